Background: an optimization exercise with open tools, aiming at small area. Do not read the settings as production practice.
Where RTL was checked, it was by simulation tests only, not by an equivalence proof against the original.
Order is by start time. A run may have started before the one above it ended, and the first run may already hold edits.
Some runs may be left out. An edit can pass the tests and still lose a function that they never use.
Function not checked in runs 5 and 14: the RTL went through the layout flow alone.
The flow treats the clock pin as an ideal source, which a real chip does not have.
Power and IR drop assume default switching activity.

`flow/run.sh`:
```
#!/bin/bash
# synth_recipe.tcl (not shown) runs the flow's synth.tcl, then flattens the netlist and writes it again
# the make line also repeats each setting of config.mk as NAME=value (left out here)
make -C /OpenROAD-flow-scripts/flow DESIGN_CONFIG=/design/flow/config.mk WORK_HOME=/design/flow/orfs CLKGATE_MAP_FILE= SYNTH_SCRIPT=/design/flow/synth_recipe.tcl finish
```
`flow/config.mk`:
```
export PLATFORM = sky130hd
export DESIGN_NAME = ntrpt_cam_fifo
export DESIGN_NICKNAME = ntrpt_cam_fifo
export VERILOG_FILES = /design/flow/design.v
export SDC_FILE = /design/flow/constraint.sdc
export NUM_CORES = 4
export LEC_CHECK = 0
export CAP_MARGIN = 20
export CORE_MARGIN = 2
export CORE_UTILIZATION = 40
export SLEW_MARGIN = 20
```
`flow/constraint.sdc`:
```
create_clock -name core_clock -period 6.0 [get_ports {clk}]
set_input_delay 1.2000 -clock core_clock [delete_from_list [all_inputs] [get_ports {clk}]]
set_output_delay 1.2000 -clock core_clock [all_outputs]
set_load 0.01 [all_outputs]
```
`flow/design.v`:
```
`default_nettype none
package ntrpt_pkg;
  localparam int DATA_W = 32;
  localparam int DEPTH = 16;
  localparam int CNT_W = $clog2(DEPTH + 1);
  localparam int CAUSE_W = 16;
  localparam logic [CAUSE_W-1:0] MTIP_CAUSE = 16'h0080;
  typedef logic [CNT_W-1:0] count_t;
endpackage
`default_nettype wire
`timescale 1ns/1ps
`default_nettype none
module fifo_occupancy (
  input  logic        clk,
  input  logic        reset,
  input  logic        push,
  input  logic        pop,
  output logic        push_acc,
  output logic        pop_acc,
  output ntrpt_pkg::count_t count,
  output logic        pndng,
  output logic        full
);
  ntrpt_pkg::count_t cnt_q;
  ntrpt_pkg::count_t cnt_d;
  logic   push_ok;
  logic   pop_ok;
  assign pop_ok  = pop && (cnt_q != '0);
  assign push_ok = push && ((cnt_q < ntrpt_pkg::count_t'(ntrpt_pkg::DEPTH)) || pop_ok);
  always_comb begin
    cnt_d = cnt_q;
    if (push_ok && !pop_ok) begin
      cnt_d = cnt_q + 1'b1;
    end else if (pop_ok && !push_ok) begin
      cnt_d = cnt_q - 1'b1;
    end
  end
  always_ff @(posedge clk or posedge reset) begin
    if (reset) begin
      cnt_q <= '0;
    end else begin
      cnt_q <= cnt_d;
    end
  end
  assign push_acc = push_ok;
  assign pop_acc  = pop_ok;
  assign count    = cnt_q;
  assign pndng = (cnt_q != '0);
  assign full  = (cnt_q == ntrpt_pkg::count_t'(ntrpt_pkg::DEPTH));
endmodule
`default_nettype wire
`timescale 1ns/1ps
`default_nettype none
module shift_store (
  input  logic                            clk,
  input  logic                            reset,
  input  logic                            push_acc,
  input  logic                            pop_acc,
  input  ntrpt_pkg::count_t count,
  input  logic [ntrpt_pkg::DATA_W-1:0]               wr_data,
  output logic [ntrpt_pkg::DEPTH-1:0][ntrpt_pkg::DATA_W-1:0]    entries,
  output logic [ntrpt_pkg::DEPTH-1:0]                valid
);
  logic [ntrpt_pkg::DEPTH-1:0][ntrpt_pkg::DATA_W-1:0] nxt_entries;
  logic [ntrpt_pkg::DEPTH-1:0]             nxt_valid;
  always_comb begin
    nxt_entries = entries;
    nxt_valid   = valid;
    if (pop_acc) begin
      for (int i = 0; i < ntrpt_pkg::DEPTH; i++) begin
        if (count == ntrpt_pkg::count_t'(i + 1)) begin
          nxt_entries[i] = '0;
          nxt_valid[i]   = 1'b0;
        end
      end
    end
    if (push_acc) begin
      for (int i = ntrpt_pkg::DEPTH - 1; i > 0; i--) begin
        nxt_entries[i] = nxt_entries[i-1];
        nxt_valid[i]   = nxt_valid[i-1];
      end
      nxt_entries[0] = wr_data;
      nxt_valid[0]   = 1'b1;
    end
  end
  always_ff @(posedge clk or posedge reset) begin
    if (reset) begin
      entries <= '0;
      valid   <= '0;
    end else begin
      entries <= nxt_entries;
      valid   <= nxt_valid;
    end
  end
endmodule
`default_nettype wire
`timescale 1ns/1ps
`default_nettype none
module read_select (
  input  logic [ntrpt_pkg::DEPTH-1:0][ntrpt_pkg::DATA_W-1:0] entries,
  input  logic [ntrpt_pkg::DEPTH-1:0]             valid,
  output logic [ntrpt_pkg::DATA_W-1:0]            dout
);
  always_comb begin
    dout = '0;
    for (int i = 0; i < ntrpt_pkg::DEPTH; i++) begin
      if (valid[i]) begin
        dout = entries[i];
      end
    end
  end
endmodule
`default_nettype wire
`timescale 1ns/1ps
`default_nettype none
module cause_scan (
  input  logic [ntrpt_pkg::DEPTH-1:0][ntrpt_pkg::DATA_W-1:0] entries,
  input  logic [ntrpt_pkg::DEPTH-1:0]             valid,
  output logic                         mtip
);
  logic [ntrpt_pkg::DEPTH-1:0] hit;
  always_comb begin
    for (int i = 0; i < ntrpt_pkg::DEPTH; i++) begin
      hit[i] = valid[i] && (entries[i][ntrpt_pkg::CAUSE_W-1:0] == ntrpt_pkg::MTIP_CAUSE);
    end
  end
  assign mtip = |hit;
endmodule
`default_nettype wire
`timescale 1ns/1ps
`default_nettype none
module ntrpt_cam_fifo (
  input  logic              clk,
  input  logic              reset,
  input  logic              push,
  input  logic              pop,
  input  logic [31:0]       din,
  output logic [31:0]       dout,
  output logic              pndng,
  output logic              full,
  output logic              mtip
);
  logic   push_acc;
  logic   pop_acc;
  ntrpt_pkg::count_t count;
  logic [ntrpt_pkg::DEPTH-1:0][ntrpt_pkg::DATA_W-1:0] entries;
  logic [ntrpt_pkg::DEPTH-1:0]             valid;
  fifo_occupancy i_occupancy (
    .clk      (clk),
    .reset    (reset),
    .push     (push),
    .pop      (pop),
    .push_acc (push_acc),
    .pop_acc  (pop_acc),
    .count    (count),
    .pndng    (pndng),
    .full     (full)
  );
  shift_store i_store (
    .clk      (clk),
    .reset    (reset),
    .push_acc (push_acc),
    .pop_acc  (pop_acc),
    .count    (count),
    .wr_data  (din),
    .entries  (entries),
    .valid    (valid)
  );
  read_select i_read (
    .entries (entries),
    .valid   (valid),
    .dout    (dout)
  );
  cause_scan i_scan (
    .entries (entries),
    .valid   (valid),
    .mtip    (mtip)
  );
endmodule
`default_nettype wire
```
==> flow_summary.ini, run 1 <==
[global_route]
grt_pass1_wl_um = 127000
grt_pass1_vias = 20307
antenna_found_initial = 0
gr-total-overflow = 0
grt_max_degree = 260
grt_util_all_layers_pct = 25.1

[sta]
tightest_slew_ps = 1120
clock_skew_ps = 29.9
fin_hold_ws_ps = 505
setup_viol_count_final = 0
rsz0062_at_grt = no
slew_headroom_pct = 25.5
setup_tns_ps = 0
period_share_pct = 87.0
hold_violations = 0
drv_slew = 0
finalCriticalPeriod_ps = 5220
fmax_mhz = 192
setup_ws_ps = 781

[logic_synthesis]
synth-seq-cells = 533
synth_edf_count = 0
yosysWarnings = 4
yosys.area.top_type = dfrtp_1
yosysTopAreaCellShare_pct = 53.1
synth_fp_nets = 2674
ys_types = 70
yosysSeqAreaShare_pct = 53.1
ys_top_cells_by_area = dfrtp_1 53%, nand3_1 9.3%, a22o_1 7.0%, nand2_1 5.0%, o21ai_0 3.7%
synthesis.area_sq_mm = 0.0251
avgSynthCellArea_sq_um = 9.55
async_flop_share_pct = 100
synth_ff_type = dfrtp_1
syn_inst = 2630

[worst_hold_path]
min_to = i_store.entries[504]$_DFFE_PP0P_
worstHoldStart = i_store.entries[504]$_DFFE_PP0P_
hp-class = reg -> reg
whs_path_depth = 1

[worst_setup_path]
critical_path.top_delay_family = compound AO/OA/AOI/OAI gates
crit_arrival_ps = 4020
critPathCaptureType = primary output
worstSetupPathDepth = 6
crit_path_start_kind = register
cp_common_cell = a221oi_1
r2r_cells = 5
r2r_setup_slack_ps = 3270
worstSetupStartpoint = i_store.valid[0]$_DFF_PP0_
crit_path_max_fanout = 16
rr_startpoint = i_occupancy.cnt_q[4]$_DFFE_PP0P_
path_buf_inv = 1
cp.required_ps = 4800
timing.rr.end = i_store.entries[477]$_DFF_PP0_
cpPeakStageDelay_ps = 770
slowest_stage = o311ai_0
cp_cell_sequence = nor2b_2 -> a221oi_1 -> o311ai_0 -> a221oi_1 -> o21ai_0 -> clkdlybuf4s50_1
crit_type = reg -> out

[detailed_routing]
num_vias = 21175
wire_per_inst_um = 23.6
route.detailed.drc = 0
drtIter0Drc = 2563
antenna_left = 0
wl_um = 81300
vias_per_cell = 6.15
drt_first_pass_iters = 9

[place]
dp_slack_ps = 1450
place_area_sq_mm = 0.0262
port_buffers = 70
place.gp.congestion = 0.950
dp.cells = 3338
dpl.hpwl_um = 55500

[cts]
post_cts_buffers = 0
cts.sinks = 533
clk_latency_ps = 640
cts-htree-levels = 2
ctsHoldBuffers = 0
numCtsBuffers = 58
cts_resized = 0
cts_buffer_depth = 3
cts_tree = done
cts_root_buffer = clkbuf_16
path_clk_slew_ps = 60

[power]
power_density_mw_per_mm2 = 668
power_frac_comb_pct = 42.4
switching_share_pct = 43.7
ir_worst_vdd_v = 0.000304
seq_power_share_pct = 37.4
netSwitchingPower_mw = 8.28
p_leak_nw = 12.4
total_power_mw = 18.9
p_int_mw = 10.7
clockPowerShare_pct = 20.2

[layout]
diodes = 0
area_delta_synth_final_pct = 12.8
design_area_sq_mm = 0.0283
fillers = 5960
fin_nets = 2606
layout.cells.non_filler = 3444
drive_gt1_share_pct = 7.33
final_cell_mix = 532 x dfrtp_1, 465 x nand3_1, 334 x nand2_1, 201 x a22o_1, 185 x o21ai_0
utilization_pct = 45.7
layout_commonest_cell = dfrtp_1

[die]
core_sq_mm = 0.0619
dieArea_sq_mm = 0.0648
boundaryPins = 71
start_util_pct = 40.6
row_count = 91
die_x_um = 255
die_y_um = 255

[outcome]
status = finished clean

[flow_run]
maxCapViolCount = 0
==> power groups by stage <==
stage	clock network (mW)	logic (mW)	registers, mW
floorplan	0	4.92	6.30
global placement	0	7.76	7.03
detailed placement	0	7.86	7.08
CTS	3.87	7.88	7.03
global route	4.03	8.65	7.29
finish	3.81	8.03	7.08
==> layout make-up <==
cell class                 instances  area [sq um]  share of cell area, %
sequential                       533         13300                   47.1
multi-input combinational       1832         10600                   37.5
clock buffer                      83          1740                   6.13
timing repair buffer             124          1210                   4.28
tap                              837          1050                   3.70
clock inverter                    22           315                   1.11
inverter                          13          60.1                  0.212
==> cell usage after synthesis, types with 39 or more instances <==
cell type and instances:
dfrtp_1 533, nand3_1 469, nand2_1 336, a22o_1 201, o21ai_0 185, clkbuf_1 118, buf_2 98, o21ai_1 90
nor2_1 67, a22oi_1 49, a21oi_1 40, nor2b_1 39, o22ai_1 39
==> logic make-up after synthesis <==
| group | Yosys count | synth area share (%) |
|---|---|---|
| AOI/OAI and AO/OA | 753 | 20.9 |
| muxes | 3 | 0.129 |
| xor gates and xnor gates | 4 | 0.139 |
| buffers and inverters | 265 | 4.94 |
| DFF | 533 | 53.1 |
| and+or+nand+nor | 1064 | 20.4 |
| adders and majority gates | 8 | 0.398 |
==> per-layer routing <==
| layer | GRT usage, % | wire, um | vias up |
|---|---|---|---|
| met2 | 37.5 | 35800 | 853 |
| li1 | - | - | 9627 |
| met3 | 4.79 | 6330 | 131 |
| met5 | 0 | 0 | - |
| met4 | 7.02 | 2300 | 0 |
| met1 | 37.2 | 36900 | 10564 |
==> sequential cells by signal, summed over array words and instances, names as in the netlist <==
name               cells
i_store.valid         16
i_store.entries      512
i_occupancy.cnt_q      5
==> worst max path at each step <==
stage	to	slack, ps
after floorplan	i_occupancy.cnt_q[0]$_DFFE_PP0P_	-2450
after global placement	dout[11]	1440
after detailed placement	dout[11]	1450
after CTS	dout[11]	760
after global routing	dout[2]	680
final	dout[11]	780
==> worst reg2reg max path, cell delays in order, from the launching register on <==
cell,delay [ps]
dfrtp_1,450
inv_2,90
o21ai_4,590
inv_8,260
a31oi_4,930
a22o_1,320
==> inputs of run 2 (changes only) <==
==> flow/design.v (replaced) <==
`default_nettype none
package ntrpt_pkg;
  localparam int DATA_W = 32;
  localparam int DEPTH = 16;
  localparam int PTR_W = $clog2(DEPTH);
  localparam int CNT_W = $clog2(DEPTH + 1);
  localparam int CAUSE_W = 16;
  localparam logic [CAUSE_W-1:0] MTIP_CAUSE = 16'h0080;
  typedef logic [CNT_W-1:0] count_t;
  typedef logic [PTR_W:0] ptr_t;
endpackage
`default_nettype wire
`timescale 1ns/1ps
`default_nettype none
module fifo_occupancy (
  input  logic                           clk,
  input  logic                           reset,
  input  logic                           push,
  input  logic                           pop,
  output logic                           push_acc,
  output logic                           pop_acc,
  output logic [ntrpt_pkg::PTR_W-1:0]    wr_slot,
  output logic [ntrpt_pkg::PTR_W-1:0]    rd_slot,
  output logic                           pndng,
  output logic                           full
);
  ntrpt_pkg::ptr_t wr_q;
  ntrpt_pkg::ptr_t rd_q;
  logic            same_slot;
  assign same_slot = (wr_q[ntrpt_pkg::PTR_W-1:0] == rd_q[ntrpt_pkg::PTR_W-1:0]);
  assign pndng     = !(same_slot && (wr_q[ntrpt_pkg::PTR_W] == rd_q[ntrpt_pkg::PTR_W]));
  assign full      = same_slot && (wr_q[ntrpt_pkg::PTR_W] != rd_q[ntrpt_pkg::PTR_W]);
  assign pop_acc  = pop && pndng;
  assign push_acc = push && (!full || pop_acc);
  always_ff @(posedge clk or posedge reset) begin
    if (reset) begin
      wr_q <= '0;
    end else if (push_acc) begin
      wr_q <= wr_q + 1'b1;
    end
  end
  always_ff @(posedge clk or posedge reset) begin
    if (reset) begin
      rd_q <= '0;
    end else if (pop_acc) begin
      rd_q <= rd_q + 1'b1;
    end
  end
  assign wr_slot = wr_q[ntrpt_pkg::PTR_W-1:0];
  assign rd_slot = rd_q[ntrpt_pkg::PTR_W-1:0];
endmodule
`default_nettype wire
`timescale 1ns/1ps
`default_nettype none
module shift_store (
  input  logic                                               clk,
  input  logic                                               push_acc,
  input  logic [ntrpt_pkg::PTR_W-1:0]                        wr_slot,
  input  logic [ntrpt_pkg::DATA_W-1:0]                       wr_data,
  output logic [ntrpt_pkg::DEPTH-1:0][ntrpt_pkg::DATA_W-1:0] entries
);
  always_ff @(posedge clk) begin
    for (int i = 0; i < ntrpt_pkg::DEPTH; i++) begin
      if (push_acc && (wr_slot == ntrpt_pkg::PTR_W'(i))) begin
        entries[i] <= wr_data;
      end
    end
  end
endmodule
`default_nettype wire
`timescale 1ns/1ps
`default_nettype none
module read_select (
  input  logic [ntrpt_pkg::DEPTH-1:0][ntrpt_pkg::DATA_W-1:0] entries,
  input  logic [ntrpt_pkg::PTR_W-1:0]                        rd_slot,
  input  logic                                               pndng,
  output logic [ntrpt_pkg::DATA_W-1:0]                       dout
);
  logic [ntrpt_pkg::DEPTH-1:0] sel;
  always_comb begin
    for (int i = 0; i < ntrpt_pkg::DEPTH; i++) begin
      sel[i] = pndng && (rd_slot == ntrpt_pkg::PTR_W'(i));
    end
  end
  always_comb begin
    dout = '0;
    for (int i = 0; i < ntrpt_pkg::DEPTH; i++) begin
      dout = dout | (entries[i] & {ntrpt_pkg::DATA_W{sel[i]}});
    end
  end
endmodule
`default_nettype wire
`timescale 1ns/1ps
`default_nettype none
module cause_scan (
  input  logic                          clk,
  input  logic                          reset,
  input  logic                          push_acc,
  input  logic                          pop_acc,
  input  logic [ntrpt_pkg::DATA_W-1:0]  wr_data,
  input  logic [ntrpt_pkg::DATA_W-1:0]  head,
  output logic                          mtip
);
  ntrpt_pkg::count_t tcnt_q;
  logic              inc;
  logic              dec;
  assign inc = push_acc && (wr_data[ntrpt_pkg::CAUSE_W-1:0] == ntrpt_pkg::MTIP_CAUSE);
  assign dec = pop_acc  && (head[ntrpt_pkg::CAUSE_W-1:0]    == ntrpt_pkg::MTIP_CAUSE);
  always_ff @(posedge clk or posedge reset) begin
    if (reset) begin
      tcnt_q <= '0;
    end else if (inc && !dec) begin
      tcnt_q <= tcnt_q + 1'b1;
    end else if (dec && !inc) begin
      tcnt_q <= tcnt_q - 1'b1;
    end
  end
  assign mtip = (tcnt_q != '0);
endmodule
`default_nettype wire
`timescale 1ns/1ps
`default_nettype none
module ntrpt_cam_fifo (
  input  logic              clk,
  input  logic              reset,
  input  logic              push,
  input  logic              pop,
  input  logic [31:0]       din,
  output logic [31:0]       dout,
  output logic              pndng,
  output logic              full,
  output logic              mtip
);
  logic                        push_acc;
  logic                        pop_acc;
  logic [ntrpt_pkg::PTR_W-1:0] wr_slot;
  logic [ntrpt_pkg::PTR_W-1:0] rd_slot;
  logic [ntrpt_pkg::DEPTH-1:0][ntrpt_pkg::DATA_W-1:0] entries;
  fifo_occupancy i_occupancy (
    .clk      (clk),
    .reset    (reset),
    .push     (push),
    .pop      (pop),
    .push_acc (push_acc),
    .pop_acc  (pop_acc),
    .wr_slot  (wr_slot),
    .rd_slot  (rd_slot),
    .pndng    (pndng),
    .full     (full)
  );
  shift_store i_store (
    .clk      (clk),
    .push_acc (push_acc),
    .wr_slot  (wr_slot),
    .wr_data  (din),
    .entries  (entries)
  );
  read_select i_read (
    .entries (entries),
    .rd_slot (rd_slot),
    .pndng   (pndng),
    .dout    (dout)
  );
  cause_scan i_scan (
    .clk      (clk),
    .reset    (reset),
    .push_acc (push_acc),
    .pop_acc  (pop_acc),
    .wr_data  (din),
    .head     (dout),
    .mtip     (mtip)
  );
endmodule
`default_nettype wire
==> run 2 against run 1 <==
Effect of this change: still clean on timing, DRC and antenna; synthesized cell count down 57%; wire length down 30%; synthesized area down 21%; fmax down 7.2%; critical endpoint is now dout[26]; largest power group is now sequential cells.
==> flow_summary.ini, run 2 <==
[die]
die_x_um = 227
start_util_pct = 40.5
dieArea_sq_mm = 0.0514
core_sq_mm = 0.0490
die_y_um = 227
boundaryPins = 71
row_count = 81

[global_route]
gr-total-overflow = 0
grt_max_degree = 31
grt_pass1_vias = 11749
antenna_found_initial = 2
grt_pass1_wl_um = 82500
grt_util_all_layers_pct = 22.6

[place]
dpl.hpwl_um = 34000
port_buffers = 70
place_area_sq_mm = 0.0217
dp.cells = 1856
place.gp.congestion = 0.868

[layout]
largest_reg_flops = 512
layout.cells.non_filler = 1949
area_delta_synth_final_pct = 17.1
drive_gt1_share_pct = 12.7
final_cell_mix = 512 x edfxtp_1, 128 x a22oi_1, 70 x clkdlybuf4s50_1, 68 x nand2_1
design_area_sq_mm = 0.0232
fin_nets = 1295
layout_commonest_cell = edfxtp_1
top_register = i_store.entries

[worst_setup_path]
r2r_cells = 16
crit_path_start_kind = register
crit_type = reg -> out
cp.required_ps = 4800
crit_path_max_fanout = 14
critPathCaptureType = primary output
r2r_setup_slack_ps = 1050
crit_arrival_ps = 4430

[logic_synthesis]
synthTopCellsByCount = 512 x edfxtp_1, 128 x a22oi_1, 68 x nand2_1
yosysMostFrequentCell = edfxtp_1
synthesis.area_sq_mm = 0.0198
synth_ff_type = edfxtp_1
ys_types = 62
synth-seq-cells = 527
syn_inst = 1131
yosysWarnings = 4
async_flop_share_pct = 2.85
yosys.area.top_type = edfxtp_1
synth_fp_nets = 1180
avgSynthCellArea_sq_um = 17.5
synth_edf_count = 512
ys_top_cells_by_area = edfxtp_1 78%, a22oi_1 4.8%, a222oi_1 2.1%, dfrtp_1 1.9%, nand2_1 1.3%
yosysSeqAreaShare_pct = 79.4
yosysTopAreaCellShare_pct = 77.5

[sta]
period_share_pct = 93.8
fmax_mhz = 178
setup_viol_count_final = 0
rsz0062_at_grt = no
drv_slew = 0
clock_skew_ps = 22.8
slew_headroom_pct = 28.1
fin_hold_ws_ps = 481
setup_tns_ps = 0
finalCriticalPeriod_ps = 5630
hold_violations = 0
tightest_slew_ps = 1080

[power]
power_density_mw_per_mm2 = 499
p_leak_nw = 7.47
total_power_mw = 11.6
ir_worst_vdd_v = 0.000270

[cts]
post_cts_buffers = 0
cts_buffer_depth = 3
numCtsBuffers = 51
cts-htree-levels = 2
path_clk_slew_ps = 60
cts_tree = done
cts_root_buffer = clkbuf_16
clk_latency_ps = 610
cts.sinks = 527
cts_resized = 0
ctsHoldBuffers = 0

[worst_hold_path]
whs_path_depth = 1
hp-class = reg -> reg

[detailed_routing]
num_vias = 11738
antenna_left = 0
wire_per_inst_um = 29.4
vias_per_cell = 6.02
drt_first_pass_iters = 7
drtIter0Drc = 1700
wl_um = 57200
route.detailed.drc = 0

[flow_run]
maxCapViolCount = 0

[outcome]
status = finished clean
==> run 2: cell count changes after synthesis, sizes merged, moves of 76 or more <==
cell    previous run  this run
dfrtp            533        15
edfxtp             0       512
nand3            471        14
o21ai            276         5
nand2            336        68
a22o             201        17
buf              134        21
a22oi             49       128
clkbuf           118        42
==> run 2: where the power goes <==
group          leakage (nW)  internal, mW  switching (mW)
logic                  1.92          1.44            2.57
registers              4.81          4.45           0.130
clock network         0.743          1.68            1.34
total                  7.47          7.57            4.04
==> run 2: through the flow <==
stage / utilization (%) / setup WS, ps
2_1_floorplan: - / 2200
3_3_place_gp: 44.2 / 1020
3_5_place_dp: 44.2 / 1090
4_1_cts: 47.4 / 448
5_1_grt: 47.5 / 280
6_report: 47.5 / 375
==> run 2: per-layer routing <==
layer  vias up  global-route usage (%)  part of all wire, %
met5         -                       0                0.023
met4         2                    7.24                  2.7
met3       112                    5.07                   10
li1       4915                       -                    -
met1      6014                    32.3                   42
met2       695                    34.5                   45
==> run 2: final cells by class <==
cell class | count | area (sq um)
Antenna cell | 1 | 2.50
Clock inverter | 15 | 110
Sequential cell | 527 | 15800
Fill cell | 4088 | 25700
Multi-Input combinational cell | 526 | 3910
Inverter | 15 | 56.3
Timing Repair Buffer | 125 | 1150
Tap cell | 664 | 831
Clock buffer | 76 | 1420
==> run 2: cells by family (layout without fill, tap and decap cells) <==
logic type | count (synthesis) | after routing | share of synthesized area (%)
muxes | 14 | 14 | 0.719
buffers and inverters | 78 | 231 | 1.70
DFF | 527 | 527 | 79.4
AOI/OAI and AO/OA | 264 | 264 | 11.0
xor gates and xnor gates | 19 | 19 | 0.877
other | 0 | 1 | 0
and+or+nand+nor | 216 | 216 | 5.39
adders and majority gates | 13 | 13 | 0.858
==> run 2: path summary, 6_finish.rpt <==
path,start,endpoint
worst min register to register,i_scan.tcnt_q[4]$_DFFE_PP0P_,i_scan.tcnt_q[4]$_DFFE_PP0P_
worst max register to register,i_occupancy.wr_q[2]$_DFFE_PP0P_,i_scan.tcnt_q[4]$_DFFE_PP0P_
min in group asynchronous,reset,i_occupancy.rd_q[1]$_DFFE_PP0P_
worst max-delay path,i_occupancy.rd_q[0]$_DFFE_PP0P_,dout[26]
worst min-delay path,i_scan.tcnt_q[4]$_DFFE_PP0P_,i_scan.tcnt_q[4]$_DFFE_PP0P_
max in group asynchronous,reset,i_occupancy.wr_q[4]$_DFFE_PP0P_
==> run 2: worst max-delay path, cell delays in order (launching register included) <==
cell and delay (ps):
dfrtp_1 470, inv_1 140, ha_1 480, clkinv_1 570
nor2_2 750, buf_4 400, a222oi_1 150, nand3_1 180
a211o_1 140, clkdlybuf4s50_1 540
==> inputs of run 3 (changes only) <==
--- a/flow/config.mk
+++ b/flow/config.mk
@@ -8,4 +8,7 @@
 export CAP_MARGIN = 20
 export CORE_MARGIN = 2
 export CORE_UTILIZATION = 40
+export CTS_BUF_LIST = sky130_fd_sc_hd__clkbuf_8
+export CTS_CLUSTER_DIAMETER = 45
+export CTS_CLUSTER_SIZE = 16
 export SLEW_MARGIN = 20
==> run 3 against run 2 <==
Effect of this change: wire length rose by 0.23%; worst setup slack got worse by 93 ps; largest cell class unchanged; still clean; design area fell by 1.8%; cell count barely moved; fmax fell by 1.6%; die area did not move; clock power fell by about 20%; highest routed layer is now met4; critical path type unchanged.
==> flow_summary.ini, run 3 <==
[cts]
ctsHoldBuffers = 0
cts_buffer_depth = 3
post_cts_buffers = 0
cts_root_buffer = clkbuf_8
cts-htree-levels = 2
cts.sinks = 527
path_clk_slew_ps = 80
cts_resized = 0
cts_tree = done
numCtsBuffers = 51
clk_latency_ps = 680

[layout]
layout_commonest_cell = edfxtp_1
fillers = 4145
drive_gt1_share_pct = 14.3
area_delta_synth_final_pct = 15.0
top_register = i_store.entries
layout.area.seq_sq_mm = 0.0158
fin_nets = 1295
largest_reg_flops = 512
final_cell_mix = 512 x edfxtp_1, 128 x a22oi_1, 70 x clkdlybuf4s50_1, 68 x nand2_1, 53 x buf_4
multi_input_area_sq_mm = 0.00391

[worst_hold_path]
hp-class = reg -> reg
whs_path_depth = 1

[worst_setup_path]
critPathCaptureType = primary output
crit_arrival_ps = 4520
crit_path_start_kind = register
crit_path_max_fanout = 19
r2r_cells = 16
crit_type = reg -> out
cp.required_ps = 4800

[place]
dpl.hpwl_um = 34000
place.gp.congestion = 0.868
port_buffers = 70
dp_slack_ps = 1090

[logic_synthesis]
yosysWarnings = 4
synth_ff_type = edfxtp_1
synth_fp_nets = 1180
async_flop_share_pct = 2.85
avgSynthCellArea_sq_um = 17.5
yosysSeqAreaShare_pct = 79.4
synth_edf_count = 512
ys_top_cells_by_area = edfxtp_1 78%, a22oi_1 4.8%, a222oi_1 2.1%, dfrtp_1 1.9%, nand2_1 1.3%
synthesis.area_sq_mm = 0.0198
synthTopCellsByCount = 512 x edfxtp_1, 128 x a22oi_1, 68 x nand2_1
yosys.area.top_type = edfxtp_1
yosysMostFrequentCell = edfxtp_1
synth-seq-cells = 527
syn_inst = 1131
ys_types = 62
yosysTopAreaCellShare_pct = 77.5

[power]
power_density_mw_per_mm2 = 482
ir_worst_vdd_v = 0.000243
p_leak_nw = 7.31

[global_route]
grt_max_degree = 31
gr-total-overflow = 0
grt_pass1_wl_um = 82500
grt_pass1_vias = 11707
antenna_found_initial = 1
grt_util_all_layers_pct = 22.7

[detailed_routing]
drt_first_pass_iters = 8
drtIter0Drc = 1560
wl_um = 57400
vias_per_cell = 6.01
wire_per_inst_um = 29.5
num_vias = 11712
route.detailed.drc = 0
antenna_left = 0

[sta]
clock_skew_ps = 34.4
setup_tns_ps = 0
setup_viol_count_final = 0
fin_hold_ws_ps = 487
drv_slew = 0
fmax_mhz = 175
setup_ws_ps = 282
slew_headroom_pct = 28.2
rsz0062_at_grt = no
hold_violations = 0
period_share_pct = 95.3
finalCriticalPeriod_ps = 5720
tightest_slew_ps = 1080

[die]
core_sq_mm = 0.0490
die_y_um = 227
dieArea_sq_mm = 0.0514
boundaryPins = 71
die_x_um = 227
row_count = 81
start_util_pct = 40.5

[flow_run]
maxCapViolCount = 0

[outcome]
status = finished clean
-- run 3: power by group --
part	leakage [nW]	switching, mW	internal, mW
registers	4.81	0.131	4.44
clock network	0.579	1.33	1.08
logic	1.92	2.57	1.44
total	7.31	4.04	6.96
-- run 3: area by class of cell --
type	count	area share [%]
Clock inverter	37	1.74
Timing Repair Buffer	125	5.02
Clock buffer	52	3.14
Tap cell	664	3.64
Inverter	15	0.247
Multi-Input combinational cell	526	17.1
Antenna cell	2	0.0219
Sequential cell	527	69.0
-- run 3: final timing paths --
check                                           startpoint                              end  slack, ps
max in group asynchronous                            reset  i_occupancy.wr_q[1]$_DFFE_PP0P_       4640
setup / recovery           i_occupancy.rd_q[2]$_DFFE_PP0P_                         dout[28]        280
hold reg to reg               i_scan.tcnt_q[4]$_DFFE_PP0P_     i_scan.tcnt_q[4]$_DFFE_PP0P_        490
hold / removal                i_scan.tcnt_q[4]$_DFFE_PP0P_     i_scan.tcnt_q[4]$_DFFE_PP0P_        490
setup reg to reg           i_occupancy.wr_q[2]$_DFFE_PP0P_     i_scan.tcnt_q[4]$_DFFE_PP0P_       1070
min in group asynchronous                            reset  i_occupancy.wr_q[3]$_DFFE_PP0P_        930
-- run 3: metal layers --
metal	track usage, %	part of all wire (%)	up-vias
met2	34.8	46	705
met3	5.88	10	88
met1	31.9	41	6011
li1	-	-	4908
met4	6.60	2.3	0
met5	0	0	-
-- run 3: cells by family after synthesis --
kind of cell / count (synthesis) / share of synthesized area, %
AOI/OAI and AO/OA: 264 / 11.0
xor gates and xnor gates: 19 / 0.877
adders and majority gates: 13 / 0.858
buffers and inverters: 78 / 1.70
DFF: 527 / 79.4
muxes: 14 / 0.719
and+or+nand+nor: 216 / 5.39
-- run 3: critical path, cell delays in order, from the launching register on --
cell and delay (ps):
dfrtp_1 380, buf_4 330, and2_1 720, o41a_1 560, and2_1 610, buf_4 300, a22oi_1 110, nand4_1 130
or3_1 160, clkdlybuf4s50_1 550
-- run 3: metrics by stage --
step	power, mW	util [%]	std cells	cell area, sq um
floorplan	6.60	-	1131	19800
CTS	11.0	46.5	1945	22800
detailed placement	8.59	44.2	1856	21700
global route	11.4	46.6	1946	22800
global placement	8.57	44.2	1856	21700
finish	11.0	46.6	1948	22800
==> inputs of run 4 (changes only) <==
--- a/flow/config.mk
+++ b/flow/config.mk
@@ -8,7 +8,7 @@
 export CAP_MARGIN = 20
 export CORE_MARGIN = 2
 export CORE_UTILIZATION = 40
-export CTS_BUF_LIST = sky130_fd_sc_hd__clkbuf_8
-export CTS_CLUSTER_DIAMETER = 45
-export CTS_CLUSTER_SIZE = 16
+export CTS_BUF_LIST = sky130_fd_sc_hd__clkbuf_16
+export CTS_CLUSTER_DIAMETER = 70
+export CTS_CLUSTER_SIZE = 35
 export SLEW_MARGIN = 20
==> run 4 against run 3 <==
Effect of this change: still clean on timing, DRC and antenna; global-route usage is 0.55 points lower; fmax is 1.3% higher; clock power is 6% lower; critical path depth stayed put; design area is 0.44% lower; critical path type unchanged.
==> flow_summary.ini, run 4 <==
[detailed_routing]
drt_first_pass_iters = 7
wl_met1_um = 23300
antenna_left = 0
vias_per_cell = 6.02
num_vias = 11491
top_layer_used = met4
wl_met2_um = 25500
drtIter0Drc = 1521
wl_um = 56200
wire_per_inst_um = 29.5
route.detailed.drc = 0
dr_wl_met3_um = 5710

[logic_synthesis]
synth_edf_count = 512
synthesis.area_sq_mm = 0.0198
yosysSeqAreaShare_pct = 79.4
ys_top_cells_by_area = edfxtp_1 78%, a22oi_1 4.8%, a222oi_1 2.1%, dfrtp_1 1.9%, nand2_1 1.3%
yosysWarnings = 4
yosysMostFrequentCell = edfxtp_1
synth_ff_type = edfxtp_1
syn_inst = 1131
synth-seq-cells = 527
avgSynthCellArea_sq_um = 17.5
async_flop_share_pct = 2.85
yosys.area.top_type = edfxtp_1
yosysTopAreaCellShare_pct = 77.5
ys_types = 62
synthTopCellsByCount = 512 x edfxtp_1, 128 x a22oi_1, 68 x nand2_1
synth_fp_nets = 1180

[worst_setup_path]
critPathCaptureType = primary output
crit_path_start_kind = register
worstSetupStartpoint = i_occupancy.rd_q[2]$_DFFE_PP0P_
crit_path_max_fanout = 19
crit_type = reg -> out
crit_arrival_ps = 4450
rr_startpoint = i_occupancy.wr_q[2]$_DFFE_PP0P_
cp.required_ps = 4800

[layout]
utilization_pct = 46.4
layout_commonest_cell = edfxtp_1
largest_reg_flops = 512
fin_nets = 1271
drive_gt1_share_pct = 12.0
top_register = i_store.entries
fillers = 4125
area_delta_synth_final_pct = 14.5
final_cell_mix = 512 x edfxtp_1, 128 x a22oi_1, 70 x clkdlybuf4s50_1, 68 x nand2_1, 53 x buf_4

[sta]
slew_headroom_pct = 27.3
hold_violations = 0
setup_tns_ps = 0
drv_slew = 0
finalCriticalPeriod_ps = 5650
fmax_mhz = 177
tightest_slew_ps = 1090
setup_viol_count_final = 0
period_share_pct = 94.1
rsz0062_at_grt = no
clock_skew_ps = 29.0

[cts]
cts_buffer_depth = 3
numCtsBuffers = 27
post_cts_buffers = 0
clk_latency_ps = 610
cts_root_buffer = clkbuf_16
cts-htree-levels = 1
ctsHoldBuffers = 0
path_clk_slew_ps = 100
cts_resized = 0
cts_tree = done
cts.sinks = 527

[power]
power_frac_comb_pct = 36.9
p_leak_nw = 7.20
seq_power_share_pct = 42.1
ir_worst_vdd_v = 0.000247
power_density_mw_per_mm2 = 477
netSwitchingPower_mw = 4.03
p_int_mw = 6.81
switching_share_pct = 37.1
clockPowerShare_pct = 20.9

[die]
start_util_pct = 40.5
dieArea_sq_mm = 0.0514
core_sq_mm = 0.0490
row_count = 81
die_x_um = 227
boundaryPins = 71
die_y_um = 227

[flow_run]
maxCapViolCount = 0

[place]
place.gp.congestion = 0.868
port_buffers = 70
dpl.hpwl_um = 34000

[worst_hold_path]
hp-class = reg -> reg
worstHoldStart = i_scan.tcnt_q[4]$_DFFE_PP0P_

[global_route]
grt_max_degree = 34
grt_util_all_layers_pct = 22.1
grt_pass1_vias = 11495
gr-total-overflow = 0
antenna_found_initial = 1
grt_pass1_wl_um = 81100

[outcome]
status = finished clean
==> run 4: worst max-delay path, cell delays in order, from the launching register on <==
cell and delay, ps:
dfrtp_1 390, buf_4 330, and2_1 690, o41a_1 560
and2_1 610, buf_4 290, a22oi_1 110, nand4_1 130
or3_1 170, clkdlybuf4s50_1 550
==> run 4: path summary, 6_finish.rpt <==
| path | to | slack, ps | depth (start not counted) |
|---|---|---|---|
| worst max-delay path | dout[28] | 350 | 9 |
| worst min-delay path | i_scan.tcnt_q[4]$_DFFE_PP0P_ | 490 | 1 |
| worst max register to register | i_scan.tcnt_q[4]$_DFFE_PP0P_ | 1020 | 16 |
| worst min register to register | i_scan.tcnt_q[4]$_DFFE_PP0P_ | 490 | 1 |
| max in group asynchronous | i_occupancy.wr_q[4]$_DFFE_PP0P_ | 4610 | 2 |
| min in group asynchronous | i_occupancy.rd_q[1]$_DFFE_PP0P_ | 970 | 2 |
==> run 4: logic make-up (layout without fill, tap and decap cells) <==
kind of cell	after synthesis	after routing	share of synthesized area, %
flip-flops	527	527	79.4
AO/OA/AOI/OAI	264	264	11.0
AND/OR/NAND/NOR	216	216	5.39
buffers and inverters	78	190	1.70
XOR/XNOR	19	19	0.877
multiplexers	14	14	0.719
adder cells (fa/ha/maj)	13	13	0.858
other	0	1	0
==> run 4: metrics by stage <==
| step | std cells | worst slack, ps | instance area (sq um) | total power, mW | hold WS, ps |
|---|---|---|---|---|---|
| global route | 1907 | 250 | 22700 | 11.2 | 516 |
| detailed placement | 1856 | 1090 | 21700 | 8.59 | 471 |
| CTS | 1906 | 436 | 22700 | 10.8 | 492 |
| global placement | 1856 | 1020 | 21700 | 8.57 | 476 |
| floorplan | 1131 | 2200 | 19800 | 6.60 | 443 |
| finish | 1908 | 353 | 22700 | 10.8 | 489 |
==> run 4: cell type report <==
type                       count  area [sq um]  share of cell area (%)
antenna                        1          2.50                  0.0110
timing repair buffer         125          1150                    5.05
multi-input combinational    526          3910                    17.2
tap                          664           831                    3.66
clock inverter                23           339                    1.49
clock buffer                  27           676                    2.97
inverter                      15          56.3                   0.248
sequential                   527         15800                    69.3
==> run 4: per-layer routing <==
layer  vias up  GRT usage (%)
met2       639           34.3
met1      5902           31.7
met4         0           6.03
met3       108           4.69
li1       4842              -
met5         -              0
==> run 4: power by group through the flow <==
stage | Clock (mW) | Combinational [mW] | Sequential, mW
global route | 2.42 | 4.22 | 4.60
finish | 2.27 | 4.00 | 4.57
global placement | 0 | 3.93 | 4.63
CTS | 2.29 | 3.97 | 4.56
floorplan | 0 | 1.99 | 4.62
detailed placement | 0 | 3.95 | 4.65
==> inputs of run 5 (changes only) <==
--- a/flow/design.v
+++ b/flow/design.v
@@ -54,17 +54,35 @@
 `default_nettype none
 module shift_store (
   input  logic                                               clk,
+  input  logic                                               reset,
   input  logic                                               push_acc,
+  input  logic                                               pop_acc,
   input  logic [ntrpt_pkg::PTR_W-1:0]                        wr_slot,
+  input  logic [ntrpt_pkg::PTR_W-1:0]                        rd_slot,
   input  logic [ntrpt_pkg::DATA_W-1:0]                       wr_data,
   output logic [ntrpt_pkg::DEPTH-1:0][ntrpt_pkg::DATA_W-1:0] entries
 );
+  logic                                               wipe_q;
+  logic [ntrpt_pkg::DEPTH-1:0]                        we;
+  logic [ntrpt_pkg::DEPTH-1:0]                        keep;
+  logic [ntrpt_pkg::DEPTH-1:0][ntrpt_pkg::DATA_W-1:0] nxt_entries;
+  always_ff @(posedge clk or posedge reset) begin
+    if (reset) begin
+      wipe_q <= 1'b1;
+    end else begin
+      wipe_q <= 1'b0;
+    end
+  end
+  always_comb begin
+    for (int i = 0; i < ntrpt_pkg::DEPTH; i++) begin
+      we[i]   = push_acc && (wr_slot == ntrpt_pkg::PTR_W'(i));
+      keep[i] = !wipe_q && !(pop_acc && (rd_slot == ntrpt_pkg::PTR_W'(i)));
+      nxt_entries[i] = (entries[i] & {ntrpt_pkg::DATA_W{keep[i]}})
+                     | (wr_data    & {ntrpt_pkg::DATA_W{we[i]}});
+    end
+  end
   always_ff @(posedge clk) begin
-    for (int i = 0; i < ntrpt_pkg::DEPTH; i++) begin
-      if (push_acc && (wr_slot == ntrpt_pkg::PTR_W'(i))) begin
-        entries[i] <= wr_data;
-      end
-    end
+    entries <= nxt_entries;
   end
 endmodule
 `default_nettype wire
@@ -150,8 +168,11 @@
   );
   shift_store i_store (
     .clk      (clk),
+    .reset    (reset),
     .push_acc (push_acc),
+    .pop_acc  (pop_acc),
     .wr_slot  (wr_slot),
+    .rd_slot  (rd_slot),
     .wr_data  (din),
     .entries  (entries)
   );
==> run 5 against run 4 <==
Effect of this change: global-route usage up 6.7 points; still clean; via count up 49%; wire length up 39%; clock-buffer cell count up 4; first-iteration DRC count up 76%; hold slack worse by 12 ps; sequential cell count up 1; critical endpoint is now dout[18]; worst setup slack better by 98 ps.
==> flow_summary.ini, run 5 <==
[flow_run]
maxCapViolCount = 0

[logic_synthesis]
ys_types = 83
yosysMostFrequentCell = a22o_1
synthTopCellsByCount = 530 x a22o_1, 512 x dfxtp_1, 104 x a22oi_1
async_flop_share_pct = 3.03
yosysTopAreaCellShare_pct = 50.2
yosysSeqAreaShare_pct = 52.2
ys_top_cells_by_area = dfxtp_1 50%, a22o_1 23%, a22oi_1 3.8%, a222oi_1 2.4%, buf_2 2.3%
syn_inst = 1825
synth_edf_count = 0
synth-seq-cells = 528
avgSynthCellArea_sq_um = 11.2
yosys.area.top_type = dfxtp_1
yosysWarnings = 4
synth_ff_type = dfxtp_1
synthesis.area_sq_mm = 0.0204
synth_fp_nets = 1874

[worst_setup_path]
cpPeakStageDelay_ps = 770
worstSetupPathDepth = 8
slowest_stage = dfrtp_1
timing.rr.end = i_scan.tcnt_q[4]$_DFFE_PP0P_
worstSetupStartpoint = i_occupancy.wr_q[3]$_DFFE_PP0P_
critical_path.top_delay_family = compound AO/OA/AOI/OAI gates
critPathCaptureType = primary output
r2r_cells = 15
cp.required_ps = 4800
crit_path_start_kind = register
rr_startpoint = i_occupancy.wr_q[3]$_DFFE_PP0P_
crit_end = dout[18]
crit_arrival_ps = 4350
cp_cell_sequence = xnor2_1 -> and2_1 -> a21oi_2 -> a22o_1 -> a221oi_1 -> and3_1 -> nand4_1 -> clkdlybuf4s50_1
path_buf_inv = 1
crit_path_max_fanout = 13
r2r_setup_slack_ps = 910
crit_type = reg -> out

[sta]
setup_ws_ps = 451
slew_headroom_pct = 23.1
drv_slew = 0
rsz0062_at_grt = no
clock_skew_ps = 29.4
setup_viol_count_final = 0
tightest_slew_ps = 1150
fmax_mhz = 180
finalCriticalPeriod_ps = 5550
fin_hold_ws_ps = 477
period_share_pct = 92.5
setup_tns_ps = 0
hold_violations = 0

[layout]
area_delta_synth_final_pct = 12.7
largest_reg_flops = 512
diodes = 0
top_register = i_store.entries
fin_nets = 1829
layout_commonest_cell = a22o_1
utilization_pct = 45.8
drive_gt1_share_pct = 12.1
fillers = 4535
final_cell_mix = 530 x a22o_1, 512 x dfxtp_1, 104 x a22oi_1, 82 x buf_4, 70 x clkdlybuf4s50_1
layout.cells.non_filler = 2476
design_area_sq_mm = 0.0230

[global_route]
grt_max_degree = 33
grt_pass1_wl_um = 115000
grt_util_all_layers_pct = 28.8
grt_pass1_vias = 16710
gr-total-overflow = 0
antenna_found_initial = 1

[power]
power_density_mw_per_mm2 = 461
ir_worst_vdd_v = 0.000295
total_power_mw = 10.6
p_leak_nw = 8.40

[die]
die_y_um = 230
boundaryPins = 71
die_x_um = 230
row_count = 82
dieArea_sq_mm = 0.0529
core_sq_mm = 0.0503
start_util_pct = 40.6

[place]
dp.cells = 2418
port_buffers = 70
dpl.hpwl_um = 46000
dp_slack_ps = 1090
place_area_sq_mm = 0.0218
place.gp.congestion = 0.872

[detailed_routing]
drt_first_pass_iters = 6
num_vias = 17080
drtIter0Drc = 2680
antenna_left = 0
route.detailed.drc = 0
wl_um = 78300
wire_per_inst_um = 31.6
vias_per_cell = 6.90

[worst_hold_path]
whs_path_depth = 1
hp-class = reg -> reg

[cts]
cts_root_buffer = clkbuf_16
post_cts_buffers = 0
cts.sinks = 528
cts-htree-levels = 1
cts_resized = 0
cts_tree = done
cts_buffer_depth = 3
numCtsBuffers = 31
path_clk_slew_ps = 90
clk_latency_ps = 640
ctsHoldBuffers = 0

[outcome]
status = finished clean
-- run 5: layer usage --
layer,up-vias,track usage [%],wire length [um]
met5,-,0,13
met1,8536,40.7,32800
li1,7108,-,-
met2,1193,42.5,33100
met4,2,12.6,3510
met3,241,5.67,8840
-- run 5: cell families after synthesis --
group / share of synthesized area (%)
other: 0.0184
adders and majority gates: 0.833
AOI/OAI and AO/OA: 34.0
DFF: 52.2
xor gates and xnor gates: 0.882
buffers and inverters: 5.63
muxes: 1.60
and+or+nand+nor: 4.88
-- run 5: layout make-up --
class                      count  area [sq um]  share of cell area [%]
tap                          672           841                    3.65
clock inverter                26           359                    1.56
timing repair buffer         153          1340                    5.84
multi-input combinational   1054          8990                    39.1
inverter                      12          47.5                   0.207
sequential                   528         10700                    46.3
clock buffer                  31           776                    3.37
-- run 5: how the worst min path moves through the flow --
| stage | endpoint | start |
|---|---|---|
| floorplan | i_store.entries[163]$_DFF_P_ | i_store.entries[163]$_DFF_P_ |
| global placement | i_store.entries[163]$_DFF_P_ | i_store.entries[163]$_DFF_P_ |
| detailed placement | i_store.entries[260]$_DFF_P_ | i_store.entries[260]$_DFF_P_ |
| CTS | i_store.entries[484]$_DFF_P_ | i_store.entries[484]$_DFF_P_ |
| global route | i_store.entries[385]$_DFF_P_ | i_store.entries[385]$_DFF_P_ |
| finish | i_store.entries[480]$_DFF_P_ | i_store.entries[480]$_DFF_P_ |
-- run 5: where the power goes --
group / internal, mW / total [mW] / switching, mW
Combinational: 1.19 / 3.61 / 2.42
Clock: 1.09 / 2.51 / 1.42
Sequential: 4.04 / 4.48 / 0.437
==> inputs of run 6 (changes only) <==
--- a/flow/design.v
+++ b/flow/design.v
@@ -54,35 +54,17 @@
 `default_nettype none
 module shift_store (
   input  logic                                               clk,
-  input  logic                                               reset,
   input  logic                                               push_acc,
-  input  logic                                               pop_acc,
   input  logic [ntrpt_pkg::PTR_W-1:0]                        wr_slot,
-  input  logic [ntrpt_pkg::PTR_W-1:0]                        rd_slot,
   input  logic [ntrpt_pkg::DATA_W-1:0]                       wr_data,
   output logic [ntrpt_pkg::DEPTH-1:0][ntrpt_pkg::DATA_W-1:0] entries
 );
-  logic                                               wipe_q;
-  logic [ntrpt_pkg::DEPTH-1:0]                        we;
-  logic [ntrpt_pkg::DEPTH-1:0]                        keep;
-  logic [ntrpt_pkg::DEPTH-1:0][ntrpt_pkg::DATA_W-1:0] nxt_entries;
-  always_ff @(posedge clk or posedge reset) begin
-    if (reset) begin
-      wipe_q <= 1'b1;
-    end else begin
-      wipe_q <= 1'b0;
+  always_ff @(posedge clk) begin
+    for (int i = 0; i < ntrpt_pkg::DEPTH; i++) begin
+      if (push_acc && (wr_slot == ntrpt_pkg::PTR_W'(i))) begin
+        entries[i] <= wr_data;
+      end
     end
-  end
-  always_comb begin
-    for (int i = 0; i < ntrpt_pkg::DEPTH; i++) begin
-      we[i]   = push_acc && (wr_slot == ntrpt_pkg::PTR_W'(i));
-      keep[i] = !wipe_q && !(pop_acc && (rd_slot == ntrpt_pkg::PTR_W'(i)));
-      nxt_entries[i] = (entries[i] & {ntrpt_pkg::DATA_W{keep[i]}})
-                     | (wr_data    & {ntrpt_pkg::DATA_W{we[i]}});
-    end
-  end
-  always_ff @(posedge clk) begin
-    entries <= nxt_entries;
   end
 endmodule
 `default_nettype wire
@@ -168,11 +150,8 @@
   );
   shift_store i_store (
     .clk      (clk),
-    .reset    (reset),
     .push_acc (push_acc),
-    .pop_acc  (pop_acc),
     .wr_slot  (wr_slot),
-    .rd_slot  (rd_slot),
     .wr_data  (din),
     .entries  (entries)
   );
==> flow/flow/run.sh (new file) <==
#!/bin/bash
# Own layout flow: the standard ORFS flow (standard.sh), with
#  - port buffers of the smallest buffer cell instead of the default pick
#  - clock tree built from one buffer type with larger sink clusters,
#    and without dummy loads
# Each tool's output goes to its own log in this folder.
set -e
cp standard.sh standard_sh_copy.log
export BUFFER_PORTS_ARGS="-buffer_cell sky130_fd_sc_hd__buf_1"
export CTS_ARGS="-sink_clustering_enable -repair_clock_nets -dont_use_dummy_load -buf_list sky130_fd_sc_hd__clkbuf_16 -sink_clustering_size 35 -sink_clustering_max_diameter 70"
bash standard.sh > standard.log 2>&1
==> flow/standard.sh (new file) <==
#!/bin/bash
# synth_recipe.tcl (not shown) runs the flow's synth.tcl, then flattens the netlist and writes it again
# the make line also repeats each setting of config.mk as NAME=value (left out here)
make -C /OpenROAD-flow-scripts/flow DESIGN_CONFIG=/design/flow/config.mk WORK_HOME=/design/flow/orfs CLKGATE_MAP_FILE= SYNTH_SCRIPT=/design/flow/synth_recipe.tcl "${@:-finish}"
--- a/flow/config.mk
+++ b/flow/config.mk
@@ -5,10 +5,10 @@
 export SDC_FILE = /design/flow/constraint.sdc
 export NUM_CORES = 4
 export LEC_CHECK = 0
-export CAP_MARGIN = 20
+export CAP_MARGIN = 0
 export CORE_MARGIN = 2
 export CORE_UTILIZATION = 40
 export CTS_BUF_LIST = sky130_fd_sc_hd__clkbuf_16
 export CTS_CLUSTER_DIAMETER = 70
 export CTS_CLUSTER_SIZE = 35
-export SLEW_MARGIN = 20
+export SLEW_MARGIN = 0
removed: flow/run.sh
==> run 6 against run 5 <==
Effect of this change: core utilization is 1.1 points lower; sequential cell count is 1 lower; global-route usage is 7.3 points lower; clock-buffer cell count is 5 lower; sequential power is 3% higher; synthesized area is 2.9% lower; first-iteration DRC count is 36% lower; power is 5.8% lower; sequential share of layout area is 26 points higher.
==> flow_summary.ini, run 6 <==
[worst_setup_path]
cpPeakStageDelay_ps = 1110
r2r_cells = 15
crit_type = reg -> out
crit_end = dout[19]
crit_path_start_kind = register
slowest_stage = o41ai_4
worstSetupStartpoint = i_occupancy.rd_q[1]$_DFFE_PP0P_
timing.rr.end = i_scan.tcnt_q[4]$_DFFE_PP0P_
cp_cell_sequence = xor2_1 -> o41ai_4 -> nor2_2 -> buf_4 -> a222oi_1 -> nand4_1 -> or3_1 -> buf_1
crit_path_max_fanout = 14
critPathCaptureType = primary output
r2r_setup_slack_ps = 760
cp.required_ps = 4800
rr_startpoint = i_occupancy.rd_q[1]$_DFFE_PP0P_
crit_arrival_ps = 4250

[sta]
drv_slew = 0
setup_tns_ps = 0
tightest_slew_ps = 1230
setup_viol_count_final = 0
setup_ws_ps = 549
clock_skew_ps = 54.5
slew_headroom_pct = 18.1
finalCriticalPeriod_ps = 5450
period_share_pct = 90.8
fmax_mhz = 183
hold_violations = 0
rsz0062_at_grt = no

[detailed_routing]
drt_first_pass_iters = 6
num_vias = 11406
antenna_left = 0
route.detailed.drc = 0
vias_per_cell = 6.06
wire_per_inst_um = 29.4
wl_um = 55400
drtIter0Drc = 1723

[global_route]
grt_pass1_wl_um = 78600
grt_pass1_vias = 10973
antenna_found_initial = 1
grt_max_degree = 46
gr-total-overflow = 0
grt_util_all_layers_pct = 21.5

[place]
dpl.hpwl_um = 33700
dp_slack_ps = 872
port_buffers = 70
place.gp.congestion = 0.869

[logic_synthesis]
ys_top_cells_by_area = edfxtp_1 78%, a22oi_1 4.8%, a222oi_1 2.1%, dfrtp_1 1.9%, nand2_1 1.3%
yosysWarnings = 4
syn_inst = 1131
yosysTopAreaCellShare_pct = 77.5
synth-seq-cells = 527
async_flop_share_pct = 2.85
synth_edf_count = 512
yosysSeqAreaShare_pct = 79.4
synthTopCellsByCount = 512 x edfxtp_1, 128 x a22oi_1, 68 x nand2_1
avgSynthCellArea_sq_um = 17.5
synthesis.area_sq_mm = 0.0198
synth_fp_nets = 1180
yosysMostFrequentCell = edfxtp_1
yosys.area.top_type = edfxtp_1
synth_ff_type = edfxtp_1
ys_types = 62

[die]
dieArea_sq_mm = 0.0514
boundaryPins = 71
row_count = 81
die_y_um = 227
start_util_pct = 40.5
die_x_um = 227
core_sq_mm = 0.0490

[layout]
layout_commonest_cell = edfxtp_1
drive_gt1_share_pct = 9.87
area_delta_synth_final_pct = 10.2
top_register = i_store.entries
final_cell_mix = 512 x edfxtp_1, 128 x a22oi_1, 70 x buf_1, 68 x nand2_1, 51 x buf_4
fin_nets = 1267
largest_reg_flops = 512

[cts]
cts_root_buffer = clkbuf_16
cts_tree = done
path_clk_slew_ps = 80
cts.sinks = 527
cts_resized = 0
post_cts_buffers = 0
ctsHoldBuffers = 0
clk_latency_ps = 600
cts_buffer_depth = 3
cts-htree-levels = 1
numCtsBuffers = 26

[flow_run]
maxCapViolCount = 0

[power]
total_power_mw = 9.99
p_leak_nw = 6.83
ir_worst_vdd_v = 0.000290
power_density_mw_per_mm2 = 457

[outcome]
status = finished clean

[worst_hold_path]
hp-class = reg -> reg
[run 6: report_power, final]
group	internal [mW]	total [mW]	switching, mW
combinational	1.03	3.54	2.52
clock	0.773	1.83	1.06
sequential	4.44	4.61	0.169
total	6.24	9.99	3.75
[run 6: kinds of logic after synthesis]
kind of cell    count (synthesis)  synth area share, %
flops                         527                 79.4
simple gates                  216                 5.39
fa+ha+maj                      13                0.858
buf+inv                        78                 1.70
compound gates                264                 11.0
mux                            14                0.719
xor+xnor                       19                0.877
[run 6: final cells by class]
| class | instances | area (sq um) |
|---|---|---|
| Timing Repair Buffer | 122 | 666 |
| Sequential cell | 527 | 15800 |
| Tap cell | 664 | 831 |
| Clock buffer | 26 | 651 |
| Inverter | 15 | 56.3 |
| Fill cell | 4172 | 27100 |
| Multi-Input combinational cell | 526 | 3890 |
| Antenna cell | 1 | 2.50 |
[run 6: worst min path at each step]
stage                                      start  slack (ps)  cells after the start                           end
CTS                 i_scan.tcnt_q[4]$_DFFE_PP0P_         480                      1  i_scan.tcnt_q[4]$_DFFE_PP0P_
finish              i_scan.tcnt_q[4]$_DFFE_PP0P_         480                      1  i_scan.tcnt_q[4]$_DFFE_PP0P_
floorplan           i_scan.tcnt_q[4]$_DFFE_PP0P_         440                      1  i_scan.tcnt_q[4]$_DFFE_PP0P_
global placement    i_scan.tcnt_q[4]$_DFFE_PP0P_         470                      1  i_scan.tcnt_q[4]$_DFFE_PP0P_
detailed placement  i_scan.tcnt_q[4]$_DFFE_PP0P_         460                      1  i_scan.tcnt_q[4]$_DFFE_PP0P_
global route        i_scan.tcnt_q[4]$_DFFE_PP0P_         500                      1  i_scan.tcnt_q[4]$_DFFE_PP0P_
[run 6: worst max-delay path, delay by kind of cell (launching register included)]
kind | cells | cell delay (ps)
XOR/XNOR | 1 | 360
AND/OR/NAND/NOR | 3 | 990
flip-flops | 1 | 460
buffers and inverters | 2 | 460
AO/OA/AOI/OAI | 2 | 1410
[run 6: per-stage QoR]
stage | util [%] | cell area [sq um] | hold slack [ps] | cells
floorplan | - | 19800 | 443 | 1131
global placement | 43.3 | 21200 | 465 | 1854
detailed placement | 43.3 | 21200 | 464 | 1854
CTS | 44.6 | 21800 | 482 | 1880
global route | 44.6 | 21800 | 496 | 1880
finish | 44.6 | 21900 | 481 | 1881
[run 6: metal layers]
| layer | global-route usage, % | vias up | share of wire [%] |
|---|---|---|---|
| met3 | 4.37 | 79 | 9.7 |
| met2 | 33.8 | 605 | 46 |
| li1 | - | 4808 | - |
| met5 | 0 | - | 0 |
| met1 | 31.2 | 5914 | 42 |
| met4 | 4.29 | 0 | 2.1 |
==> inputs of run 7 (changes only) <==
--- a/flow/design.v
+++ b/flow/design.v
@@ -19,51 +19,90 @@
   input  logic                           pop,
   output logic                           push_acc,
   output logic                           pop_acc,
-  output logic [ntrpt_pkg::PTR_W-1:0]    wr_slot,
-  output logic [ntrpt_pkg::PTR_W-1:0]    rd_slot,
+  output logic [ntrpt_pkg::DEPTH-1:0]    we,
+  output logic [ntrpt_pkg::DEPTH-1:0]    we_n,
+  output logic [ntrpt_pkg::DEPTH-1:0]    sel,
   output logic                           pndng,
   output logic                           full
 );
-  ntrpt_pkg::ptr_t wr_q;
-  ntrpt_pkg::ptr_t rd_q;
-  logic            same_slot;
-  assign same_slot = (wr_q[ntrpt_pkg::PTR_W-1:0] == rd_q[ntrpt_pkg::PTR_W-1:0]);
-  assign pndng     = !(same_slot && (wr_q[ntrpt_pkg::PTR_W] == rd_q[ntrpt_pkg::PTR_W]));
-  assign full      = same_slot && (wr_q[ntrpt_pkg::PTR_W] != rd_q[ntrpt_pkg::PTR_W]);
-  assign pop_acc  = pop && pndng;
-  assign push_acc = push && (!full || pop_acc);
+  logic [ntrpt_pkg::PTR_W-1:0] wr_q;
+  logic [ntrpt_pkg::PTR_W-1:0] rd_q;
+  logic [ntrpt_pkg::PTR_W-1:0] wr_inc;
+  logic [ntrpt_pkg::PTR_W-1:0] rd_inc;
+  logic                        pndng_q;
+  logic                        full_q;
+  assign pop_acc  = pop && pndng_q;
+  assign push_acc = push && (!full_q || pop_acc);
+  assign wr_inc = wr_q + 1'b1;
+  assign rd_inc = rd_q + 1'b1;
   always_ff @(posedge clk or posedge reset) begin
     if (reset) begin
       wr_q <= '0;
     end else if (push_acc) begin
-      wr_q <= wr_q + 1'b1;
+      wr_q <= wr_inc;
     end
   end
   always_ff @(posedge clk or posedge reset) begin
     if (reset) begin
       rd_q <= '0;
     end else if (pop_acc) begin
-      rd_q <= rd_q + 1'b1;
-    end
-  end
-  assign wr_slot = wr_q[ntrpt_pkg::PTR_W-1:0];
-  assign rd_slot = rd_q[ntrpt_pkg::PTR_W-1:0];
-endmodule
-`default_nettype wire
-`timescale 1ns/1ps
-`default_nettype none
+      rd_q <= rd_inc;
+    end
+  end
+  always_ff @(posedge clk or posedge reset) begin
+    if (reset) begin
+      pndng_q <= 1'b0;
+      full_q  <= 1'b0;
+    end else if (push_acc && !pop_acc) begin
+      pndng_q <= 1'b1;
+      full_q  <= (wr_inc == rd_q);
+    end else if (pop_acc && !push_acc) begin
+      pndng_q <= (rd_inc != wr_q);
+      full_q  <= 1'b0;
+    end
+  end
+  always_comb begin
+    for (int i = 0; i < ntrpt_pkg::DEPTH; i++) begin
+      we[i]   = push_acc && (wr_q == ntrpt_pkg::PTR_W'(i));
+      we_n[i] = !we[i];
+      sel[i]  = pndng_q && (rd_q == ntrpt_pkg::PTR_W'(i));
+    end
+  end
+  assign pndng = pndng_q;
+  assign full  = full_q;
+endmodule
+`default_nettype wire
+`timescale 1ns/1ps
+`default_nettype none
+module store_phase (
+  input  logic                          clk,
+  input  logic                          reset,
+  input  logic [ntrpt_pkg::DATA_W-1:0]  wr_data,
+  output logic [ntrpt_pkg::DATA_W-1:0]  wr_enc,
+  output logic                          phase
+);
+  logic phase_q;
+  always_ff @(posedge clk or posedge reset) begin
+    if (reset) begin
+      phase_q <= 1'b0;
+    end else begin
+      phase_q <= !phase_q;
+    end
+  end
+  assign wr_enc = wr_data ^ {ntrpt_pkg::DATA_W{phase_q}};
+  assign phase  = phase_q;
+endmodule
 module shift_store (
   input  logic                                               clk,
-  input  logic                                               push_acc,
-  input  logic [ntrpt_pkg::PTR_W-1:0]                        wr_slot,
-  input  logic [ntrpt_pkg::DATA_W-1:0]                       wr_data,
+  input  logic [ntrpt_pkg::DEPTH-1:0]                        we,
+  input  logic [ntrpt_pkg::DEPTH-1:0]                        we_n,
+  input  logic [ntrpt_pkg::DATA_W-1:0]                       wr_enc,
   output logic [ntrpt_pkg::DEPTH-1:0][ntrpt_pkg::DATA_W-1:0] entries
 );
   always_ff @(posedge clk) begin
     for (int i = 0; i < ntrpt_pkg::DEPTH; i++) begin
-      if (push_acc && (wr_slot == ntrpt_pkg::PTR_W'(i))) begin
-        entries[i] <= wr_data;
-      end
+      entries[i] <= ~((entries[i] | {ntrpt_pkg::DATA_W{we[i]}})
+                    & (wr_enc     | {ntrpt_pkg::DATA_W{we_n[i]}}));
     end
   end
 endmodule
@@ -72,22 +111,19 @@
 `default_nettype none
 module read_select (
   input  logic [ntrpt_pkg::DEPTH-1:0][ntrpt_pkg::DATA_W-1:0] entries,
-  input  logic [ntrpt_pkg::PTR_W-1:0]                        rd_slot,
+  input  logic [ntrpt_pkg::DEPTH-1:0]                        sel,
+  input  logic                                               phase,
   input  logic                                               pndng,
   output logic [ntrpt_pkg::DATA_W-1:0]                       dout
 );
-  logic [ntrpt_pkg::DEPTH-1:0] sel;
+  logic [ntrpt_pkg::DATA_W-1:0] raw;
   always_comb begin
+    raw = '0;
     for (int i = 0; i < ntrpt_pkg::DEPTH; i++) begin
-      sel[i] = pndng && (rd_slot == ntrpt_pkg::PTR_W'(i));
-    end
-  end
-  always_comb begin
-    dout = '0;
-    for (int i = 0; i < ntrpt_pkg::DEPTH; i++) begin
-      dout = dout | (entries[i] & {ntrpt_pkg::DATA_W{sel[i]}});
-    end
-  end
+      raw = raw | (entries[i] & {ntrpt_pkg::DATA_W{sel[i]}});
+    end
+  end
+  assign dout = raw ^ {ntrpt_pkg::DATA_W{phase && pndng}};
 endmodule
 `default_nettype wire
 `timescale 1ns/1ps
@@ -133,8 +169,11 @@
 );
   logic                        push_acc;
   logic                        pop_acc;
-  logic [ntrpt_pkg::PTR_W-1:0] wr_slot;
-  logic [ntrpt_pkg::PTR_W-1:0] rd_slot;
+  logic [ntrpt_pkg::DEPTH-1:0] we;
+  logic [ntrpt_pkg::DEPTH-1:0] we_n;
+  logic [ntrpt_pkg::DEPTH-1:0] sel;
+  logic [ntrpt_pkg::DATA_W-1:0]                       wr_enc;
+  logic                                               phase;
   logic [ntrpt_pkg::DEPTH-1:0][ntrpt_pkg::DATA_W-1:0] entries;
   fifo_occupancy i_occupancy (
     .clk      (clk),
@@ -143,21 +182,30 @@
     .pop      (pop),
     .push_acc (push_acc),
     .pop_acc  (pop_acc),
-    .wr_slot  (wr_slot),
-    .rd_slot  (rd_slot),
+    .we       (we),
+    .we_n     (we_n),
+    .sel      (sel),
     .pndng    (pndng),
     .full     (full)
   );
+  store_phase i_phase (
+    .clk     (clk),
+    .reset   (reset),
+    .wr_data (din),
+    .wr_enc  (wr_enc),
+    .phase   (phase)
+  );
   shift_store i_store (
-    .clk      (clk),
-    .push_acc (push_acc),
-    .wr_slot  (wr_slot),
-    .wr_data  (din),
-    .entries  (entries)
+    .clk     (clk),
+    .we      (we),
+    .we_n    (we_n),
+    .wr_enc  (wr_enc),
+    .entries (entries)
   );
   read_select i_read (
     .entries (entries),
-    .rd_slot (rd_slot),
+    .sel     (sel),
+    .phase   (phase),
     .pndng   (pndng),
     .dout    (dout)
   );
--- a/flow/config.mk
+++ b/flow/config.mk
@@ -12,3 +12,4 @@
 export CTS_CLUSTER_DIAMETER = 70
 export CTS_CLUSTER_SIZE = 35
 export SLEW_MARGIN = 0
+export SYNTH_HIERARCHICAL = 1
==> run 7 against run 6 <==
Effect of this change: clock skew is 46 ps higher; critical path type is now reg -> reg; critical endpoint is now i_scan.tcnt_q[3]$_DFFE_PP0P_; critical path depth rose by 8; sequential cell count is 1 higher; hold slack lost 34 ps; largest power group unchanged; non-clock buffer count decreased by 19; synthesized area increased by 1.0%.
==> flow_summary.ini, run 7 <==
[sta]
fmax_mhz = 195
drv_slew = 0
slew_headroom_pct = 9.44
finalCriticalPeriod_ps = 5130
period_share_pct = 85.4
setup_tns_ps = 0
clock_skew_ps = 101
rsz0062_at_grt = no
setup_viol_count_final = 0
hold_violations = 0
tightest_slew_ps = 1350

[logic_synthesis]
synth_fp_nets = 1823
synth-seq-cells = 528
yosysTopAreaCellShare_pct = 51.2
syn_inst = 1773
yosysWarnings = 11
yosys.area.top_type = dfxtp_1
yosysMostFrequentCell = dfxtp_1
yosysSeqAreaShare_pct = 53.2
ys_types = 56
synth_edf_count = 0
ys_top_cells_by_area = dfxtp_1 51%, o22ai_1 16%, buf_6 6.4%, a221oi_1 5.5%, a22o_1 5.5%
avgSynthCellArea_sq_um = 11.3
synth_ff_type = dfxtp_1
synthesis.area_sq_mm = 0.0200
async_flop_share_pct = 3.03
synthTopCellsByCount = 512 x dfxtp_1, 503 x o22ai_1, 125 x a221oi_1, 125 x a22o_1, 114 x buf_6

[detailed_routing]
vias_per_cell = 6.55
antenna_left = 0
wl_um = 62400
wire_per_inst_um = 26.5
route.detailed.drc = 0
drt_first_pass_iters = 5
num_vias = 15428
drtIter0Drc = 1375

[worst_setup_path]
cpPeakStageDelay_ps = 880
crit_type = reg -> reg
cp.required_ps = 6530
slowest_stage = and2_1
crit_path_start_kind = register
path_buf_inv = 3
cp_cell_sequence = inv_1 -> nor3b_1 -> and2_1 -> buf_4 -> a22o_1 -> a221oi_1 -> nand4_1 -> xnor2_1 -> nor3_1 -> nand4_1 -> ha_1 -> inv_1 -> ha_1 -> a21o_1 -> a2111oi_0 -> nand3b_1
critical_path.top_delay_family = simple AND/OR/NAND/NOR gates
crit_path_max_fanout = 17
critPathCaptureType = register
crit_arrival_ps = 5660

[layout]
final_cell_mix = 512 x dfxtp_1, 503 x o22ai_1, 125 x a22o_1, 125 x a221oi_1, 70 x buf_1
fin_nets = 1736
area_delta_synth_final_pct = 1.36
design_area_sq_mm = 0.0203
drive_gt1_share_pct = 7.66
fillers = 4688
top_register = i_store.entries
layout_commonest_cell = dfxtp_1
diodes = 0
reg_top3 = i_store.entries x512, i_scan.tcnt_q x5
largest_reg_flops = 512

[cts]
numCtsBuffers = 29
cts.sinks = 528
ctsHoldBuffers = 0
cts_resized = 0
cts_root_buffer = clkbuf_16
cts_tree = done
cts-htree-levels = 1
post_cts_buffers = 0
path_clk_slew_ps = 80
clk_latency_ps = 640
cts_buffer_depth = 3

[global_route]
grt_util_all_layers_pct = 23.3
gr-total-overflow = 0
grt_pass1_vias = 15400
antenna_found_initial = 1
grt_pass1_wl_um = 95000
grt_max_degree = 36

[place]
place.gp.congestion = 0.811
dpl.hpwl_um = 37100
port_buffers = 70
place_area_sq_mm = 0.0196

[die]
boundaryPins = 71
row_count = 82
die_x_um = 228
die_y_um = 228
core_sq_mm = 0.0498
dieArea_sq_mm = 0.0519
start_util_pct = 40.3

[power]
power_density_mw_per_mm2 = 653
p_leak_nw = 7.12
total_power_mw = 13.3
ir_worst_vdd_v = 0.000437

[outcome]
status = finished clean

[flow_run]
maxCapViolCount = 0

[worst_hold_path]
hp-class = reg -> reg
run 7: per-stage QoR:
stage	utilization (%)	setup slack [ps]	std cells	hold slack [ps]
floorplan	-	2000	1773	422
global placement	39.3	1230	2327	430
detailed placement	39.3	1080	2327	438
CTS	40.8	1090	2356	449
global route	40.8	589	2356	462
finish	40.8	875	2356	447
run 7: per-layer routing:
metal | global-route usage (%) | share of wire [%]
met4 | 9.54 | 4.1
met3 | 4.59 | 8.1
met2 | 37.8 | 46
met5 | 0 | 0.029
met1 | 30.4 | 42
run 7: power by group:
part	internal, mW	switching [mW]
Sequential	5.41	1.03
Combinational	1.94	2.92
Clock	0.856	1.10
Total	8.21	5.05
run 7: modules after synthesis, one instance, submodules excluded, excerpt:
module          flip-flops and latches  cells inside
cause_scan                           5            53
fifo_occupancy                      10           125
read_select                          0           372
shift_store                        512          1184
store_phase                          1            39
run 7: cells by family after synthesis:
family | synth area share [%]
simple gates | 3.83
buf+inv | 10.3
mux | 0.106
compound gates | 28.1
flops | 53.2
xor+xnor | 3.58
fa+ha+maj | 0.912
run 7: final cells by class:
class                   instances  area, sq um  share of cell area, %
repair buffers                103          510                   2.51
well taps                     672          841                   4.14
multi-input cells            1012         7530                   37.1
clock buffers                  29          726                   3.57
flip-flops and latches        528        10700                   52.5
inverters                      12         45.0                  0.222
run 7: worst paths after layout:
| path | start | endpoint | slack (ps) | cells after the start |
|---|---|---|---|---|
| max | i_occupancy.pndng_q$_DFFE_PP0P_ | i_scan.tcnt_q[3]$_DFFE_PP0P_ | 870 | 16 |
| min | i_store.entries[23]$_DFF_P_ | i_store.entries[23]$_DFF_P_ | 450 | 1 |
| max reg2reg | i_occupancy.pndng_q$_DFFE_PP0P_ | i_scan.tcnt_q[3]$_DFFE_PP0P_ | 870 | 16 |
| min reg2reg | i_store.entries[23]$_DFF_P_ | i_store.entries[23]$_DFF_P_ | 450 | 1 |
| max in group asynchronous | reset | i_occupancy.rd_q[0]$_DFFE_PP0P_ | 4970 | 2 |
| min in group asynchronous | reset | i_phase.phase_q$_DFF_PP0_ | 580 | 2 |
==> inputs of run 8 (changes only) <==
--- a/flow/design.v
+++ b/flow/design.v
@@ -33,32 +33,29 @@
   logic                        full_q;
   assign pop_acc  = pop && pndng_q;
   assign push_acc = push && (!full_q || pop_acc);
+  logic [ntrpt_pkg::PTR_W-1:0] wr_d;
+  logic [ntrpt_pkg::PTR_W-1:0] rd_d;
+  logic                        same_d;
+  logic                        push_only;
+  logic                        pop_only;
   assign wr_inc = wr_q + 1'b1;
   assign rd_inc = rd_q + 1'b1;
+  assign wr_d   = push_acc ? wr_inc : wr_q;
+  assign rd_d   = pop_acc  ? rd_inc : rd_q;
+  assign push_only = push_acc && !pop_acc;
+  assign pop_only  = pop_acc && !push_acc;
+  assign same_d = (wr_d == rd_d);
   always_ff @(posedge clk or posedge reset) begin
     if (reset) begin
-      wr_q <= '0;
-    end else if (push_acc) begin
-      wr_q <= wr_inc;
-    end
-  end
-  always_ff @(posedge clk or posedge reset) begin
-    if (reset) begin
-      rd_q <= '0;
-    end else if (pop_acc) begin
-      rd_q <= rd_inc;
-    end
-  end
-  always_ff @(posedge clk or posedge reset) begin
-    if (reset) begin
+      wr_q    <= '0;
+      rd_q    <= '0;
       pndng_q <= 1'b0;
       full_q  <= 1'b0;
-    end else if (push_acc && !pop_acc) begin
-      pndng_q <= 1'b1;
-      full_q  <= (wr_inc == rd_q);
-    end else if (pop_acc && !push_acc) begin
-      pndng_q <= (rd_inc != wr_q);
-      full_q  <= 1'b0;
+    end else begin
+      wr_q    <= wr_d;
+      rd_q    <= rd_d;
+      full_q  <= same_d && (push_only || (full_q && !pop_only));
+      pndng_q <= !same_d || push_only || (full_q && !pop_only);
     end
   end
   always_comb begin
@@ -109,6 +106,20 @@
 `default_nettype wire
 `timescale 1ns/1ps
 `default_nettype none
+module sel3_n (
+  input  logic [2:0] d,
+  input  logic [2:0] s,
+  output logic       y_n
+);
+  assign y_n = !((d[0] && s[0]) || (d[1] && s[1]) || (d[2] && s[2]));
+endmodule
+module sel1_n (
+  input  logic d,
+  input  logic s,
+  output logic y_n
+);
+  assign y_n = !(d && s);
+endmodule
 module read_select (
   input  logic [ntrpt_pkg::DEPTH-1:0][ntrpt_pkg::DATA_W-1:0] entries,
   input  logic [ntrpt_pkg::DEPTH-1:0]                        sel,
@@ -116,14 +127,24 @@
   input  logic                                               pndng,
   output logic [ntrpt_pkg::DATA_W-1:0]                       dout
 );
-  logic [ntrpt_pkg::DATA_W-1:0] raw;
-  always_comb begin
-    raw = '0;
-    for (int i = 0; i < ntrpt_pkg::DEPTH; i++) begin
-      raw = raw | (entries[i] & {ntrpt_pkg::DATA_W{sel[i]}});
-    end
-  end
-  assign dout = raw ^ {ntrpt_pkg::DATA_W{phase && pndng}};
+  logic flip;
+  assign flip = phase && pndng;
+  for (genvar b = 0; b < ntrpt_pkg::DATA_W; b++) begin : g_bit
+    logic [5:0] part_n;
+    for (genvar g = 0; g < 5; g++) begin : g_grp
+      sel3_n i_sel3 (
+        .d   ({entries[3*g+2][b], entries[3*g+1][b], entries[3*g][b]}),
+        .s   (sel[3*g+2:3*g]),
+        .y_n (part_n[g])
+      );
+    end
+    sel1_n i_sel1 (
+      .d   (entries[15][b]),
+      .s   (sel[15]),
+      .y_n (part_n[5])
+    );
+    assign dout[b] = !(&part_n) ^ flip;
+  end
 endmodule
 `default_nettype wire
 `timescale 1ns/1ps
@@ -138,17 +159,26 @@
   output logic                          mtip
 );
   ntrpt_pkg::count_t tcnt_q;
+  ntrpt_pkg::count_t tgl;
   logic              inc;
   logic              dec;
+  logic              up;
+  logic              dn;
   assign inc = push_acc && (wr_data[ntrpt_pkg::CAUSE_W-1:0] == ntrpt_pkg::MTIP_CAUSE);
   assign dec = pop_acc  && (head[ntrpt_pkg::CAUSE_W-1:0]    == ntrpt_pkg::MTIP_CAUSE);
+  assign up  = inc && !dec;
+  assign dn  = dec && !inc;
+  always_comb begin
+    for (int k = 0; k < ntrpt_pkg::CNT_W; k++) begin
+      tgl[k] = (up && (&(tcnt_q | ~ntrpt_pkg::count_t'((1 << k) - 1))))
+            || (dn && !(|(tcnt_q & ntrpt_pkg::count_t'((1 << k) - 1))));
+    end
+  end
   always_ff @(posedge clk or posedge reset) begin
     if (reset) begin
       tcnt_q <= '0;
-    end else if (inc && !dec) begin
-      tcnt_q <= tcnt_q + 1'b1;
-    end else if (dec && !inc) begin
-      tcnt_q <= tcnt_q - 1'b1;
+    end else begin
+      tcnt_q <= tcnt_q ^ tgl;
     end
   end
   assign mtip = (tcnt_q != '0);
--- a/flow/flow/run.sh
+++ b/flow/flow/run.sh
@@ -7,5 +7,5 @@
 set -e
 cp standard.sh standard_sh_copy.log
 export BUFFER_PORTS_ARGS="-buffer_cell sky130_fd_sc_hd__buf_1"
-export CTS_ARGS="-sink_clustering_enable -repair_clock_nets -dont_use_dummy_load -buf_list sky130_fd_sc_hd__clkbuf_16 -sink_clustering_size 35 -sink_clustering_max_diameter 70"
+export CTS_ARGS="-sink_clustering_enable -repair_clock_nets -dont_use_dummy_load -buf_list sky130_fd_sc_hd__clkbuf_16 -sink_clustering_size 30 -sink_clustering_max_diameter 60"
 bash standard.sh > standard.log 2>&1
--- a/flow/config.mk
+++ b/flow/config.mk
@@ -9,7 +9,7 @@
 export CORE_MARGIN = 2
 export CORE_UTILIZATION = 40
 export CTS_BUF_LIST = sky130_fd_sc_hd__clkbuf_16
-export CTS_CLUSTER_DIAMETER = 70
-export CTS_CLUSTER_SIZE = 35
+export CTS_CLUSTER_DIAMETER = 60
+export CTS_CLUSTER_SIZE = 30
 export SLEW_MARGIN = 0
 export SYNTH_HIERARCHICAL = 1
==> run 8 against run 7 <==
Effect of this change: still clean; register-to-register slack gained 460 ps; sequential cell count is the same; critical path depth shrank 7; cell count shrank 2.8%; sequential power shrank 0.9%; global-route usage grew 0.88 points; critical endpoint is now dout[14]; highest routed layer unchanged.
==> flow_summary.ini, run 8 <==
[global_route]
antenna_found_initial = 1
grt_pass1_vias = 14942
grt_pass1_wl_um = 93900
grt_util_all_layers_pct = 24.2
gr-total-overflow = 0
grt_max_degree = 34

[logic_synthesis]
ys_top_cells_by_area = dfxtp_1 54%, o22ai_1 16%, a222oi_1 8.4%, buf_6 5.5%, dfrtp_1 2.1%
syn_inst = 1677
ys_types = 49
yosysWarnings = 10
synth_ff_type = dfxtp_1
yosysTopAreaCellShare_pct = 53.5
synth-seq-cells = 528
avgSynthCellArea_sq_um = 11.4
synth_fp_nets = 1724
yosys.area.top_type = dfxtp_1
yosysMostFrequentCell = dfxtp_1
yosysSeqAreaShare_pct = 55.6
async_flop_share_pct = 3.03
synth_edf_count = 0
synthTopCellsByCount = 512 x dfxtp_1, 503 x o22ai_1, 160 x a222oi_1
synthesis.area_sq_mm = 0.0192

[place]
dp.cells = 2257
port_buffers = 70
dpl.hpwl_um = 37700
place.gp.congestion = 0.878

[detailed_routing]
drtIter0Drc = 2306
vias_per_cell = 6.71
route.detailed.drc = 0
antenna_left = 0
wire_per_inst_um = 27.1
num_vias = 15384
wl_um = 62100
drt_first_pass_iters = 10

[cts]
cts_tree = done
cts.sinks = 528
path_clk_slew_ps = 90
cts-htree-levels = 2
ctsHoldBuffers = 0
numCtsBuffers = 34
post_cts_buffers = 0
clk_latency_ps = 550
cts_root_buffer = clkbuf_16
cts_resized = 0
cts_buffer_depth = 3

[worst_setup_path]
slowest_stage = a222oi_1
crit_end = dout[14]
crit_type = reg -> out
crit_path_start_kind = register
critical_path.top_delay_family = simple AND/OR/NAND/NOR gates
cp.required_ps = 4800
rr_startpoint = i_occupancy.pndng_q$_DFF_PP0_
timing.rr.end = i_scan.tcnt_q[4]$_DFF_PP0_
r2r_setup_slack_ps = 1330
crit_path_max_fanout = 32
worstSetupPathDepth = 9
cp_cell_sequence = inv_1 -> ha_1 -> and2_1 -> buf_4 -> a222oi_1 -> and4_1 -> nand3_1 -> xnor2_1 -> buf_1
r2r_cells = 14
worstSetupStartpoint = i_occupancy.rd_q[0]$_DFF_PP0_
path_buf_inv = 3
crit_arrival_ps = 3510
critPathCaptureType = primary output
cpPeakStageDelay_ps = 580

[outcome]
status = finished clean

[layout]
diodes = 0
utilization_pct = 42.4
area_delta_synth_final_pct = 5.19
layout_commonest_cell = dfxtp_1
drive_gt1_share_pct = 8.35
largest_reg_flops = 512
layout.cells.non_filler = 2291
layout.area.seq_sq_mm = 0.0107
reg_top3 = i_store.entries x512, i_scan.tcnt_q x5
fin_nets = 1725
top_register = i_store.entries
fillers = 4466
final_cell_mix = 512 x dfxtp_1, 503 x o22ai_1, 160 x a222oi_1, 70 x buf_1, 65 x buf_4
multi_input_area_sq_mm = 0.00700

[sta]
fmax_mhz = 212
setup_tns_ps = 0
clock_skew_ps = 48.8
rsz0062_at_grt = no
period_share_pct = 78.5
setup_viol_count_final = 0
slew_headroom_pct = 11.4
drv_slew = 0
fin_hold_ws_ps = 446
finalCriticalPeriod_ps = 4710
hold_violations = 0
tightest_slew_ps = 1330

[worst_hold_path]
hp-class = reg -> reg

[power]
p_leak_nw = 7.21
power_density_mw_per_mm2 = 648
total_power_mw = 13.1
ir_worst_vdd_v = 0.000208

[die]
die_y_um = 223
core_sq_mm = 0.0475
boundaryPins = 71
dieArea_sq_mm = 0.0497
row_count = 80
die_x_um = 223
start_util_pct = 40.3

[flow_run]
maxCapViolCount = 0
-- run 8: cell count changes in the layout (fill, tap and decap cells not counted), moves of 13 or more --
cell      before  now
a22o_1       125    0
buf_4         33   65
a221oi_1     125    0
and4_1         0   32
nand3_1       11   35
nand2_1        6   45
nand3_2       13    0
nand4_1       34    6
a222oi_1       0  160
inv_1         12   31
-- run 8: cells by family (layout without fill, tap and decap cells) --
| logic type | count (synthesis) | in the layout | share of synthesized area, % |
|---|---|---|---|
| adders and majority gates | 11 | 11 | 0.719 |
| DFF | 528 | 528 | 55.6 |
| AOI/OAI and AO/OA | 680 | 680 | 25.7 |
| muxes | 3 | 3 | 0.183 |
| xor gates and xnor gates | 81 | 81 | 3.86 |
| buffers and inverters | 202 | 201 | 8.43 |
| and+or+nand+nor | 172 | 172 | 5.55 |
-- run 8: final cells by class --
type	instances	share of cell area, %
flip-flops and latches	528	52.9
multi-input cells	947	34.7
clock buffers	34	4.22
well taps	615	3.82
repair buffers	135	3.73
inverters	32	0.621
-- run 8: per-module statistics from Yosys, one instance, submodules excluded, a selection --
module | cells inside | cell area [sq um] | flip-flops and latches | copies in the design
fifo_occupancy | 123 | 997 | 10 | 1
read_select | 100 | 781 | 0 | 1
shift_store | 1184 | 14900 | 512 | 1
cause_scan | 39 | 390 | 5 | 1
sel1_n | 1 | 3.75 | 0 | 32
store_phase | 39 | 384 | 1 | 1
sel3_n | 1 | 10.0 | 0 | 160
-- run 8: metrics by stage --
stage	instance area [sq um]	setup WS [ps]
floorplan	19200	2300
global placement	19300	1550
detailed placement	19300	1500
CTS	20100	1330
global route	20100	1030
finish	20100	1290
-- run 8: power by group --
part	switching [mW]	internal (mW)	total, mW
clock	1.15	1.01	2.16
combinational	2.67	1.85	4.52
sequential	1.00	5.38	6.38
-- run 8: how the worst min path moves through the flow --
stage                                       startpoint                      endpoint  slack (ps)  cells past startpoint
after detailed placement  i_store.entries[318]$_DFF_P_  i_store.entries[318]$_DFF_P_         440                      1
after global routing      i_store.entries[205]$_DFF_P_  i_store.entries[205]$_DFF_P_         460                      1
after floorplan           i_store.entries[126]$_DFF_P_  i_store.entries[126]$_DFF_P_         420                      1
after CTS                 i_store.entries[481]$_DFF_P_  i_store.entries[481]$_DFF_P_         450                      1
after global placement     i_store.entries[31]$_DFF_P_   i_store.entries[31]$_DFF_P_         430                      1
final                     i_store.entries[505]$_DFF_P_  i_store.entries[505]$_DFF_P_         450                      1
-- run 8: layer usage --
layer | wire, um | vias up | GRT usage (%)
li1 | - | 6740 | -
met1 | 26500 | 7743 | 33.6
met2 | 28400 | 787 | 38.9
met3 | 5390 | 112 | 3.31
met4 | 1760 | 2 | 7.75
met5 | 13 | - | 0
==> inputs of run 9 (changes only) <==
--- a/flow/flow/run.sh
+++ b/flow/flow/run.sh
@@ -7,5 +7,5 @@
 set -e
 cp standard.sh standard_sh_copy.log
 export BUFFER_PORTS_ARGS="-buffer_cell sky130_fd_sc_hd__buf_1"
-export CTS_ARGS="-sink_clustering_enable -repair_clock_nets -dont_use_dummy_load -buf_list sky130_fd_sc_hd__clkbuf_16 -sink_clustering_size 30 -sink_clustering_max_diameter 60"
+export CTS_ARGS="-sink_clustering_enable -repair_clock_nets -dont_use_dummy_load -buf_list sky130_fd_sc_hd__clkbuf_16 -sink_clustering_size 25 -sink_clustering_max_diameter 50"
 bash standard.sh > standard.log 2>&1
--- a/flow/config.mk
+++ b/flow/config.mk
@@ -9,7 +9,7 @@
 export CORE_MARGIN = 2
 export CORE_UTILIZATION = 40
 export CTS_BUF_LIST = sky130_fd_sc_hd__clkbuf_16
-export CTS_CLUSTER_DIAMETER = 60
-export CTS_CLUSTER_SIZE = 30
+export CTS_CLUSTER_DIAMETER = 50
+export CTS_CLUSTER_SIZE = 25
 export SLEW_MARGIN = 0
 export SYNTH_HIERARCHICAL = 1
==> run 9 against run 8 <==
Effect of this change: wire length increased by 0.28%; core utilization rose by 0.26 points; register-to-register slack barely moved; clock power increased by 7%; still clean on timing, DRC and antenna; via count is 0.82% higher; power rose by 1.4%; critical path type unchanged; synthesized area did not move; sequential share of layout area fell by 0.33 points; synthesized cell count unchanged.
==> flow_summary.ini, run 9 <==
[logic_synthesis]
ys_types = 49
synth_ff_type = dfxtp_1
yosysTopAreaCellShare_pct = 53.5
synth_fp_nets = 1724
synthTopCellsByCount = 512 x dfxtp_1, 503 x o22ai_1, 160 x a222oi_1
yosysMostFrequentCell = dfxtp_1
yosysWarnings = 10
yosysSeqAreaShare_pct = 55.6
synth_edf_count = 0
async_flop_share_pct = 3.03
ys_top_cells_by_area = dfxtp_1 54%, o22ai_1 16%, a222oi_1 8.4%, buf_6 5.5%, dfrtp_1 2.1%
synthesis.area_sq_mm = 0.0192
synth-seq-cells = 528
syn_inst = 1677
yosys.area.top_type = dfxtp_1
avgSynthCellArea_sq_um = 11.4

[place]
place.gp.congestion = 0.878
dp.cells = 2257
port_buffers = 70
dpl.hpwl_um = 37700

[layout]
fillers = 4453
layout_commonest_cell = dfxtp_1
top_register = i_store.entries
area_delta_synth_final_pct = 5.84
drive_gt1_share_pct = 8.63
multi_input_area_sq_mm = 0.00700
layout.cells.non_filler = 2296
diodes = 0
largest_reg_flops = 512
fin_nets = 1730
layout.area.seq_sq_mm = 0.0107
reg_top3 = i_store.entries x512, i_scan.tcnt_q x5
utilization_pct = 42.6
final_cell_mix = 512 x dfxtp_1, 503 x o22ai_1, 160 x a222oi_1, 70 x buf_1, 65 x buf_4

[sta]
fmax_mhz = 213
drv_slew = 0
setup_tns_ps = 0
finalCriticalPeriod_ps = 4700
setup_viol_count_final = 0
hold_violations = 0
slew_headroom_pct = 11.6
tightest_slew_ps = 1320
period_share_pct = 78.3
rsz0062_at_grt = no
clock_skew_ps = 60.7

[cts]
numCtsBuffers = 39
post_cts_buffers = 0
ctsHoldBuffers = 0
cts_resized = 0
cts_buffer_depth = 3
cts_tree = done
cts.sinks = 528
cts-htree-levels = 2
clk_latency_ps = 570
cts_root_buffer = clkbuf_16
path_clk_slew_ps = 60

[detailed_routing]
drtIter0Drc = 2307
num_vias = 15510
antenna_left = 0
wl_um = 62300
vias_per_cell = 6.76
drt_first_pass_iters = 8
wire_per_inst_um = 27.1
route.detailed.drc = 0

[die]
die_x_um = 223
core_sq_mm = 0.0475
start_util_pct = 40.3
die_y_um = 223
boundaryPins = 71
dieArea_sq_mm = 0.0497
row_count = 80

[worst_setup_path]
r2r_cells = 14
crit_path_start_kind = register
crit_arrival_ps = 3500
crit_path_max_fanout = 32
critPathCaptureType = primary output
timing.rr.end = i_scan.tcnt_q[4]$_DFF_PP0_
crit_type = reg -> out
worstSetupStartpoint = i_occupancy.rd_q[0]$_DFF_PP0_
r2r_setup_slack_ps = 1330
rr_startpoint = i_occupancy.pndng_q$_DFF_PP0_
cp.required_ps = 4800
crit_end = dout[14]

[outcome]
status = finished clean

[power]
switching_share_pct = 36.7
ir_worst_vdd_v = 0.000186
seq_power_share_pct = 48.3
p_leak_nw = 7.27
netSwitchingPower_mw = 4.85
p_int_mw = 8.38
power_frac_comb_pct = 34.2
clockPowerShare_pct = 17.5
power_density_mw_per_mm2 = 653

[global_route]
grt_util_all_layers_pct = 24.2
gr-total-overflow = 0
grt_pass1_vias = 15039
antenna_found_initial = 0
grt_pass1_wl_um = 94100
grt_max_degree = 34

[worst_hold_path]
whs_path_depth = 1
worstHoldStart = i_store.entries[505]$_DFF_P_
hp-class = reg -> reg

[flow_run]
maxCapViolCount = 0
-- run 9: metrics by stage --
stage	setup WS, ps	total power, mW	hold slack, ps	area, sq um
2_1_floorplan	2300	9.23	421	19200
3_3_place_gp	1550	10.7	430	19300
3_5_place_dp	1500	10.9	437	19300
4_1_cts	1320	13.2	445	20300
5_1_grt	1110	13.9	458	20300
6_report	1300	13.2	441	20300
-- run 9: logic make-up (layout without fill, tap and decap cells) --
group                    after synthesis  after routing  share of synthesized area [%]
adder cells (fa/ha/maj)               11             11                          0.719
multiplexers                           3              3                          0.183
buffers and inverters                202            206                           8.43
flip-flops                           528            528                           55.6
XOR/XNOR                              81             81                           3.86
AND/OR/NAND/NOR                      172            172                           5.55
AO/OA/AOI/OAI                        680            680                           25.7
-- run 9: area by class of cell --
| class | count | area share, % |
|---|---|---|
| clock buffers | 39 | 4.81 |
| inverters | 32 | 0.617 |
| multi-input cells | 947 | 34.5 |
| flip-flops and latches | 528 | 52.5 |
| well taps | 615 | 3.80 |
| repair buffers | 135 | 3.70 |
-- run 9: worst min-delay path by stage --
stage,end
detailed placement,i_store.entries[318]$_DFF_P_
global placement,i_store.entries[31]$_DFF_P_
global route,i_store.entries[205]$_DFF_P_
CTS,i_store.entries[481]$_DFF_P_
finish,i_store.entries[505]$_DFF_P_
floorplan,i_store.entries[126]$_DFF_P_
-- run 9: power groups by stage --
| stage | Clock (mW) | Sequential [mW] | Combinational, mW |
|---|---|---|---|
| 6_report | 2.32 | 6.39 | 4.52 |
| 5_1_grt | 2.47 | 6.59 | 4.83 |
| 4_1_cts | 2.35 | 6.36 | 4.46 |
| 3_5_place_dp | 0 | 6.41 | 4.46 |
| 3_3_place_gp | 0 | 6.38 | 4.34 |
| 2_1_floorplan | 0 | 6.15 | 3.09 |
-- run 9: layer usage --
layer | up-vias | track usage, % | part of all wire [%]
met5 | - | 0 | 0
met4 | 0 | 8.57 | 3.1
met3 | 124 | 3.68 | 8.9
met2 | 839 | 38.8 | 46
met1 | 7789 | 33.3 | 42
li1 | 6758 | - | -
-- run 9: Yosys stat by module (local to each module, per instance), excerpt --
module,area (sq um),copies in the design
sel3_n,10.0,160
shift_store,14900,1
store_phase,384,1
fifo_occupancy,997,1
sel1_n,3.75,32
cause_scan,390,1
read_select,781,1
-- run 9: worst max-delay path, stage by stage, from the launching register on --
cell      delay (ps)
dfrtp_1          470
inv_1            110
ha_1             260
and2_1           150
buf_4            300
a222oi_1         580
and4_1           430
nand3_1          130
xnor2_1          350
buf_1            200
==> inputs of run 10 (changes only) <==
--- a/flow/flow/run.sh
+++ b/flow/flow/run.sh
@@ -7,5 +7,5 @@
 set -e
 cp standard.sh standard_sh_copy.log
 export BUFFER_PORTS_ARGS="-buffer_cell sky130_fd_sc_hd__buf_1"
-export CTS_ARGS="-sink_clustering_enable -repair_clock_nets -dont_use_dummy_load -buf_list sky130_fd_sc_hd__clkbuf_16 -sink_clustering_size 25 -sink_clustering_max_diameter 50"
+export CTS_ARGS="-sink_clustering_enable -repair_clock_nets -dont_use_dummy_load -buf_list sky130_fd_sc_hd__clkbuf_16 -sink_clustering_size 35 -sink_clustering_max_diameter 70"
 bash standard.sh > standard.log 2>&1
--- a/flow/config.mk
+++ b/flow/config.mk
@@ -8,8 +8,5 @@
 export CAP_MARGIN = 0
 export CORE_MARGIN = 2
 export CORE_UTILIZATION = 40
-export CTS_BUF_LIST = sky130_fd_sc_hd__clkbuf_16
-export CTS_CLUSTER_DIAMETER = 50
-export CTS_CLUSTER_SIZE = 25
 export SLEW_MARGIN = 0
 export SYNTH_HIERARCHICAL = 1
==> run 10 against run 9 <==
Effect of this change: register-to-register slack better by 70 ps; hold slack better by 8.0 ps; highest routed layer is now met5; power down 3.6%; critical path type unchanged; non-clock buffer count unchanged; largest power group unchanged; sequential power about the same; first-iteration DRC count up 1.1%; worst setup slack worse by 84 ps; core utilization down 0.68 points; clock power down about 20%.
==> flow_summary.ini, run 10 <==
[outcome]
status = finished clean

[cts]
cts.sinks = 528
numCtsBuffers = 26
cts_buffer_depth = 3
path_clk_slew_ps = 80
cts_resized = 0
post_cts_buffers = 0
cts-htree-levels = 1
ctsHoldBuffers = 0
cts_tree = done
cts_root_buffer = clkbuf_16
clk_latency_ps = 610

[logic_synthesis]
synth_fp_nets = 1724
avgSynthCellArea_sq_um = 11.4
synth_ff_type = dfxtp_1
ys_types = 49
yosysMostFrequentCell = dfxtp_1
async_flop_share_pct = 3.03
synthTopCellsByCount = 512 x dfxtp_1, 503 x o22ai_1, 160 x a222oi_1
synth.area.mux_share_pct = 0.183
synth-seq-cells = 528
yosysWarnings = 10
yosys.area.top_type = dfxtp_1
synth-simple-area-share_pct = 5.55
synth_fa_ha_area_share_pct = 0.719
synth_edf_count = 0
synth_comb_area_leader = compound AO/OA/AOI/OAI gates
ys_top_cells_by_area = dfxtp_1 54%, o22ai_1 16%, a222oi_1 8.4%, buf_6 5.5%, dfrtp_1 2.1%
synthXorXnorAreaFrac_pct = 3.86
synthesis.area_sq_mm = 0.0192
syn_inst = 1677
synth_compound_area_share_pct = 25.7
yosysSeqAreaShare_pct = 55.6
yosysTopAreaCellShare_pct = 53.5

[detailed_routing]
num_vias = 15377
antenna_left = 0
wl_um = 62000
vias_per_cell = 6.74
route.detailed.drc = 0
wire_per_inst_um = 27.2
drt_first_pass_iters = 11
drtIter0Drc = 2333

[sta]
setup_viol_count_final = 0
rsz0062_at_grt = no
period_share_pct = 79.7
clock_skew_ps = 57.9
hold_violations = 0
finalCriticalPeriod_ps = 4780
setup_tns_ps = 0
slew_headroom_pct = 11.8
tightest_slew_ps = 1320
drv_slew = 0
fmax_mhz = 209

[layout]
largest_reg_flops = 512
layout_commonest_cell = dfxtp_1
fin_nets = 1717
final_cell_mix = 512 x dfxtp_1, 503 x o22ai_1, 160 x a222oi_1, 70 x buf_1, 65 x buf_4
layout.area.seq_sq_mm = 0.0107
area_delta_synth_final_pct = 4.14
drive_gt1_share_pct = 7.91
diodes = 0
multi_input_area_sq_mm = 0.00700
reg_top3 = i_store.entries x512, i_scan.tcnt_q x5
top_register = i_store.entries
fillers = 4492

[worst_hold_path]
worstHoldStart = i_store.entries[493]$_DFF_P_
whs_path_depth = 1
min_to = i_store.entries[493]$_DFF_P_
hp-class = reg -> reg

[worst_setup_path]
critical_path.top_delay_family = simple AND/OR/NAND/NOR gates
r2r_cells = 15
crit_path_max_fanout = 32
crit_arrival_ps = 3580
r2r_setup_slack_ps = 1400
critPathCaptureType = primary output
cp_cell_sequence = inv_1 -> ha_1 -> and2_1 -> buf_4 -> a222oi_1 -> and4_1 -> nand3_1 -> xnor2_1 -> buf_1
crit_type = reg -> out
timing.rr.end = i_scan.tcnt_q[4]$_DFF_PP0_
cpPeakStageDelay_ps = 580
crit_path_start_kind = register
rr_startpoint = i_occupancy.rd_q[0]$_DFF_PP0_
path_buf_inv = 3
cp.required_ps = 4800
slowest_stage = a222oi_1

[die]
die_x_um = 223
row_count = 80
dieArea_sq_mm = 0.0497
boundaryPins = 71
die_y_um = 223
start_util_pct = 40.3
core_sq_mm = 0.0475

[global_route]
antenna_found_initial = 1
grt_pass1_vias = 14925
grt_max_degree = 36
gr-total-overflow = 0
grt_util_all_layers_pct = 24.1
grt_pass1_wl_um = 93800

[power]
p_leak_nw = 7.11
power_density_mw_per_mm2 = 640
ir_worst_vdd_v = 0.000224
total_power_mw = 12.8

[place]
place.gp.congestion = 0.878
port_buffers = 70
dpl.hpwl_um = 37700

[flow_run]
maxCapViolCount = 0
[run 10: cells by family (layout without fill, tap and decap cells)]
group | Yosys count | after routing
AOI/OAI and AO/OA | 680 | 680
xor gates and xnor gates | 81 | 81
adders and majority gates | 11 | 11
buffers and inverters | 202 | 193
DFF | 528 | 528
muxes | 3 | 3
and+or+nand+nor | 172 | 172
[run 10: where the power goes]
part / leakage, nW / switching, mW / internal, mW
logic: 2.24 / 2.67 / 1.85
clock network: 0.320 / 1.09 / 0.774
registers: 4.55 / 1.00 / 5.38
total: 7.11 / 4.76 / 8.00
[run 10: worst reg2reg max path, delay by kind of cell (launching register included)]
family / cells / cell delay, ps
AO/OA/AOI/OAI: 2 / 540
buffers and inverters: 2 / 460
XOR/XNOR: 2 / 330
flip-flops: 1 / 480
adder cells (fa/ha/maj): 2 / 460
AND/OR/NAND/NOR: 7 / 2280
[run 10: stage by stage]
step           utilization [%]  area, sq um  setup slack [ps]  hold slack (ps)  cells
3_5_place_dp              40.6        19300              1500              437   2257
2_1_floorplan                -        19200              2300              421   1677
5_1_grt                   42.0        19900              1040              459   2283
4_1_cts                   42.0        19900              1280              449   2283
6_report                  42.0        19900              1220              449   2283
3_3_place_gp              40.6        19300              1550              430   2257
[run 10: worst max-delay path by stage]
stage | from | to | slack, ps | cells past startpoint
floorplan | i_occupancy.pndng_q$_DFF_PP0_ | i_scan.tcnt_q[4]$_DFF_PP0_ | 2300 | 13
global placement | i_occupancy.pndng_q$_DFF_PP0_ | i_scan.tcnt_q[3]$_DFF_PP0_ | 1550 | 14
detailed placement | i_occupancy.pndng_q$_DFF_PP0_ | i_scan.tcnt_q[3]$_DFF_PP0_ | 1500 | 14
CTS | i_occupancy.rd_q[0]$_DFF_PP0_ | dout[14] | 1280 | 9
global route | i_occupancy.rd_q[0]$_DFF_PP0_ | i_scan.tcnt_q[4]$_DFF_PP0_ | 1040 | 15
finish | i_occupancy.rd_q[0]$_DFF_PP0_ | dout[14] | 1220 | 9
[run 10: metal layers]
| layer | GRT usage (%) | up-vias | wire [um] |
|---|---|---|---|
| li1 | - | 6721 | - |
| met1 | 33.4 | 7709 | 26400 |
| met2 | 38.6 | 830 | 28500 |
| met3 | 3.05 | 115 | 5310 |
| met4 | 8.27 | 2 | 1840 |
| met5 | 0 | - | 13 |
[run 10: per-module statistics from Yosys, one instance, submodules excluded, excerpt]
module / copies in the design / area [sq um] / cells / flops+latches
sel3_n: 160 / 10.0 / 1 / 0
sel1_n: 32 / 3.75 / 1 / 0
shift_store: 1 / 14900 / 1184 / 512
store_phase: 1 / 384 / 39 / 1
cause_scan: 1 / 390 / 39 / 5
fifo_occupancy: 1 / 997 / 123 / 10
read_select: 1 / 781 / 100 / 0
[run 10: cell type report]
| type | count | share of cell area (%) |
|---|---|---|
| Multi-Input combinational cell | 947 | 35.1 |
| Clock buffer | 26 | 3.26 |
| Inverter | 32 | 0.627 |
| Tap cell | 615 | 3.86 |
| Sequential cell | 528 | 53.4 |
| Timing Repair Buffer | 135 | 3.76 |
==> inputs of run 11 (changes only) <==
==> flow/flow/run.sh (replaced) <==
#!/bin/bash
# Own layout flow: the standard ORFS flow (standard.sh), with
#  - port buffers of the smallest buffer cell instead of the default pick
#  - clock tree built from one buffer type with larger sink clusters,
#    and without dummy loads
set -e
cp standard.sh standard_sh_copy.log
export BUFFER_PORTS_ARGS="-buffer_cell sky130_fd_sc_hd__buf_1"
export CTS_ARGS="-sink_clustering_enable -repair_clock_nets -dont_use_dummy_load -buf_list sky130_fd_sc_hd__clkbuf_16 -sink_clustering_size 30 -sink_clustering_max_diameter 60"
export POST_CTS_TCL="$PWD/flow/clk_downsize.tcl"
export CLK_DOWNSIZE_LIMIT_PS=115
bash standard.sh > standard.log 2>&1
==> flow/flow/clk_downsize.tcl (new file) <==
# Post-CTS step: swap clock-tree buffers for smaller ones wherever the
# slew at every flip-flop clock pin stays under CLK_DOWNSIZE_LIMIT_PS
# (placement-estimated parasitics). Tries the smallest candidate first.
set lim_ps $::env(CLK_DOWNSIZE_LIMIT_PS)
set cands {sky130_fd_sc_hd__clkbuf_4 sky130_fd_sc_hd__clkbuf_8}

proc clk_worst_ps {} {
  set worst 0
  foreach pin [all_registers -clock_pins -edge_triggered] {
    foreach edge {rise fall} {
      foreach a {min max} {
        set ps [expr {[sta::time_ui_sta [get_property $pin slew_${a}_$edge]] * 1e12}]
        if {$ps > $worst} { set worst $ps }
      }
    }
  }
  return $worst
}

estimate_parasitics -placement
set before [clk_worst_ps]
puts "clk_downsize: worst clock-pin slew before: $before ps, limit $lim_ps ps"
if {$before <= $lim_ps} {
  # leaves first: a leaf buffer drives flip-flops directly
  set leaves {}
  set upper {}
  foreach inst [get_cells *] {
    set ref [get_property $inst ref_name]
    if {$ref eq "sky130_fd_sc_hd__clkbuf_16"} {
      if {[string match "*leaf*" [get_full_name $inst]]} { lappend leaves $inst } else { lappend upper $inst }
    }
  }
  set bufs [concat $leaves $upper]
  set n 0
  foreach inst $bufs {
    set name [get_full_name $inst]
    foreach c $cands {
      replace_cell $inst $c
      estimate_parasitics -placement
      if {[clk_worst_ps] <= $lim_ps} {
        puts "clk_downsize: $name -> $c"
        incr n
        break
      }
      replace_cell $inst sky130_fd_sc_hd__clkbuf_16
    }
  }
  estimate_parasitics -placement
  puts "clk_downsize: $n buffers downsized, worst clock-pin slew after: [clk_worst_ps] ps"
}
==> run 11 against run 10 <==
Effect of this change: still clean; sequential share of layout area up 0.27 points; clock power is 8% lower; core utilization shrank 0.21 points; power down 1.1%; critical path type unchanged; largest power group unchanged.
==> flow_summary.ini, run 11 <==
[worst_setup_path]
crit_type = reg -> out
critical_path.top_delay_family = simple AND/OR/NAND/NOR gates
cpPeakStageDelay_ps = 590
path_buf_inv = 3
cp_cell_sequence = inv_1 -> ha_1 -> and2_1 -> buf_4 -> a222oi_1 -> and4_1 -> nand3_1 -> xnor2_1 -> buf_1
crit_arrival_ps = 3810
crit_path_start_kind = register
crit_path_max_fanout = 32
critPathCaptureType = primary output
cp.required_ps = 4800
slowest_stage = a222oi_1

[sta]
finalCriticalPeriod_ps = 5010
hold_violations = 0
drv_slew = 0
clock_skew_ps = 121
slew_headroom_pct = 13.0
fin_hold_ws_ps = 369
fmax_mhz = 200
setup_tns_ps = 0
setup_viol_count_final = 0
tightest_slew_ps = 1300
rsz0062_at_grt = no
period_share_pct = 83.5

[place]
dpl.hpwl_um = 37700
place_area_sq_mm = 0.0193
place.gp.congestion = 0.878
port_buffers = 70

[detailed_routing]
vias_per_cell = 6.73
num_vias = 15422
wl_um = 62200
wire_per_inst_um = 27.1
route.detailed.drc = 0
antenna_left = 0
drtIter0Drc = 2290
drt_first_pass_iters = 13

[logic_synthesis]
synth_ff_type = dfxtp_1
synthesis.area_sq_mm = 0.0192
ys_top_cells_by_area = dfxtp_1 54%, o22ai_1 16%, a222oi_1 8.4%, buf_6 5.5%, dfrtp_1 2.1%
yosysMostFrequentCell = dfxtp_1
syn_inst = 1677
ys_types = 49
synth_fp_nets = 1724
yosysSeqAreaShare_pct = 55.6
yosys.area.top_type = dfxtp_1
synth-seq-cells = 528
async_flop_share_pct = 3.03
yosysWarnings = 10
synth_edf_count = 0
avgSynthCellArea_sq_um = 11.4
synthTopCellsByCount = 512 x dfxtp_1, 503 x o22ai_1, 160 x a222oi_1
yosysTopAreaCellShare_pct = 53.5

[outcome]
status = finished clean

[power]
total_power_mw = 12.6
switching_share_pct = 37.9
netSwitchingPower_mw = 4.77
clockPowerShare_pct = 13.6
ir_worst_vdd_v = 0.000185
seq_power_share_pct = 50.6
p_leak_nw = 7.08
power_density_mw_per_mm2 = 635
power_frac_comb_pct = 35.8
p_int_mw = 7.84

[layout]
multi_input_area_sq_mm = 0.00700
fillers = 4502
layout_commonest_cell = dfxtp_1
fin_nets = 1725
design_area_sq_mm = 0.0198
reg_top3 = i_store.entries x512, i_scan.tcnt_q x5
top_register = i_store.entries
drive_gt1_share_pct = 8.35
largest_reg_flops = 512
layout.area.seq_sq_mm = 0.0107
area_delta_synth_final_pct = 3.63
final_cell_mix = 512 x dfxtp_1, 503 x o22ai_1, 160 x a222oi_1, 70 x buf_1, 65 x buf_4

[die]
boundaryPins = 71
start_util_pct = 40.3
die_x_um = 223
row_count = 80
dieArea_sq_mm = 0.0497
die_y_um = 223
core_sq_mm = 0.0475

[cts]
clk_latency_ps = 750
cts.sinks = 528
cts_tree = done
path_clk_slew_ps = 90

[global_route]
grt_pass1_vias = 14938
grt_util_all_layers_pct = 24.2
antenna_found_initial = 2
grt_max_degree = 34
gr-total-overflow = 0
grt_pass1_wl_um = 93900

[worst_hold_path]
hp-class = in -> async

[flow_run]
maxCapViolCount = 0
## run 11: changes by cell type in the layout (fill, tap and decap cells not counted), sizes merged
| cell | delta |
|---|---|
| clkbuf | +8 |
| diode | +1 |
## run 11: logic make-up after synthesis
| group | after synthesis | synth area share (%) |
|---|---|---|
| buffers and inverters | 202 | 8.43 |
| adder cells (fa/ha/maj) | 11 | 0.719 |
| flip-flops | 528 | 55.6 |
| multiplexers | 3 | 0.183 |
| XOR/XNOR | 81 | 3.86 |
| AND/OR/NAND/NOR | 172 | 5.55 |
| AO/OA/AOI/OAI | 680 | 25.7 |
## run 11: per-module statistics from Yosys, one instance, submodules excluded, excerpt
module	cells inside	cell area (sq um)	copies in the design
cause_scan	39	390	1
shift_store	1184	14900	1
store_phase	39	384	1
sel3_n	1	10.0	160
fifo_occupancy	123	997	1
sel1_n	1	3.75	32
read_select	100	781	1
## run 11: worst reg2reg max path, stage by stage, from the launching register on
cell and delay (ps):
dfrtp_1 590, and3_2 270, and2_1 610, buf_4 420
a222oi_1 130, and4_1 250, nand3_1 100, xnor2_1 100
nor4b_1 670, nand4_1 220, or4_1 450, ha_1 210
and3_1 200, a32oi_1 220, xnor2_1 140
## run 11: cell type report
| type | instances | share of cell area, % |
|---|---|---|
| antenna | 1 | 0.0126 |
| clock buffer | 34 | 2.77 |
| inverter | 32 | 0.630 |
| multi-input combinational | 947 | 35.3 |
| sequential | 528 | 53.7 |
| tap | 615 | 3.88 |
| timing repair buffer | 135 | 3.78 |
## run 11: path summary, 6_finish.rpt
check,slack [ps],endpoint,cells after the start,startpoint
worst max register to register,1340,i_scan.tcnt_q[4]$_DFF_PP0_,14,i_occupancy.pndng_q$_DFF_PP0_
max in group asynchronous,5180,i_occupancy.wr_q[3]$_DFF_PP0_,2,reset
min in group core_clock,450,i_store.entries[505]$_DFF_P_,1,i_store.entries[505]$_DFF_P_
worst min register to register,450,i_store.entries[505]$_DFF_P_,1,i_store.entries[505]$_DFF_P_
worst min-delay path,370,i_phase.phase_q$_DFF_PP0_,2,reset
worst max-delay path,990,dout[14],9,i_occupancy.rd_q[0]$_DFF_PP0_
## run 11: through the flow
stage	cells	util [%]	setup WS, ps
6_report	2292	41.7	990
5_1_grt	2292	41.7	887
3_5_place_dp	2257	40.6	1500
3_3_place_gp	2257	40.6	1550
2_1_floorplan	1677	-	2300
## run 11: power by group through the flow
| stage | clock, mW | sequential, mW | combinational [mW] |
|---|---|---|---|
| after global placement | 0 | 6.38 | 4.34 |
| final | 1.71 | 6.38 | 4.52 |
| after detailed placement | 0 | 6.41 | 4.46 |
| after global routing | 1.85 | 6.58 | 4.83 |
| after floorplan | 0 | 6.15 | 3.09 |
## run 11: metal layers
layer	global-route usage, %	vias up	routed length (um)
met4	7.75	2	1690
met2	38.9	866	28700
met5	0	-	50
met1	33.6	7694	26300
met3	3.28	111	5420
li1	-	6749	-
==> inputs of run 12 (changes only) <==
--- a/flow/config.mk
+++ b/flow/config.mk
@@ -7,6 +7,6 @@
 export LEC_CHECK = 0
 export CAP_MARGIN = 0
 export CORE_MARGIN = 2
-export CORE_UTILIZATION = 40
+export CORE_UTILIZATION = 55
 export SLEW_MARGIN = 0
 export SYNTH_HIERARCHICAL = 1
==> run 12 against run 11 <==
Effect of this change: design area down 0.84%; clock power about the same; sequential cell count unchanged; sequential power about the same; core utilization up 15 points; synthesized area unchanged; clock-buffer cell count up 2; synthesized cell count unchanged.
==> flow_summary.ini, run 12 <==
[outcome]
status = finished clean

[power]
power_density_mw_per_mm2 = 639
seq_power_share_pct = 50.7
power_frac_comb_pct = 35.6
p_int_mw = 7.87
netSwitchingPower_mw = 4.70
p_leak_nw = 7.11
switching_share_pct = 37.4
ir_worst_vdd_v = 0.000263
clockPowerShare_pct = 13.6

[global_route]
use_met1_pct = 46.3
gr-usage-met2_pct = 45.3
antenna_found_initial = 2
grt_pass1_wl_um = 88400
gr-total-overflow = 0
grt_util_met3_pct = 8.30
grt_max_degree = 34
grt_util_all_layers_pct = 31.4
grt_pass1_vias = 14507
grt-busiest-layer = met1

[detailed_routing]
drtIter0Drc = 2248
wire_per_inst_um = 27.1
wl_um = 58000
drt_first_pass_iters = 12
antenna_left = 0
vias_per_cell = 7.02
num_vias = 15006
route.detailed.drc = 0

[sta]
finalCriticalPeriod_ps = 4890
setup_viol_count_final = 0
fmax_mhz = 204
slew_headroom_pct = 6.41
rsz0062_at_grt = no
clock_skew_ps = 174
hold_violations = 0
setup_tns_ps = 0
tightest_slew_ps = 1400
setup_ws_ps = 1110
drv_slew = 0
period_share_pct = 81.6
fin_hold_ws_ps = 345

[layout]
reg_top3 = i_store.entries x512, i_scan.tcnt_q x5
drive_gt1_share_pct = 8.50
layout_commonest_cell = dfxtp_1
final_cell_mix = 512 x dfxtp_1, 503 x o22ai_1, 160 x a222oi_1, 70 x buf_1, 70 x buf_4
largest_reg_flops = 512
top_register = i_store.entries
fin_nets = 1732
utilization_pct = 57.1
area_delta_synth_final_pct = 2.76

[logic_synthesis]
yosysTopAreaCellShare_pct = 53.5
synth-seq-cells = 528
synthTopCellsByCount = 512 x dfxtp_1, 503 x o22ai_1, 160 x a222oi_1
synth_ff_type = dfxtp_1
yosysWarnings = 10
synthesis.area_sq_mm = 0.0192
synth_edf_count = 0
synth_fp_nets = 1724
ys_types = 49
yosysSeqAreaShare_pct = 55.6
yosys.area.top_type = dfxtp_1
syn_inst = 1677
yosysMostFrequentCell = dfxtp_1
avgSynthCellArea_sq_um = 11.4
ys_top_cells_by_area = dfxtp_1 54%, o22ai_1 16%, a222oi_1 8.4%, buf_6 5.5%, dfrtp_1 2.1%
async_flop_share_pct = 3.03

[place]
place.gp.congestion = 0.870
dpl.hpwl_um = 36600
dp_slack_ps = 1650
port_buffers = 70

[worst_setup_path]
crit_type = reg -> out
crit_arrival_ps = 3690
cp_cell_sequence = ha_1 -> and2_1 -> buf_4 -> a222oi_1 -> and4_1 -> nand3_1 -> xnor2_1 -> buf_1
crit_path_max_fanout = 17
r2r_cells = 15
slowest_stage = dfrtp_1
worstSetupPathDepth = 8
r2r_setup_slack_ps = 1560
cp.required_ps = 4800
critical_path.top_delay_family = simple AND/OR/NAND/NOR gates
rr_startpoint = i_occupancy.pndng_q$_DFF_PP0_
cpPeakStageDelay_ps = 470
path_buf_inv = 2
timing.rr.end = i_scan.tcnt_q[3]$_DFF_PP0_
critPathCaptureType = primary output
crit_path_start_kind = register

[cts]
cts_tree = done
path_clk_slew_ps = 100
clk_latency_ps = 740
cts.sinks = 528

[die]
dieArea_sq_mm = 0.0363
start_util_pct = 55.6
die_y_um = 191
row_count = 68
die_x_um = 191
core_sq_mm = 0.0345
boundaryPins = 71

[flow_run]
maxCapViolCount = 0

[worst_hold_path]
hp-class = in -> async
-- run 12: worst max-delay path by stage --
stage / from / slack [ps] / endpoint
final: i_occupancy.rd_q[0]$_DFF_PP0_ / 1110 / dout[15]
after detailed placement: i_occupancy.pndng_q$_DFF_PP0_ / 1650 / i_scan.tcnt_q[3]$_DFF_PP0_
after global routing: i_occupancy.rd_q[0]$_DFF_PP0_ / 1010 / dout[15]
after floorplan: i_occupancy.pndng_q$_DFF_PP0_ / 2300 / i_scan.tcnt_q[4]$_DFF_PP0_
after global placement: i_occupancy.pndng_q$_DFF_PP0_ / 1690 / i_scan.tcnt_q[3]$_DFF_PP0_
-- run 12: cells by family after synthesis --
family | count (synthesis) | share of synthesized area, %
AOI/OAI and AO/OA | 680 | 25.7
DFF | 528 | 55.6
buffers and inverters | 202 | 8.43
and+or+nand+nor | 172 | 5.55
xor gates and xnor gates | 81 | 3.86
adders and majority gates | 11 | 0.719
muxes | 3 | 0.183
-- run 12: area by class of cell --
cell class	count	area, sq um
fillers	3013	14800
multi-input cells	947	6970
diodes	1	2.50
inverters	32	125
well taps	455	569
flip-flops and latches	528	10700
clock buffers	36	576
repair buffers	140	788
-- run 12: layer usage --
layer / up-vias / wire [um]
met3: 87 / 6210
met2: 802 / 24900
li1: 6765 / -
met5: - / 0
met4: 0 / 1100
met1: 7352 / 25800
-- run 12: modules after synthesis (local to each module, per instance), a selection --
module          times used  flops+latches  cell area, sq um  cells
shift_store              1            512             14900   1184
fifo_occupancy           1             10               997    123
read_select              1              0               781    100
cause_scan               1              5               390     39
store_phase              1              1               384     39
sel3_n                 160              0              10.0      1
sel1_n                  32              0              3.75      1
-- run 12: power groups by stage --
stage                     Clock [mW]  Sequential [mW]  Combinational (mW)
after floorplan                    0             6.15                3.09
after global placement             0             6.41                4.28
after detailed placement           0             6.41                4.41
after global routing            1.87             6.58                4.81
final                           1.72             6.38                4.48
-- run 12: per-stage QoR --
stage	instances	power (mW)	area [sq um]
global placement	2102	10.7	19100
floorplan	1677	9.23	19200
detailed placement	2102	10.8	19100
finish	2139	12.6	19700
global route	2139	13.3	19700
==> inputs of run 13 (changes only) <==
--- a/flow/design.v
+++ b/flow/design.v
@@ -58,15 +58,39 @@
       pndng_q <= !same_d || push_only || (full_q && !pop_only);
     end
   end
-  always_comb begin
-    for (int i = 0; i < ntrpt_pkg::DEPTH; i++) begin
-      we[i]   = push_acc && (wr_q == ntrpt_pkg::PTR_W'(i));
-      we_n[i] = !we[i];
-      sel[i]  = pndng_q && (rd_q == ntrpt_pkg::PTR_W'(i));
-    end
-  end
+  slot_decode i_wr_dec (
+    .en    (push_acc),
+    .slot  (wr_q),
+    .hit   (we),
+    .hit_n (we_n)
+  );
+  slot_decode i_rd_dec (
+    .en    (pndng_q),
+    .slot  (rd_q),
+    .hit   (sel),
+    .hit_n ()
+  );
   assign pndng = pndng_q;
   assign full  = full_q;
+endmodule
+module slot_decode (
+  input  logic                           en,
+  input  logic [ntrpt_pkg::PTR_W-1:0]    slot,
+  output logic [ntrpt_pkg::DEPTH-1:0]    hit,
+  output logic [ntrpt_pkg::DEPTH-1:0]    hit_n
+);
+  logic [3:0] lo;
+  logic [3:0] hi;
+  always_comb begin
+    for (int j = 0; j < 4; j++) begin
+      lo[j] = en && (slot[1:0] == 2'(j));
+      hi[j] = (slot[3:2] == 2'(j));
+    end
+    for (int i = 0; i < ntrpt_pkg::DEPTH; i++) begin
+      hit[i]   = lo[i % 4] && hi[i / 4];
+      hit_n[i] = !(lo[i % 4] && hi[i / 4]);
+    end
+  end
 endmodule
 `default_nettype wire
 `timescale 1ns/1ps
--- a/flow/config.mk
+++ b/flow/config.mk
@@ -7,6 +7,6 @@
 export LEC_CHECK = 0
 export CAP_MARGIN = 0
 export CORE_MARGIN = 2
-export CORE_UTILIZATION = 55
+export CORE_UTILIZATION = 40
 export SLEW_MARGIN = 0
 export SYNTH_HIERARCHICAL = 1
==> run 13 against run 12 <==
Effect of this change: synthesized area down 0.37%; worst setup slack worse by 240 ps; wire length up 4.7%; via count up 2.2%; first-iteration DRC count down 2.2%; still clean; cell count up 7.0%; core utilization down 15 points; design area up 0.59%; sequential cell count unchanged; non-clock buffer count down 5; sequential share of layout area down 0.32 points; combinational power up 5.1%.
==> flow_summary.ini, run 13 <==
[detailed_routing]
drt_first_pass_iters = 9
route.detailed.drc = 0
wl_um = 60700
wire_per_inst_um = 26.5
num_vias = 15341
drtIter0Drc = 2198
vias_per_cell = 6.70
antenna_left = 0

[global_route]
grt_max_degree = 34
grt_util_all_layers_pct = 23.9
gr-usage-met2_pct = 37.9
grt_pass1_vias = 14922
antenna_found_initial = 2
grt_util_met3_pct = 4.71
grt-busiest-layer = met2
gr-total-overflow = 0
use_met1_pct = 33.1
grt_pass1_wl_um = 93200

[power]
p_leak_nw = 6.86
total_power_mw = 12.8
ir_worst_vdd_v = 0.000225
clockPowerShare_pct = 12.8
p_int_mw = 7.91
seq_power_share_pct = 50.5
switching_share_pct = 38.4
power_density_mw_per_mm2 = 648
power_frac_comb_pct = 36.7
netSwitchingPower_mw = 4.93

[logic_synthesis]
syn_inst = 1674
synth_fp_nets = 1715
avgSynthCellArea_sq_um = 11.4
synthesis.area_sq_mm = 0.0191
yosysWarnings = 11

[sta]
drv_slew = 0
hold_violations = 0
fin_hold_ws_ps = 376
setup_viol_count_final = 0
fmax_mhz = 195
clock_skew_ps = 39.7
finalCriticalPeriod_ps = 5130
slew_headroom_pct = 8.71
setup_ws_ps = 871
setup_tns_ps = 0
tightest_slew_ps = 1360
rsz0062_at_grt = no
period_share_pct = 85.5

[layout]
final_cell_mix = 512 x dfxtp_1, 503 x o22ai_1, 160 x a222oi_1, 70 x buf_1, 65 x buf_4
design_area_sq_mm = 0.0198
layout_commonest_cell = dfxtp_1
area_delta_synth_final_pct = 3.75
top_register = i_store.entries
largest_reg_flops = 512
reg_top3 = i_store.entries x512, i_scan.tcnt_q x5
fin_nets = 1715
drive_gt1_share_pct = 9.93

[worst_setup_path]
critPathCaptureType = primary output
crit_path_start_kind = register
crit_type = reg -> out
cp_cell_sequence = nand3_1 -> nor3_2 -> buf_4 -> buf_4 -> a222oi_1 -> and4_1 -> nand3_1 -> xnor2_1 -> buf_1
crit_path_max_fanout = 15
cp.required_ps = 4800
cpPeakStageDelay_ps = 900
slowest_stage = nor3_2
crit_arrival_ps = 3930

[place]
place.gp.congestion = 0.854
port_buffers = 70
dpl.hpwl_um = 36300
place_area_sq_mm = 0.0193
dp_slack_ps = 1470

[cts]
cts.sinks = 528
clk_latency_ps = 770
cts_tree = done
path_clk_slew_ps = 110

[die]
die_y_um = 222
boundaryPins = 71
core_sq_mm = 0.0474
row_count = 80
die_x_um = 222
start_util_pct = 40.2
dieArea_sq_mm = 0.0495

[worst_hold_path]
hp-class = in -> async

[outcome]
status = finished clean

[flow_run]
maxCapViolCount = 0
[run 13: per-stage QoR]
stage / util, % / instances
5_1_grt: 41.7 / 2288
2_1_floorplan: - / 1674
3_5_place_dp: 40.6 / 2253
3_3_place_gp: 40.6 / 2253
6_report: 41.7 / 2288
[run 13: power groups by stage]
stage | sequential (mW) | combinational, mW | clock, mW
6_report | 6.48 | 4.71 | 1.65
5_1_grt | 6.69 | 5.04 | 1.79
3_5_place_dp | 6.50 | 4.62 | 0
3_3_place_gp | 6.46 | 4.49 | 0
2_1_floorplan | 6.22 | 3.20 | 0
[run 13: path summary, 6_finish.rpt]
kind / from / endpoint / slack (ps) / cells past startpoint
min in group core_clock: i_store.entries[501]$_DFF_P_ / i_store.entries[501]$_DFF_P_ / 450 / 1
min: reset / i_phase.phase_q$_DFF_PP0_ / 380 / 2
max reg2reg: i_occupancy.pndng_q$_DFF_PP0_ / i_scan.tcnt_q[3]$_DFF_PP0_ / 1330 / 15
min reg2reg: i_store.entries[501]$_DFF_P_ / i_store.entries[501]$_DFF_P_ / 450 / 1
max: i_occupancy.pndng_q$_DFF_PP0_ / dout[10] / 870 / 9
max in group asynchronous: reset / i_occupancy.full_q$_DFF_PP0_ / 5180 / 2
[run 13: per-layer routing]
metal  routed length, um  part of all wire [%]  vias to the layer above
li1                    -                     -                     6772
met1               26000                    43                     7563
met2               27500                    45                      859
met3                5710                   9.4                      145
met4                1520                   2.5                        2
met5                  13                 0.021                        -
[run 13: area by class of cell]
cell class,count,area (sq um)
flip-flops and latches,528,10700
inverters,7,26.3
well taps,615,769
fillers,4509,27600
diodes,1,2.50
repair buffers,135,751
multi-input cells,968,7080
clock buffers,34,520
[run 13: critical path: cells and delay by family (launching register included)]
kind                   cells  cell delay, ps
AND/OR/NAND/NOR            4            1530
buffers and inverters      3             790
flip-flops                 1             560
XOR/XNOR                   1             180
AO/OA/AOI/OAI              1             120
==> inputs of run 14 (changes only) <==
--- a/flow/design.v
+++ b/flow/design.v
@@ -182,30 +182,25 @@
   input  logic [ntrpt_pkg::DATA_W-1:0]  head,
   output logic                          mtip
 );
-  ntrpt_pkg::count_t tcnt_q;
-  ntrpt_pkg::count_t tgl;
-  logic              inc;
-  logic              dec;
-  logic              up;
-  logic              dn;
+  logic [4:0] tseq_q;
+  logic [4:0] fwd;
+  logic [4:0] back;
+  logic       inc;
+  logic       dec;
   assign inc = push_acc && (wr_data[ntrpt_pkg::CAUSE_W-1:0] == ntrpt_pkg::MTIP_CAUSE);
   assign dec = pop_acc  && (head[ntrpt_pkg::CAUSE_W-1:0]    == ntrpt_pkg::MTIP_CAUSE);
-  assign up  = inc && !dec;
-  assign dn  = dec && !inc;
-  always_comb begin
-    for (int k = 0; k < ntrpt_pkg::CNT_W; k++) begin
-      tgl[k] = (up && (&(tcnt_q | ~ntrpt_pkg::count_t'((1 << k) - 1))))
-            || (dn && !(|(tcnt_q & ntrpt_pkg::count_t'((1 << k) - 1))));
-    end
-  end
+  assign fwd  = {tseq_q[3:0], !(tseq_q[4] ^ tseq_q[2])};
+  assign back = {!(tseq_q[0] ^ tseq_q[3]), tseq_q[4:1]};
   always_ff @(posedge clk or posedge reset) begin
     if (reset) begin
-      tcnt_q <= '0;
-    end else begin
-      tcnt_q <= tcnt_q ^ tgl;
-    end
-  end
-  assign mtip = (tcnt_q != '0);
+      tseq_q <= '0;
+    end else if (inc && !dec) begin
+      tseq_q <= fwd;
+    end else if (dec && !inc) begin
+      tseq_q <= back;
+    end
+  end
+  assign mtip = (tseq_q != '0);
 endmodule
 `default_nettype wire
 `timescale 1ns/1ps
==> run 14 against run 13 <==
Effect of this change: still clean; via count is 1.1% higher; sequential power hardly changed; power is 1.1% higher; cell count is 0.66% lower; critical path type unchanged; highest routed layer is now met4.
==> flow_summary.ini, run 14 <==
[die]
die_y_um = 222
boundaryPins = 71
row_count = 79
dieArea_sq_mm = 0.0494
core_sq_mm = 0.0468
die_x_um = 222
start_util_pct = 40.7

[worst_hold_path]
hp-class = in -> async

[sta]
setup_tns_ps = 0
fmax_mhz = 195
setup_viol_count_final = 0
rsz0062_at_grt = no
period_share_pct = 85.6
clock_skew_ps = 90.8
drv_slew = 0
tightest_slew_ps = 1410
hold_violations = 0
fin_hold_ws_ps = 380
finalCriticalPeriod_ps = 5140
slew_headroom_pct = 5.52

[cts]
cts.sinks = 528
clk_latency_ps = 740
cts_tree = done
path_clk_slew_ps = 110

[worst_setup_path]
cpPeakStageDelay_ps = 1010
crit_path_max_fanout = 32
crit_arrival_ps = 3940
critPathCaptureType = primary output
cp_cell_sequence = nand2b_1 -> nor2_4 -> a222oi_1 -> and4_1 -> nand3_1 -> xnor2_1 -> buf_1
slowest_stage = nor2_4
cp.required_ps = 4800
crit_type = reg -> out
crit_path_start_kind = register

[place]
dpl.hpwl_um = 37500
dp.cells = 2237
port_buffers = 70
place.gp.congestion = 0.826

[layout]
reg_top3 = i_store.entries x512, i_scan.tseq_q x5
fillers = 4391
layout_commonest_cell = dfxtp_1
layout.cells.non_filler = 2273
top_register = i_store.entries
final_cell_mix = 512 x dfxtp_1, 503 x o22ai_1, 160 x a222oi_1, 70 x buf_1, 58 x buf_4
drive_gt1_share_pct = 9.97
largest_reg_flops = 512
area_delta_synth_final_pct = 4.14
fin_nets = 1706

[detailed_routing]
drt_first_pass_iters = 9
drtIter0Drc = 2538
antenna_left = 0
wl_um = 64300
route.detailed.drc = 0
num_vias = 15503
wire_per_inst_um = 28.3
vias_per_cell = 6.82

[global_route]
grt_util_all_layers_pct = 25.2
antenna_found_initial = 2
grt_pass1_vias = 14854
grt_max_degree = 35
gr-total-overflow = 0
grt_pass1_wl_um = 96600

[logic_synthesis]
yosysWarnings = 11
synthesis.area_sq_mm = 0.0190
avgSynthCellArea_sq_um = 11.4
synth_fp_nets = 1714
syn_inst = 1675

[power]
ir_worst_vdd_v = 0.000192
p_leak_nw = 6.84
power_density_mw_per_mm2 = 654

[outcome]
status = finished clean

[flow_run]
maxCapViolCount = 0
## run 14: routing by layer
layer	wire (um)	global-route usage [%]	vias to the layer above
met4	2080	9.26	0
met1	27200	35.7	7602
met2	27200	36.5	998
met3	7820	7.11	140
met5	0	0	-
li1	-	-	6763
## run 14: cell type report
class | count | area [sq um] | share of cell area, %
Sequential cell | 528 | 10700 | 53.7
Timing Repair Buffer | 128 | 698 | 3.52
Clock buffer | 35 | 551 | 2.77
Inverter | 6 | 22.5 | 0.114
Multi-Input combinational cell | 968 | 7150 | 36.1
Tap cell | 607 | 759 | 3.83
Antenna cell | 1 | 2.50 | 0.0126
## run 14: worst max-delay path: cells and delay by family (launching register included)
| kind | cells | cell delay, ps |
|---|---|---|
| simple gates | 4 | 1870 |
| flops | 1 | 570 |
| compound gates | 1 | 330 |
| xor+xnor | 1 | 220 |
| buf+inv | 1 | 190 |
## run 14: worst paths after layout
path                                                from                       endpoint  slack, ps  cells past startpoint
max in group asynchronous                          reset  i_occupancy.wr_q[2]$_DFF_PP0_       5110                      2
min                                                reset      i_phase.phase_q$_DFF_PP0_        380                      2
max                        i_occupancy.rd_q[0]$_DFF_PP0_                        dout[0]        860                      7
min in group core_clock     i_store.entries[485]$_DFF_P_   i_store.entries[485]$_DFF_P_        450                      1
max reg2reg                i_occupancy.rd_q[0]$_DFF_PP0_   i_scan.tseq_q[4]$_DFFE_PP0P_       1200                     13
min reg2reg                 i_store.entries[485]$_DFF_P_   i_store.entries[485]$_DFF_P_        450                      1
## run 14: metrics by stage
step / total power [mW] / util [%] / worst slack, ps / area [sq um]
floorplan: 9.41 / - / 1240 / 19000
global placement: 11.1 / 41.3 / 1640 / 19300
detailed placement: 11.2 / 41.3 / 1480 / 19300
global route: 13.7 / 42.4 / 801 / 19800
finish: 13.0 / 42.4 / 862 / 19800
## run 14: power breakdown
group / internal [mW] / switching, mW
clock network: 0.617 / 1.08
registers: 5.41 / 1.07
logic: 1.93 / 2.88
total: 7.96 / 5.03

what the ideal ports hide:
The results above use ideal ports. As a check the final layouts listed here were re-extracted and re-timed, cells and wires unchanged. Step 1 (the two cells are an assumption about what drives the block):
set clk [get_ports {clk}]
set_driving_cell -lib_cell sky130_fd_sc_hd__clkbuf_16 $clk
set_driving_cell -lib_cell sky130_fd_sc_hd__buf_2 [delete_from_list [all_inputs] $clk]
Step 2 adds t to the input delays and takes it off the output delays; t is the mean of the earliest and latest rising clock arrival at the registers after step 1. Input paths then give back, and output paths get back, about the clock's delay inside the block. a / b / c = ideal / step 1 / step 2; a / b = the first two.
run | shift t [ns] | slack for setup (ns) | worst setup path at the end | slew at the worst register clock pin (ns) | worst slew at a driven data input, ns
run 1 | 0.683 | 0.781 / 0.719 / 1.402 | register to output | 0.06 / 0.06 | 0.06
run 2 | 0.654 | 0.375 / 0.321 / 0.975 | register to output | 0.07 / 0.07 | 0.07
run 3 | 0.714 | 0.282 / 0.229 / 0.942 | register to output | 0.10 / 0.10 | 0.07
run 4 | 0.649 | 0.353 / 0.301 / 0.950 | register to output | 0.12 / 0.12 | 0.07
run 5 | 0.684 | 0.451 / 0.392 / 0.911 | register to register | 0.11 / 0.11 | 0.09
run 6 | 0.632 | 0.549 / 0.494 / 0.758 | register to register | 0.12 / 0.12 | 0.08
run 7 | 0.644 | 0.875 / 0.875 / 0.875 | register to register | 0.12 / 0.12 | 0.06
run 8 | 0.587 | 1.291 / 1.233 / 1.329 | register to register | 0.11 / 0.11 | 0.05
run 9 | 0.593 | 1.302 / 1.246 / 1.333 | register to register | 0.10 / 0.10 | 0.05
run 10 | 0.634 | 1.218 / 1.162 / 1.397 | register to register | 0.13 / 0.13 | 0.05
run 11 | 0.752 | 0.990 / 0.937 / 1.336 | register to register | 0.12 / 0.12 | 0.05
run 12 | 0.697 | 1.107 / 1.061 / 1.557 | register to register | 0.12 / 0.12 | 0.03
run 13 | 0.788 | 0.871 / 0.823 / 1.326 | register to register | 0.11 / 0.11 | 0.03
run 14 | 0.766 | 0.862 / 0.814 / 1.200 | register to register | 0.12 / 0.12 | 0.04
After both steps setup and hold are still met in every run listed.
